What follows belongs to an exercise in optimizing a design on an open flow for small area, a short achievable clock period and few clock cycles; a production flow would make more cautious choices. Where RTL was checked, it was by simulation tests only, not by an equivalence proof against the original. Runs are listed by start time; runs that overlapped did not see each other's results, and the first one shown may already differ from the original design. The series may have gaps, and a smaller design here may also do less where the tests do not look. Only the layout flow was run in run 3; the RTL was not checked for function there. Power and IR drop assume default switching activity.

### flow/design.v
`timescale 1ns/1ns
`default_nettype none
package l1_cache_pkg;
    localparam int ADDR_W   = 32;
    localparam int DATA_W   = 32;
    localparam int OFFSET_W = 2;
    localparam int INDEX_W  = 4;
    localparam int SETS     = 16;
    localparam int WAYS     = 2;
    localparam int TAG_W    = ADDR_W - INDEX_W - OFFSET_W;
    typedef logic [INDEX_W-1:0] index_t;
    typedef logic [TAG_W-1:0]   tag_t;
    typedef logic               way_t;
    typedef logic [DATA_W-1:0]  data_t;
    typedef enum logic [1:0] {
        line_invalid   = 2'b00,
        line_exclusive = 2'b10,
        line_modified  = 2'b11
    } line_state_e;
    typedef enum logic {
        op_read  = 1'b0,
        op_write = 1'b1
    } cpu_op_e;
    typedef enum logic {
        lv2_read  = 1'b0,
        lv2_write = 1'b1
    } lv2_op_e;
endpackage
`default_nettype wire
`timescale 1ns/1ns
`default_nettype none
module tag_state_array (
    input  logic        clk,
    input  logic        arst_n,
    input  l1_cache_pkg::index_t      lk_index,
    input  l1_cache_pkg::index_t      ct_index,
    input  logic        wr_en,
    input  l1_cache_pkg::way_t        wr_way,
    input  l1_cache_pkg::tag_t        wr_tag,
    input  l1_cache_pkg::line_state_e wr_state,
    input  logic        lru_en,
    input  l1_cache_pkg::way_t        lru_way,
    output l1_cache_pkg::tag_t [l1_cache_pkg::WAYS-1:0]             lk_tags,
    output logic [l1_cache_pkg::WAYS-1:0][1:0]      lk_states,
    output l1_cache_pkg::way_t             lk_lru,
    output l1_cache_pkg::tag_t [l1_cache_pkg::WAYS-1:0]             ct_tags,
    output logic [l1_cache_pkg::WAYS-1:0][1:0]      ct_states
);
    l1_cache_pkg::tag_t        tags   [l1_cache_pkg::WAYS][l1_cache_pkg::SETS];
    l1_cache_pkg::line_state_e states [l1_cache_pkg::WAYS][l1_cache_pkg::SETS];
    logic [l1_cache_pkg::SETS-1:0] lru;
    always_ff @(posedge clk) begin
        if (wr_en) begin
            tags[wr_way][ct_index] <= wr_tag;
        end
    end
    always_ff @(posedge clk or negedge arst_n) begin
        if (!arst_n) begin
            for (int s = 0; s < l1_cache_pkg::SETS; s++) begin
                lru[s] <= 1'b0;
                for (int w = 0; w < l1_cache_pkg::WAYS; w++) begin
                    states[w][s] <= l1_cache_pkg::line_invalid;
                end
            end
        end else begin
            if (wr_en) begin
                states[wr_way][ct_index] <= wr_state;
            end
            if (lru_en) begin
                lru[ct_index] <= lru_way;
            end
        end
    end
    always_comb begin
        for (int w = 0; w < l1_cache_pkg::WAYS; w++) begin
            lk_tags[w]   = tags[w][lk_index];
            lk_states[w] = states[w][lk_index];
            ct_tags[w]   = tags[w][ct_index];
            ct_states[w] = states[w][ct_index];
        end
    end
    assign lk_lru = lru[lk_index];
endmodule
`default_nettype wire
`timescale 1ns/1ns
`default_nettype none
module data_array (
    input  logic   clk,
    input  logic   wr_en,
    input  l1_cache_pkg::index_t wr_index,
    input  l1_cache_pkg::way_t   wr_way,
    input  l1_cache_pkg::data_t  wr_data,
    input  l1_cache_pkg::index_t rd_index,
    input  l1_cache_pkg::way_t   rd_way,
    output l1_cache_pkg::data_t       rd_data
);
    l1_cache_pkg::data_t mem [l1_cache_pkg::WAYS][l1_cache_pkg::SETS];
    always_ff @(posedge clk) begin
        if (wr_en) begin
            mem[wr_way][wr_index] <= wr_data;
        end
    end
    assign rd_data = mem[rd_way][rd_index];
endmodule
`default_nettype wire
`timescale 1ns/1ns
`default_nettype none
module lookup_stage (
    input  logic        clk,
    input  logic        arst_n,
    input  logic        cpu_valid,
    output logic             cpu_ready,
    input  l1_cache_pkg::cpu_op_e     cpu_op,
    input  logic [l1_cache_pkg::ADDR_W-1:0] cpu_addr,
    input  l1_cache_pkg::data_t       cpu_wdata,
    input  l1_cache_pkg::tag_t [l1_cache_pkg::WAYS-1:0]        tags,
    input  logic [l1_cache_pkg::WAYS-1:0][1:0] states,
    input  l1_cache_pkg::way_t        lru,
    output l1_cache_pkg::index_t           index,
    output logic             lk_valid,
    input  logic        lk_ready,
    output l1_cache_pkg::cpu_op_e          lk_op,
    output l1_cache_pkg::tag_t             lk_tag,
    output l1_cache_pkg::index_t           lk_index,
    output l1_cache_pkg::data_t            lk_wdata,
    output logic             lk_hit,
    output l1_cache_pkg::way_t             lk_way
);
    logic            full_q;
    l1_cache_pkg::cpu_op_e         op_q;
    l1_cache_pkg::tag_t            tag_q;
    l1_cache_pkg::index_t          index_q;
    l1_cache_pkg::data_t           wdata_q;
    logic [l1_cache_pkg::WAYS-1:0] way_hit;
    logic            accept;
    assign cpu_ready = !full_q || lk_ready;
    assign accept    = cpu_valid && cpu_ready;
    always_ff @(posedge clk or negedge arst_n) begin
        if (!arst_n) begin
            full_q <= 1'b0;
        end else if (accept) begin
            full_q <= 1'b1;
        end else if (lk_ready) begin
            full_q <= 1'b0;
        end
    end
    always_ff @(posedge clk) begin
        if (accept) begin
            op_q    <= cpu_op;
            tag_q   <= cpu_addr[l1_cache_pkg::ADDR_W-1 -: l1_cache_pkg::TAG_W];
            index_q <= cpu_addr[l1_cache_pkg::OFFSET_W +: l1_cache_pkg::INDEX_W];
            wdata_q <= cpu_wdata;
        end
    end
    always_comb begin
        for (int w = 0; w < l1_cache_pkg::WAYS; w++) begin
            way_hit[w] = (states[w] != l1_cache_pkg::line_invalid) && (tags[w] == tag_q);
        end
    end
    always_comb begin
        lk_hit = |way_hit;
        lk_way = ~lru;
        for (int w = l1_cache_pkg::WAYS - 1; w >= 0; w--) begin
            if (states[w] == l1_cache_pkg::line_invalid) begin
                lk_way = l1_cache_pkg::way_t'(w);
            end
        end
        for (int w = l1_cache_pkg::WAYS - 1; w >= 0; w--) begin
            if (way_hit[w]) begin
                lk_way = l1_cache_pkg::way_t'(w);
            end
        end
    end
    assign index    = index_q;
    assign lk_valid = full_q;
    assign lk_op    = op_q;
    assign lk_tag   = tag_q;
    assign lk_index = index_q;
    assign lk_wdata = wdata_q;
endmodule
`default_nettype wire
`timescale 1ns/1ns
`default_nettype none
module line_ctrl_stage (
    input  logic        clk,
    input  logic        arst_n,
    input  logic        lk_valid,
    output logic             lk_ready,
    input  l1_cache_pkg::cpu_op_e     lk_op,
    input  l1_cache_pkg::tag_t        lk_tag,
    input  l1_cache_pkg::index_t      lk_index,
    input  l1_cache_pkg::data_t       lk_wdata,
    input  logic        lk_hit,
    input  l1_cache_pkg::way_t        lk_way,
    input  l1_cache_pkg::tag_t [l1_cache_pkg::WAYS-1:0]        victim_tag,
    input  logic [l1_cache_pkg::WAYS-1:0][1:0] victim_state,
    output l1_cache_pkg::index_t           ct_index,
    output logic             tag_wr_en,
    output l1_cache_pkg::way_t             tag_wr_way,
    output l1_cache_pkg::tag_t             tag_wr_tag,
    output l1_cache_pkg::line_state_e      tag_wr_state,
    output logic             lru_en,
    output l1_cache_pkg::way_t             lru_way,
    output logic             data_wr_en,
    output l1_cache_pkg::way_t             data_wr_way,
    output l1_cache_pkg::data_t            data_wr_data,
    output l1_cache_pkg::index_t           data_rd_index,
    output l1_cache_pkg::way_t             data_rd_way,
    input  l1_cache_pkg::data_t       data_rd_data,
    output logic             rsp_valid,
    output l1_cache_pkg::data_t            rsp_rdata,
    output logic             lv2_req_valid,
    input  logic        lv2_req_ready,
    output l1_cache_pkg::lv2_op_e          lv2_req_op,
    output logic [l1_cache_pkg::ADDR_W-1:0] lv2_addr,
    output l1_cache_pkg::data_t            lv2_wdata,
    input  logic        lv2_rsp_valid,
    input  l1_cache_pkg::data_t       lv2_rsp_rdata
);
    typedef enum logic [2:0] {
        st_idle,
        st_writeback,
        st_fill_req,
        st_fill_wait,
        st_update,
        st_respond
    } ctrl_state_e;
    ctrl_state_e state_q;
    ctrl_state_e state_d;
    l1_cache_pkg::cpu_op_e op_q;
    l1_cache_pkg::tag_t    tag_q;
    l1_cache_pkg::index_t  index_q;
    l1_cache_pkg::data_t   wdata_q;
    logic    hit_q;
    l1_cache_pkg::way_t    way_q;
    l1_cache_pkg::data_t   fill_q;
    logic    line_write;
    l1_cache_pkg::tag_t    req_tag;
    always_comb begin
        state_d = state_q;
        case (state_q)
            st_idle: begin
                if (lk_valid) begin
                    if (lk_hit) begin
                        state_d = st_update;
                    end else if (victim_state[lk_way] == l1_cache_pkg::line_modified) begin
                        state_d = st_writeback;
                    end else begin
                        state_d = st_fill_req;
                    end
                end
            end
            st_writeback: begin
                if (lv2_req_ready) begin
                    state_d = st_fill_req;
                end
            end
            st_fill_req: begin
                if (lv2_req_ready) begin
                    state_d = st_fill_wait;
                end
            end
            st_fill_wait: begin
                if (lv2_rsp_valid) begin
                    state_d = st_update;
                end
            end
            st_update:  state_d = st_respond;
            st_respond: state_d = st_idle;
            default:    state_d = st_idle;
        endcase
    end
    always_ff @(posedge clk or negedge arst_n) begin
        if (!arst_n) begin
            state_q <= st_idle;
        end else begin
            state_q <= state_d;
        end
    end
    always_ff @(posedge clk) begin
        if (state_q == st_idle && lk_valid) begin
            op_q    <= lk_op;
            tag_q   <= lk_tag;
            index_q <= lk_index;
            wdata_q <= lk_wdata;
            hit_q   <= lk_hit;
            way_q   <= lk_way;
        end
        if (state_q == st_fill_wait && lv2_rsp_valid) begin
            fill_q <= lv2_rsp_rdata;
        end
    end
    assign lk_ready = (state_q == st_idle);
    assign ct_index = (state_q == st_idle) ? lk_index : index_q;
    assign line_write = (state_q == st_update) && (op_q == l1_cache_pkg::op_write || !hit_q);
    assign tag_wr_en    = line_write;
    assign tag_wr_way   = way_q;
    assign tag_wr_tag   = tag_q;
    assign tag_wr_state = (op_q == l1_cache_pkg::op_write) ? l1_cache_pkg::line_modified : l1_cache_pkg::line_exclusive;
    assign lru_en       = (state_q == st_update);
    assign lru_way      = way_q;
    assign data_wr_en   = line_write;
    assign data_wr_way  = way_q;
    assign data_wr_data = (op_q == l1_cache_pkg::op_write) ? wdata_q : fill_q;
    assign data_rd_index = index_q;
    assign data_rd_way   = way_q;
    assign rsp_valid = (state_q == st_respond);
    assign rsp_rdata = data_rd_data;
    assign req_tag       = (state_q == st_writeback) ? victim_tag[way_q] : tag_q;
    assign lv2_req_valid = (state_q == st_writeback) || (state_q == st_fill_req);
    assign lv2_req_op    = (state_q == st_writeback) ? l1_cache_pkg::lv2_write : l1_cache_pkg::lv2_read;
    assign lv2_addr      = {req_tag, index_q, {l1_cache_pkg::OFFSET_W{1'b0}}};
    assign lv2_wdata     = data_rd_data;
endmodule
`default_nettype wire
`timescale 1ns/1ns
`default_nettype none
module l1_dcache_top (
    input  logic        clk,
    input  logic        arst_n,
    input  logic        cpu_valid,
    output logic        cpu_ready,
    input  logic        cpu_op,
    input  logic [31:0] cpu_addr,
    input  logic [31:0] cpu_wdata,
    output logic        rsp_valid,
    output logic [31:0] rsp_rdata,
    output logic        lv2_req_valid,
    input  logic        lv2_req_ready,
    output logic        lv2_req_op,
    output logic [31:0] lv2_addr,
    output logic [31:0] lv2_wdata,
    input  logic        lv2_rsp_valid,
    input  logic [31:0] lv2_rsp_rdata
);
    l1_cache_pkg::lv2_op_e lv2_req_op_e;
    assign lv2_req_op = lv2_req_op_e;
    l1_cache_pkg::tag_t [l1_cache_pkg::WAYS-1:0]        lk_tags;
    logic [l1_cache_pkg::WAYS-1:0][1:0] lk_states;
    l1_cache_pkg::way_t        lk_lru;
    l1_cache_pkg::index_t      lk_arr_index;
    l1_cache_pkg::tag_t [l1_cache_pkg::WAYS-1:0]        ct_tags;
    logic [l1_cache_pkg::WAYS-1:0][1:0] ct_states;
    l1_cache_pkg::index_t      ct_index;
    logic    lk_valid;
    logic    lk_ready;
    l1_cache_pkg::cpu_op_e lk_op;
    l1_cache_pkg::tag_t    lk_tag;
    l1_cache_pkg::index_t  lk_index;
    l1_cache_pkg::data_t   lk_wdata;
    logic    lk_hit;
    l1_cache_pkg::way_t    lk_way;
    logic        tag_wr_en;
    l1_cache_pkg::way_t        tag_wr_way;
    l1_cache_pkg::tag_t        tag_wr_tag;
    l1_cache_pkg::line_state_e tag_wr_state;
    logic        lru_en;
    l1_cache_pkg::way_t        lru_way;
    logic        data_wr_en;
    l1_cache_pkg::way_t        data_wr_way;
    l1_cache_pkg::data_t       data_wr_data;
    l1_cache_pkg::index_t      data_rd_index;
    l1_cache_pkg::way_t        data_rd_way;
    l1_cache_pkg::data_t       data_rd_data;
    lookup_stage u_lookup (
        .clk       (clk),
        .arst_n    (arst_n),
        .cpu_valid (cpu_valid),
        .cpu_ready (cpu_ready),
        .cpu_op    (l1_cache_pkg::cpu_op_e'(cpu_op)),
        .cpu_addr  (cpu_addr),
        .cpu_wdata (cpu_wdata),
        .tags      (lk_tags),
        .states    (lk_states),
        .lru       (lk_lru),
        .index     (lk_arr_index),
        .lk_valid  (lk_valid),
        .lk_ready  (lk_ready),
        .lk_op     (lk_op),
        .lk_tag    (lk_tag),
        .lk_index  (lk_index),
        .lk_wdata  (lk_wdata),
        .lk_hit    (lk_hit),
        .lk_way    (lk_way)
    );
    line_ctrl_stage u_ctrl (
        .clk           (clk),
        .arst_n        (arst_n),
        .lk_valid      (lk_valid),
        .lk_ready      (lk_ready),
        .lk_op         (lk_op),
        .lk_tag        (lk_tag),
        .lk_index      (lk_index),
        .lk_wdata      (lk_wdata),
        .lk_hit        (lk_hit),
        .lk_way        (lk_way),
        .victim_tag    (ct_tags),
        .victim_state  (ct_states),
        .ct_index      (ct_index),
        .tag_wr_en     (tag_wr_en),
        .tag_wr_way    (tag_wr_way),
        .tag_wr_tag    (tag_wr_tag),
        .tag_wr_state  (tag_wr_state),
        .lru_en        (lru_en),
        .lru_way       (lru_way),
        .data_wr_en    (data_wr_en),
        .data_wr_way   (data_wr_way),
        .data_wr_data  (data_wr_data),
        .data_rd_index (data_rd_index),
        .data_rd_way   (data_rd_way),
        .data_rd_data  (data_rd_data),
        .rsp_valid     (rsp_valid),
        .rsp_rdata     (rsp_rdata),
        .lv2_req_valid (lv2_req_valid),
        .lv2_req_ready (lv2_req_ready),
        .lv2_req_op    (lv2_req_op_e),
        .lv2_addr      (lv2_addr),
        .lv2_wdata     (lv2_wdata),
        .lv2_rsp_valid (lv2_rsp_valid),
        .lv2_rsp_rdata (lv2_rsp_rdata)
    );
    tag_state_array u_tags (
        .clk       (clk),
        .arst_n    (arst_n),
        .lk_index  (lk_arr_index),
        .ct_index  (ct_index),
        .wr_en     (tag_wr_en),
        .wr_way    (tag_wr_way),
        .wr_tag    (tag_wr_tag),
        .wr_state  (tag_wr_state),
        .lru_en    (lru_en),
        .lru_way   (lru_way),
        .lk_tags   (lk_tags),
        .lk_states (lk_states),
        .lk_lru    (lk_lru),
        .ct_tags   (ct_tags),
        .ct_states (ct_states)
    );
    data_array u_data (
        .clk      (clk),
        .wr_en    (data_wr_en),
        .wr_index (ct_index),
        .wr_way   (data_wr_way),
        .wr_data  (data_wr_data),
        .rd_index (data_rd_index),
        .rd_way   (data_rd_way),
        .rd_data  (data_rd_data)
    );
endmodule
`default_nettype wire
### flow/run.sh
#!/bin/bash
# synth_recipe.tcl (not shown) runs the flow's synth.tcl, then flattens the netlist and writes it again
# the make line also repeats each setting of config.mk as NAME=value (left out here)
make -C /OpenROAD-flow-scripts/flow DESIGN_CONFIG=/design/flow/config.mk WORK_HOME=/design/flow/orfs CLKGATE_MAP_FILE= SYNTH_SCRIPT=/design/flow/synth_recipe.tcl finish
### flow/config.mk
export PLATFORM = sky130hd
export DESIGN_NAME = l1_dcache_top
export DESIGN_NICKNAME = l1_dcache_top
export VERILOG_FILES = /design/flow/design.v
export SDC_FILE = /design/flow/constraint.sdc
export NUM_CORES = 4
export LEC_CHECK = 0
export CAP_MARGIN = 20
export CORE_MARGIN = 2
export CORE_UTILIZATION = 40
export SLEW_MARGIN = 20
### flow/constraint.sdc
create_clock -name core_clock -period 8.0 [get_ports {clk}]
set_input_delay 1.6000 -clock core_clock [delete_from_list [all_inputs] [get_ports {clk}]]
set_output_delay 1.6000 -clock core_clock [all_outputs]
set_load 0.01 [all_outputs]
==> results.txt, run 1 <==
Layout area overhead=14.2%; share of cells above drive strength 1=roughly 25%; Ports=approximately 200; Avg WL per Cell=33.1 um; Leakage=around 0.033 uW; CP Buf/Inv Count=3; gr ovfl total=0; final antenna-violating net count=0; Num CTS Buffers=217; overall routing resource usage=around 23%; Data required, critical path=6400 ps; post-DR vias/cell=6.16; status=timing/DRC/antenna clean; #FFs+latches synth=2104; DRC Markers=0; post_cts resized=0; post-synth cell types=86; Root Driver=clkbuf_16; CP max stage delay=740 ps; Avg Cell Area, Syn=18.9 um2; fill count=between 15000 and 20000; Clk pin slew, worst setup/hold paths=60 ps; # hold bufs at CTS=0; maximum vdd drop=about 0.29 mV; min Tclk post-route=7440 ps; worst hold slack=417 ps; clock power share=28.3%; Post-synth EDFFs=2016; Slowest-stage cell, CP=nor3_1; hpwl dp=149000 um; Cell Pwr Density=340 nW/um2; P_int=23200 uW; Power Total=34700 uW; CP Max Fanout=71; port bufs=a little under 200; iteration count of the initial detailed-routing pass=8; Placed Area=95200 um2; RSZ-0062 raised after global routing=no; Horiz. Die Dim=between 400 and 500 um; Fmax achieved=134 MHz; most common cell after layout, fill and taps aside=edfxtp_1; Seq pwr share=40.7%; height of the die=477 um; Max clock buf depth=3; startpoint types=flop; Synth warnings=5; Final Cycle Share=93.0%; Post-CTS Setup Inserts=0; sequential fraction of the synthesis area=70.2%; switching part of the total=~33%; skew final=74.1 ps; setup TNS=0 ps; CTS tree=done; Fin. Hold Viols=0; die area=~230000 um2; Initial Util=40.2%; row count=173; Nets=5072; commonest non-fill, non-tap cells in the layout=edfxtp_1 (2016), mux4_2 (609), nand2_1 (425); crit path DAT=~5800 ps; first-pass GRT wire length=378000 um; core area=222000 um2; drt initial violations=around 6300; worst hold path type=flop to flop; Yosys top cell area share=67.7%; critical path cell sequence=nor3_1 -> mux2_8 -> inv_4 -> buf_12 -> nand2_1 -> and3_1 -> a311oi_1 -> a311oi_1 -> a31oi_1 -> a21oi_1 -> o21ai_0 -> clkdlybuf4s50_1; biggest area consumer among synthesized cells=edfxtp_1; antenna violations before repair=6; worst relative slew slack=22.5%; Setup violations, final=0; Async S/R FF share, synth=under 10%; crit end category=primary output; largest net degree at the start of global routing=131; Final Instance Area=102000 um2; max-cap violations=0; WS Path Type=flop to primary output; worst-margin pin slew=between 1000 and 1500 ps; vias in the first global route=49900; Net Sw Power=11500 uW; Synth Cell Area=between 80000 and 90000 um2; DRT Wirelength=~270000 um; main area contributors after synthesis=edfxtp_1 (68%), mux4_2 (15%), dfrtp_1 (2.4%), mux2i_1 (1.8%), nand2_1 (1.8%); ys flop type=edfxtp_1; final core utilization=a little under half; detailed-route via count=50000; Post-Synthesis Cells=4742; CP delay by family, top=buffers and inverters; clock sinks=2104; routability cong.=0.855; Logic pwr share=between 30% and 40%; most used cell, CP=a311oi_1; Final Max Tran Viols=0; Clock Latency Late Sink=880 ps; H-tree levels=4
## power by group through the flow
stage	clock network, uW	logic (uW)	registers (uW)
2_1_floorplan	0	6990	14000
3_3_place_gp	0	10600	14300
3_5_place_dp	0	10700	14400
4_1_cts	9980	10700	14200
5_1_grt	10400	11300	14200
6_report	9820	10700	14100
## metal layers
layer	share of wire, %	GRT usage [%]
met1	40	31.8
met2	48	37.6
met3	8.4	4.37
met4	3.5	7.78
met5	0.0048	0
## metrics by stage
step,instances,worst slack [ps]
6_report,8121,562
3_3_place_gp,7714,1450
4_1_cts,8113,574
3_5_place_dp,7717,1450
5_1_grt,8118,280
2_1_floorplan,4743,2090
## worst register-to-register path, stage by stage, from the launching register on
cell	delay [ps]
dfrtp_1	550
nor3_1	740
mux2_8	680
buf_12	440
buf_12	520
ha_1	770
nand2_1	460
nor2_4	780
buf_12	510
## Yosys cell counts (22+ instances only)
cell type     n
a31oi_1      26
o21ai_0      59
buf_6        25
or2_2        31
xor2_1       22
buf_1        44
mux4_2      609
clkbuf_1    122
a22o_1       23
xnor2_1      45
nand2_1     425
nand3_1     152
a21oi_1      52
edfxtp_1   2016
o22ai_1      26
nor2_1       71
a311oi_1     47
buf_4        65
dfrtp_1      84
mux2_2      128
mux2i_1     162
and3_1       40
buf_2        85
a22oi_1      79
nor3_1       22
inv_1        31
## worst paths after layout
check                      depth (start not counted)                  end  slack [ps]                  from
max reg2reg                                        8  u_tags.tags[15][20]        2090     u_ctrl.state_q[1]
min reg2reg                                        0   u_ctrl.wdata_q[21]         420  u_lookup.wdata_q[21]
max                                               12         lv2_addr[23]         560     u_ctrl.state_q[1]
max in group asynchronous                          2  u_tags.states[6][1]        6150                arst_n
min in group asynchronous                          1        u_tags.lru[8]         640                arst_n
min                                                0   u_ctrl.wdata_q[21]         420  u_lookup.wdata_q[21]
## layout make-up
class / count / area, um2 / share of cell area [%]
Timing Repair Buffer: 347 / 3650 / 3.57
Inverter: 36 / 145 / 0.142
Clock buffer: 280 / 5770 / 5.65
Multi-Input combinational cell: 2260 / 25000 / 24.5
Tap cell: 2975 / 3720 / 3.65
Clock inverter: 116 / 1080 / 1.06
Antenna cell: 3 / 7.51 / 0.00735
Sequential cell: 2104 / 62700 / 61.4
## cell families (layout without fill, tap and decap cells)
| family | count (synthesis) | after routing | synth area share, % |
|---|---|---|---|
| flip-flops | 2104 | 2104 | 70.2 |
| buffers and inverters | 379 | 779 | 2.22 |
| XOR/XNOR | 67 | 67 | 0.656 |
| AO/OA/AOI/OAI | 460 | 460 | 3.77 |
| AND/OR/NAND/NOR | 823 | 823 | 4.24 |
| adder cells (fa/ha/maj) | 4 | 4 | 0.0560 |
| other | 1 | 5 | 0.00420 |
| multiplexers | 904 | 904 | 18.9 |
## sequential cells by signal (all words and copies together) (netlist names), named ones only
signal            cells
u_tags.states        64
u_ctrl.tag_q         26
u_ctrl.op_q           1
u_ctrl.wdata_q       32
u_tags.lru           16
u_lookup.index_q      4
u_lookup.full_q       1
u_lookup.op_q         1
u_tags.tags         832
u_ctrl.way_q          1
u_ctrl.hit_q          1
u_lookup.wdata_q     32
u_lookup.tag_q       26
u_ctrl.state_q        3
u_ctrl.index_q        4
u_data.mem         1024
u_ctrl.fill_q        32
Testbench counts, summed over its fixed seeds: cycles 88,844.
==> inputs of run 2 (changes only) <==
==> flow/design.v (replaced) <==
`timescale 1ns/1ns
`default_nettype none
package l1_cache_pkg;
    localparam int ADDR_W   = 32;
    localparam int DATA_W   = 32;
    localparam int OFFSET_W = 2;
    localparam int INDEX_W  = 4;
    localparam int SETS     = 16;
    localparam int WAYS     = 2;
    localparam int TAG_W    = ADDR_W - INDEX_W - OFFSET_W;
endpackage
`default_nettype wire
`timescale 1ns/1ns
`default_nettype none
module l1_dcache_top (
    input  logic        clk,
    input  logic        arst_n,
    input  logic        cpu_valid,
    output logic        cpu_ready,
    input  logic        cpu_op,
    input  logic [31:0] cpu_addr,
    input  logic [31:0] cpu_wdata,
    output logic        rsp_valid,
    output logic [31:0] rsp_rdata,
    output logic        lv2_req_valid,
    input  logic        lv2_req_ready,
    output logic        lv2_req_op,
    output logic [31:0] lv2_addr,
    output logic [31:0] lv2_wdata,
    input  logic        lv2_rsp_valid,
    input  logic [31:0] lv2_rsp_rdata
);
    localparam int TW = l1_cache_pkg::TAG_W;
    localparam int IW = l1_cache_pkg::INDEX_W;
    localparam int DW = l1_cache_pkg::DATA_W;
    localparam int NS = l1_cache_pkg::SETS;
    logic [TW-1:0] tag0 [NS];
    logic [TW-1:0] tag1 [NS];
    logic [DW-1:0] dmem [2*NS];      
    logic [NS-1:0] val0, val1;       
    logic [NS-1:0] dty0, dty1;       
    logic [NS-1:0] lru;              
    logic          p_full;
    logic          p_op;
    logic [TW-1:0] p_tag;
    logic [IW-1:0] p_idx;
    logic [DW-1:0] p_wdata;
    logic          l_full;
    logic          l_wait;           
    logic          l_op;
    logic [TW-1:0] l_tag;
    logic [IW-1:0] l_idx;
    logic [DW-1:0] l_wdata;
    logic          l_hit;
    logic          l_way;
    logic          l_vdty;           
    logic [TW-1:0] l_vtag;           
    logic          e_busy;
    logic          e_wb;             
    logic          e_disc;           
    logic [TW-1:0] e_vtag;
    logic [TW-1:0] e_rtag;
    logic [IW-1:0] e_idx;
    logic [DW-1:0] e_wdata;
    logic [3:0]    disc_cnt;         
    logic          r_valid;
    logic [DW-1:0] r_data;
    logic          disc_ok;
    logic          l_exec;
    logic          l_fill;
    logic          l_done;
    logic          l_free;
    logic          l_newdty;
    logic [DW-1:0] rd_data;
    assign disc_ok  = (disc_cnt != 4'hf);
    assign l_exec   = l_full && !l_wait && (l_hit || (!e_busy && (!l_op || disc_ok)));
    assign l_fill   = l_wait && lv2_rsp_valid && (disc_cnt == 4'd0);
    assign l_done   = (l_exec && (l_hit || l_op)) || l_fill;
    assign l_free   = !l_full || l_done;
    assign l_newdty = l_op || (l_hit && l_vdty);
    assign rd_data  = dmem[{l_way, l_idx}];
    logic [TW-1:0] t0, t1;
    logic          same;
    logic          eq_l;
    logic          m0, m1;
    logic          v0c, v1c;
    logic          d0c, d1c;
    logic          lru_c;
    logic          pk_hit;
    logic          pk_way;
    assign t0    = tag0[p_idx];
    assign t1    = tag1[p_idx];
    assign same  = l_exec && (l_idx == p_idx);
    assign eq_l  = (p_tag == l_tag);
    assign m0    = (same && !l_way) ? eq_l : (val0[p_idx] && (p_tag == t0));
    assign m1    = (same &&  l_way) ? eq_l : (val1[p_idx] && (p_tag == t1));
    assign v0c   = val0[p_idx] || (same && !l_way);
    assign v1c   = val1[p_idx] || (same &&  l_way);
    assign d0c   = (same && !l_way) ? l_newdty : (val0[p_idx] && dty0[p_idx]);
    assign d1c   = (same &&  l_way) ? l_newdty : (val1[p_idx] && dty1[p_idx]);
    assign lru_c = same ? l_way : lru[p_idx];
    assign pk_hit = m0 || m1;
    always_comb begin
        if (m0)        pk_way = 1'b0;
        else if (m1)   pk_way = 1'b1;
        else if (!v0c) pk_way = 1'b0;
        else if (!v1c) pk_way = 1'b1;
        else           pk_way = !lru_c;
    end
    assign cpu_ready = !p_full || !l_full || (l_exec && (l_hit || l_op));
    always_ff @(posedge clk or negedge arst_n) begin
        if (!arst_n) begin
            p_full <= 1'b0;
        end else if (cpu_ready) begin
            p_full <= cpu_valid;
        end else if (l_free) begin
            p_full <= 1'b0;
        end
    end
    always_ff @(posedge clk) begin
        if (cpu_ready) begin
            p_op    <= cpu_op;
            p_tag   <= cpu_addr[31 -: TW];
            p_idx   <= cpu_addr[2 +: IW];
            p_wdata <= cpu_wdata;
        end
    end
    always_ff @(posedge clk or negedge arst_n) begin
        if (!arst_n) begin
            l_full <= 1'b0;
            l_wait <= 1'b0;
        end else if (l_free) begin
            l_full <= p_full;
            l_wait <= 1'b0;
        end else if (l_exec) begin
            l_wait <= 1'b1;
        end
    end
    always_ff @(posedge clk) begin
        if (l_free) begin
            l_op    <= p_op;
            l_tag   <= p_tag;
            l_idx   <= p_idx;
            l_wdata <= p_wdata;
            l_hit   <= pk_hit;
            l_way   <= pk_way;
            l_vdty  <= pk_way ? d1c : d0c;
            l_vtag  <= pk_way ? t1 : t0;
        end
    end
    always_ff @(posedge clk or negedge arst_n) begin
        if (!arst_n) begin
            val0 <= '0;
            val1 <= '0;
            lru  <= '0;
        end else if (l_exec) begin
            if (l_way) val1[l_idx] <= 1'b1;
            else       val0[l_idx] <= 1'b1;
            lru[l_idx] <= l_way;
        end
    end
    always_ff @(posedge clk) begin
        if (l_exec) begin
            if (l_way) begin
                tag1[l_idx] <= l_tag;
                dty1[l_idx] <= l_newdty;
            end else begin
                tag0[l_idx] <= l_tag;
                dty0[l_idx] <= l_newdty;
            end
        end
    end
    always_ff @(posedge clk) begin
        if (l_wait) begin
            dmem[{l_way, l_idx}] <= lv2_rsp_rdata;
        end else if (l_exec && l_op) begin
            dmem[{l_way, l_idx}] <= l_wdata;
        end
    end
    always_ff @(posedge clk or negedge arst_n) begin
        if (!arst_n) begin
            r_valid <= 1'b0;
        end else begin
            r_valid <= l_done;
        end
    end
    always_ff @(posedge clk) begin
        if (l_wait)    r_data <= lv2_rsp_rdata;
        else if (l_op) r_data <= l_wdata;
        else           r_data <= rd_data;
    end
    assign rsp_valid = r_valid;
    assign rsp_rdata = r_data;
    always_ff @(posedge clk or negedge arst_n) begin
        if (!arst_n) begin
            e_busy <= 1'b0;
            e_wb   <= 1'b0;
        end else if (!e_busy) begin
            e_busy <= l_exec && !l_hit;
            e_wb   <= l_vdty;
        end else if (lv2_req_ready) begin
            if (e_wb) e_wb   <= 1'b0;
            else      e_busy <= 1'b0;
        end
    end
    always_ff @(posedge clk) begin
        if (!e_busy) begin
            e_disc  <= l_op;
            e_vtag  <= l_vtag;
            e_rtag  <= l_tag;
            e_idx   <= l_idx;
            e_wdata <= rd_data;
        end
    end
    always_ff @(posedge clk or negedge arst_n) begin
        if (!arst_n) begin
            disc_cnt <= 4'd0;
        end else begin
            disc_cnt <= disc_cnt
                      + {3'd0, (e_busy && !e_wb && e_disc && lv2_req_ready)}
                      - {3'd0, (lv2_rsp_valid && (disc_cnt != 4'd0))};
        end
    end
    assign lv2_req_valid = e_busy;
    assign lv2_req_op    = e_wb;
    assign lv2_addr      = {(e_wb ? e_vtag : e_rtag), e_idx, 2'b00};
    assign lv2_wdata     = e_wdata;
endmodule
`default_nettype wire
==> results.txt, run 2 <==
crit path DAT=4450 ps; Max clock buf depth=3; grt peak-use layer=met2; Final Max Tran Viols=0; iteration count of the initial detailed-routing pass=5; HP Start=p_wdata[31]; DRC Markers=0; switching part of the total=approximately a third; worst-margin pin slew=1170 ps; antenna violations before repair=10; Horiz. Die Dim=470 um; overall routing resource usage=approximately a fifth; Data required, critical path=6400 ps; core area=about 220000 um2; crit end category=primary output; most frequent cell after synthesis=edfxtp_1; vias in the first global route=43400; share of cells above drive strength 1=25.9%; Avg WL per Cell=30.7 um; M3 GR Usage=3.08%; Nets=4565; Net Sw Power=14200 uW; final critical-path setup slack=slightly below 2000 ps; H-tree levels=4; Clock Latency Late Sink=870 ps; routability cong.=0.795; Post-Synthesis Cells=4128; drt initial violations=around 5100; Avg Cell Area, Syn=roughly 21 um2; Setup WS pre-CTS=2140 ps; Synth Cell Area=87000 um2; Leakage=0.0322 uW; skew final=58.3 ps; Power Total=42100 uW; sequential fraction of the synthesis area=76.2%; post-synthesis simple-gate area fraction=about 2.4%; clock power share=about a quarter; worst hold path depth=0; Yosys top cell area share=between 70% and 80%; row count=between 150 and 200; Ports=202; Post-synth EDFFs=2132; setup TNS=0 ps; Cell Pwr Density=420 nW/um2; Logic pwr share=32.6%; main area contributors after synthesis=edfxtp_1 (74%), mux4_2 (13%), dfrtp_1 (1.7%), mux2_2 (1.6%), mux2i_1 (1.6%); Seq pwr share=42.8%; WS Path Type=flop to primary output; Layout area overhead=15.3%; clock sinks=2231; post-DR vias/cell=~5.8; RSZ-0062 raised after global routing=no; CTS tree=done; post_cts resized=0; mux contribution to synthesized area=between 10% and 20%; Hold Path End=l_wdata[31]; first-pass GRT wire length=325000 um; GR met2 Demand/Resource=32.2%; R2R setup slack=2030 ps; Initial Util=40.1%; max reg flops=1024; startpoint types=flop; biggest area consumer among synthesized cells=edfxtp_1; Clk pin slew, worst setup/hold paths=60 ps; die area=221000 um2; largest net degree at the start of global routing=105; hpwl dp=124000 um; post-synthesis adder-cell area fraction=less than 1%; Num CTS Buffers=220; Final Cycle Share=75.7%; Fmax achieved=between 150 and 200 MHz; Post-CTS Setup Inserts=0; Async S/R FF share, synth=2.60%; height of the die=470 um; top cells by count, synth=edfxtp_1 (2132), mux4_2 (509), nand2_1 (185); worst-case reg-to-reg path depth=12; worst hold path type=flop to flop; M1 GR Usage=a little under a third; post-synthesis compound-gate area fraction=around 2.4%; #FFs+latches synth=2231; commonest non-fill, non-tap cells in the layout=edfxtp_1 (2132), mux4_2 (509), clkbuf_16 (224); worst relative slew slack=22.1%; max-cap violations=0; Synth warnings=1; post-synth cell types=about 80; most common cell after layout, fill and taps aside=edfxtp_1; r2r endpoint=l_vtag[4]; Fin. Hold Viols=0; largest family of logic cells by synthesized area=multiplexers; P_int=27900 uW; CP Max Fanout=70; status=timing/DRC/antenna clean; ys flop type=edfxtp_1; XOR/XNOR Fraction of Synth Area=0.886%; gr ovfl total=0; maximum vdd drop=0.287 mV; min Tclk post-route=6050 ps; final antenna-violating net count=0; Setup violations, final=0; DRT Wirelength=230000 um; Root Driver=clkbuf_16; port bufs=197; detailed-route via count=between 40000 and 50000; # hold bufs at CTS=0
## run 2: kinds of logic after synthesis
logic type                 count (synthesis)
DFF                                     2231
buffers and inverters                    254
other                                      1
adders and majority gates                 13
and+or+nand+nor                          465
AOI/OAI and AO/OA                        301
xor gates and xnor gates                  88
muxes                                    775
## run 2: worst max-delay path by stage
stage                     cells past startpoint          start        end  slack, ps
after floorplan                               4  lv2_rsp_valid       flop       2620
after global placement                       12           flop  l_vtag[8]       2120
after detailed placement                     12           flop  l_vtag[4]       2140
after CTS                                     6         l_wait  cpu_ready       1860
after global routing                          6         l_wait  cpu_ready       1750
final                                         6         l_wait  cpu_ready       1950
## run 2: final cells by class
class | instances | area [um2]
antenna | 6 | 15.0
clock buffer | 274 | 5830
clock inverter | 135 | 1430
fill | 17900 | 116000
inverter | 24 | 97.6
multi-input combinational | 1644 | 19900
sequential | 2231 | 66300
tap | 2854 | 3570
timing repair buffer | 329 | 3140
## run 2: power groups by stage
stage                     sequential, uW  combinational (uW)  clock (uW)
after floorplan                    17500                8850           0
after global placement             18300               13400           0
after detailed placement           18500               13500           0
after CTS                          18200               13600       10600
after global routing               18200               14600       11000
final                              18000               13700       10400
## run 2: stage by stage
step                std cells  hold WS [ps]  util, %  area, um2
floorplan                4129           400        -      87000
global placement         7070           402     42.8      92900
detailed placement       7070           405     42.8      92900
CTS                      7479           386     46.2     100000
global route             7496           387     46.3     100000
finish                   7497           379     46.3     100000
## run 2: layer usage
| layer | part of all wire [%] | up-vias |
|---|---|---|
| li1 | - | 17700 |
| met3 | 7.2 | 314 |
| met4 | 2.6 | 8 |
| met5 | 0.023 | - |
| met1 | 43 | 23600 |
| met2 | 47 | 1780 |
## run 2: worst max-delay path, cell delays in order (launching register included)
cell	delay [ps]
dfrtp_4	830
nor2b_1	330
o21a_1	800
nand2_4	70
o2111a_1	390
inv_4	490
clkdlybuf4s50_1	630
Testbench counts for the RTL of run 2, summed over its fixed seeds: cycles 48,086.
==> inputs of run 3 (changes only) <==
--- a/flow/design.v
+++ b/flow/design.v
@@ -40,6 +40,11 @@
     logic [NS-1:0] val0, val1;       
     logic [NS-1:0] dty0, dty1;       
     logic [NS-1:0] lru;              
+    logic          q_full;           
+    logic          q_op;
+    logic [TW-1:0] q_tag;
+    logic [IW-1:0] q_idx;
+    logic [DW-1:0] q_wdata;
     logic          p_full;
     logic          p_op;
     logic [TW-1:0] p_tag;
@@ -107,22 +112,43 @@
         else if (!v1c) pk_way = 1'b1;
         else           pk_way = !lru_c;
     end
-    assign cpu_ready = !p_full || !l_full || (l_exec && (l_hit || l_op));
+    logic p_load;
+    assign cpu_ready = !q_full;
+    assign p_load    = !p_full || l_free;
     always_ff @(posedge clk or negedge arst_n) begin
         if (!arst_n) begin
             p_full <= 1'b0;
-        end else if (cpu_ready) begin
-            p_full <= cpu_valid;
-        end else if (l_free) begin
-            p_full <= 1'b0;
-        end
-    end
-    always_ff @(posedge clk) begin
-        if (cpu_ready) begin
-            p_op    <= cpu_op;
-            p_tag   <= cpu_addr[31 -: TW];
-            p_idx   <= cpu_addr[2 +: IW];
-            p_wdata <= cpu_wdata;
+            q_full <= 1'b0;
+        end else begin
+            if (p_load) begin
+                p_full <= q_full || cpu_valid;
+            end
+            if (p_load) begin
+                q_full <= 1'b0;
+            end else if (!q_full) begin
+                q_full <= cpu_valid;
+            end
+        end
+    end
+    always_ff @(posedge clk) begin
+        if (p_load) begin
+            if (q_full) begin
+                p_op    <= q_op;
+                p_tag   <= q_tag;
+                p_idx   <= q_idx;
+                p_wdata <= q_wdata;
+            end else begin
+                p_op    <= cpu_op;
+                p_tag   <= cpu_addr[31 -: TW];
+                p_idx   <= cpu_addr[2 +: IW];
+                p_wdata <= cpu_wdata;
+            end
+        end
+        if (!q_full) begin
+            q_op    <= cpu_op;
+            q_tag   <= cpu_addr[31 -: TW];
+            q_idx   <= cpu_addr[2 +: IW];
+            q_wdata <= cpu_wdata;
         end
     end
     always_ff @(posedge clk or negedge arst_n) begin
--- a/flow/config.mk
+++ b/flow/config.mk
@@ -5,7 +5,9 @@
 export SDC_FILE = /design/flow/constraint.sdc
 export NUM_CORES = 4
 export LEC_CHECK = 0
+export ABC_CLOCK_PERIOD_IN_PS = 3000
 export CAP_MARGIN = 20
 export CORE_MARGIN = 2
 export CORE_UTILIZATION = 40
+export SETUP_SLACK_MARGIN = 4
 export SLEW_MARGIN = 20
==> results.txt, run 3 <==
Final Max Tran Viols=0; skew final=46.7 ps; Cell Count, Final, Fillers Out=7610; DRT Wirelength=226000 um; Cell Pwr Density=361 nW/um2; first-pass GRT wire length=319000 um; Layout area overhead=16.8%; Nets=roughly 4600; RSZ-0062 raised after global routing=yes; Fmax achieved=247 MHz; largest net degree at the start of global routing=155; vias in the first global route=between 40000 and 50000; Avg WL per Cell=29.6 um; worst hold path type=flop to flop; core area=around 220000 um2; post-DR vias/cell=5.63; max-cap violations=0; Num CTS Buffers=224; setup TNS=0 ps; worst-margin pin slew=between 1000 and 1500 ps; main area contributors after synthesis=edfxtp_1 (72%), mux4_2 (15%), mux2_2 (2.4%), dfxtp_1 (2.4%), dfrtp_1 (1.7%); Horiz. Die Dim=~470 um; R2R setup slack=3980 ps; Avg Cell Area, Syn=21.9 um2; worst relative slew slack=26.2%; Synth Cell Area=88400 um2; min Tclk post-route=a little over 4000 ps; Clock Latency Late Sink=890 ps; sequential fraction of the synthesis area=roughly 76%; routability cong.=0.837; antenna violations before repair=14; CTS tree=done; crit end category=primary output; overall routing resource usage=between 20% and 30%; Post-synth EDFFs=2132; worst-case reg-to-reg path depth=13; die area=225000 um2; maximum vdd drop=approximately 0.26 mV; row count=between 150 and 200; Max clock buf depth=3; worst hold slack=401 ps; worst hold path depth=0; Post-Synthesis Cells=4038; drt initial violations=between 4000 and 5000; most frequent cell after synthesis=edfxtp_1; startpoint types=flop; Data required, critical path=~6400 ps; most common cell after layout, fill and taps aside=edfxtp_1; biggest area consumer among synthesized cells=edfxtp_1; ys flop type=edfxtp_1; clock sinks=2295; hpwl dp=122000 um; DRC Markers=0; share of cells above drive strength 1=30.5%; CP Max Fanout=30; Setup violations, final=0; crit path DAT=2440 ps; final antenna-violating net count=0; WS Path Type=flop to primary output; # hold bufs at CTS=0; Async S/R FF share, synth=2.57%; DP Cell Count=7108; port bufs=roughly 200; Ports=202; Root Driver=clkbuf_16; height of the die=about 470 um; Final Cycle Share=50.6%; status=timing/DRC/antenna clean; detailed-route via count=42900; #FFs+latches synth=roughly 2300; gr ovfl total=0; commonest non-fill, non-tap cells in the layout=edfxtp_1 (2132), mux4_2 (570), clkbuf_16 (225); top cells by count, synth=edfxtp_1 (2132), mux4_2 (570), mux2_2 (192); Clk pin slew, worst setup/hold paths=about 60 ps; Yosys top cell area share=72.4%; Initial Util=40.3%; Fin. Hold Viols=0; Synth warnings=1; iteration count of the initial detailed-routing pass=5; Leakage=~0.033 uW; H-tree levels=4; max reg flops=about 1000; post-synth cell types=between 60 and 70
## run 3: cell count changes in the layout (fill, tap and decap cells not counted), moves of 26 or more
cell     previous run  this run
a21oi_1            34         8
buf_4             113       150
dfxtp_1            32        95
mux2_2            126       192
mux2i_1           135        92
mux4_2            509       570
nor2_1             73        28
## run 3: cell families (layout without fill, tap and decap cells)
group / Yosys count / after routing / share of synthesized area (%)
flip-flops: 2295 / 2295 / 76.4
multiplexers: 862 / 862 / 18.1
AND/OR/NAND/NOR: 347 / 349 / 1.72
buffers and inverters: 234 / 838 / 1.19
AO/OA/AOI/OAI: 196 / 196 / 1.50
XOR/XNOR: 90 / 90 / 0.891
adder cells (fa/ha/maj): 13 / 13 / 0.192
other: 1 / 9 / 0.00424
## run 3: critical path: stages, from the launching register on
cell             delay [ps]
dfrtp_1                 370
buf_12                  210
mux2_2                  450
clkdlybuf4s50_1         520
## run 3: timing repair
item / 4_1_cts / 5_1_grt
setup buffers: 37 / 22
gates cloned: 6 / 1
endpoints found under the setup margin: 93 / 111
resized for setup: 59 / 23
pin swaps: 9 / 9
## run 3: per-stage QoR
| stage | worst slack, ps | util, % | total power, uW | cell area [um2] |
|---|---|---|---|---|
| 2_1_floorplan | 4170 | - | 22600 | 88500 |
| 3_3_place_gp | 2380 | 43.1 | 26400 | 94700 |
| 3_5_place_dp | 2390 | 43.1 | 26500 | 94800 |
| 4_1_cts | 3880 | 46.8 | 37400 | 103000 |
| 5_1_grt | 3890 | 47.0 | 38700 | 103000 |
| 6_report | 3960 | 47.0 | 37300 | 103000 |
## run 3: routing by layer
layer	GRT usage, %	up-vias	share of wire (%)
met2	31.9	1611	48
met5	0	-	0
met1	28.6	23300	42
met3	3.03	333	7.1
met4	6.08	0	3.0
li1	-	17600	-
## run 3: final timing paths
kind | start | end
worst max-delay path | e_wb | lv2_addr[19]
worst min-delay path | p_wdata[10] | l_wdata[10]
worst max register to register | flop | l_vtag[25]
worst min register to register | p_wdata[10] | l_wdata[10]
max in group asynchronous | arst_n | l_wait
min in group asynchronous | arst_n | val0[10]
## run 3: power breakdown
group	total, uW	internal, uW	leakage, uW	switching [uW]
Clock	10300	5790	0.00348	4500
Sequential	15800	15000	0.0210	785
Combinational	11300	5250	0.00866	6030
Total	37300	26000	0.0331	11300
## run 3: area by class of cell
cell class              count  area [um2]
diodes                      7        17.5
clock buffers             290        5930
clock inverters           125        1210
fillers                 18000      116000
inverters                  23         115
multi-input cells        1512       20500
flip-flops and latches   2295       67600
well taps                2958        3700
repair buffers            400        4140
==> inputs of run 4 (changes only) <==
==> flow/design.v (replaced) <==
`timescale 1ns/1ns
`default_nettype none
package l1_cache_pkg;
    localparam int ADDR_W   = 32;
    localparam int DATA_W   = 32;
    localparam int OFFSET_W = 2;
    localparam int INDEX_W  = 4;
    localparam int SETS     = 16;
    localparam int WAYS     = 2;
    localparam int TAG_W    = ADDR_W - INDEX_W - OFFSET_W;
endpackage
`default_nettype wire
`timescale 1ns/1ns
`default_nettype none
module l1_dcache_top (
    input  logic        clk,
    input  logic        arst_n,
    input  logic        cpu_valid,
    output logic        cpu_ready,
    input  logic        cpu_op,
    input  logic [31:0] cpu_addr,
    input  logic [31:0] cpu_wdata,
    output logic        rsp_valid,
    output logic [31:0] rsp_rdata,
    output logic        lv2_req_valid,
    input  logic        lv2_req_ready,
    output logic        lv2_req_op,
    output logic [31:0] lv2_addr,
    output logic [31:0] lv2_wdata,
    input  logic        lv2_rsp_valid,
    input  logic [31:0] lv2_rsp_rdata
);
    localparam int TW = l1_cache_pkg::TAG_W;
    localparam int IW = l1_cache_pkg::INDEX_W;
    localparam int DW = l1_cache_pkg::DATA_W;
    localparam int NS = l1_cache_pkg::SETS;
    localparam int RQN = 8;              
    localparam int RQB = 3;              
    localparam int MFN = 8;              
    localparam int MFB = 3;              
    logic [TW-1:0] tag0 [NS];
    logic [TW-1:0] tag1 [NS];
    logic [DW-1:0] dmem [2*NS];          
    logic [NS-1:0] val0, val1;           
    logic [NS-1:0] dty0, dty1;           
    logic [NS-1:0] lru;                  
    logic [NS-1:0] pend0, pend1;         
    logic [2:0]    pmf0 [NS];            
    logic [2:0]    pmf1 [NS];
    logic          q_full;
    logic          q_op;
    logic [TW-1:0] q_tag;
    logic [IW-1:0] q_idx;
    logic [DW-1:0] q_wdata;
    logic          p_full;
    logic          p_op;
    logic [TW-1:0] p_tag;
    logic [IW-1:0] p_idx;
    logic [DW-1:0] p_wdata;
    logic          l_full;
    logic          l_op;
    logic [TW-1:0] l_tag;
    logic [IW-1:0] l_idx;
    logic [DW-1:0] l_wdata;
    logic          l_hit;
    logic          l_way;
    logic          l_vdty;               
    logic [TW-1:0] l_vtag;               
    logic [DW-1:0] rq_data [RQN];
    logic [RQN-1:0] rq_rdy;
    logic [MFB-1:0] rq_wmf [RQN];        
    logic [RQB-1:0] rq_hp, rq_tp;
    logic [RQB:0]   rq_cnt;
    logic [MFN-1:0] mf_way;
    logic [IW-1:0]  mf_idx [MFN];
    logic [MFB-1:0] mf_hp, mf_tp;
    logic [MFB:0]   mf_cnt;
    logic          fq_valid;
    logic          fq_way;
    logic [IW-1:0] fq_idx;
    logic [DW-1:0] fq_data;
    logic [1:0]    e_busy;
    logic [1:0]    e_wb;
    logic [TW-1:0] e_vtag [2];
    logic [TW-1:0] e_rtag [2];
    logic [IW-1:0] e_idx [2];
    logic [DW-1:0] e_wdata [2];
    logic          e_hp, e_tp;
    logic          r_valid;
    logic [DW-1:0] r_data;
    logic          l_exec;
    logic          l_miss;
    logic          l_newdty;
    logic [DW-1:0] rd_data;
    logic          l_lpend;              
    logic [MFB-1:0] l_pmf;
    logic [DW-1:0] rd_raw;
    assign l_lpend  = l_way ? pend1[l_idx] : pend0[l_idx];
    assign l_pmf    = l_way ? pmf1[l_idx] : pmf0[l_idx];
    assign l_exec   = l_full && (rq_cnt != RQN[RQB:0])
                   && !(l_op && fq_valid)
                   && (l_hit || (!e_busy[e_tp] && (mf_cnt != MFN[MFB:0])));
    assign l_miss   = l_exec && !l_hit;
    assign l_newdty = l_op || (l_hit && l_vdty);
    assign rd_raw   = dmem[{l_way, l_idx}];
    assign rd_data  = (fq_valid && fq_way == l_way && fq_idx == l_idx) ? fq_data : rd_raw;
    logic [TW-1:0] t0, t1;
    logic          same;
    logic          eq_l;
    logic          m0, m1;
    logic          v0c, v1c;
    logic          d0c, d1c;
    logic          lru_c;
    logic          pk_hit;
    logic          pk_way;
    assign t0    = tag0[p_idx];
    assign t1    = tag1[p_idx];
    assign same  = l_exec && (l_idx == p_idx);
    assign eq_l  = (p_tag == l_tag);
    assign m0    = (same && !l_way) ? eq_l : (val0[p_idx] && (p_tag == t0));
    assign m1    = (same &&  l_way) ? eq_l : (val1[p_idx] && (p_tag == t1));
    assign v0c   = val0[p_idx] || (same && !l_way);
    assign v1c   = val1[p_idx] || (same &&  l_way);
    assign d0c   = (same && !l_way) ? l_newdty : (val0[p_idx] && dty0[p_idx]);
    assign d1c   = (same &&  l_way) ? l_newdty : (val1[p_idx] && dty1[p_idx]);
    assign lru_c = same ? l_way : lru[p_idx];
    assign pk_hit = m0 || m1;
    always_comb begin
        if (m0)        pk_way = 1'b0;
        else if (m1)   pk_way = 1'b1;
        else if (!v0c) pk_way = 1'b0;
        else if (!v1c) pk_way = 1'b1;
        else           pk_way = !lru_c;
    end
    logic l_free;
    logic p_load;
    assign l_free    = !l_full || l_exec;
    assign p_load    = !p_full || l_free;
    assign cpu_ready = !q_full;
    always_ff @(posedge clk or negedge arst_n) begin
        if (!arst_n) begin
            p_full <= 1'b0;
            q_full <= 1'b0;
            l_full <= 1'b0;
        end else begin
            if (p_load) begin
                p_full <= q_full || cpu_valid;
            end
            if (p_load) begin
                q_full <= 1'b0;
            end else if (!q_full) begin
                q_full <= cpu_valid;
            end
            if (l_free) begin
                l_full <= p_full;
            end
        end
    end
    always_ff @(posedge clk) begin
        if (p_load) begin
            if (q_full) begin
                p_op    <= q_op;
                p_tag   <= q_tag;
                p_idx   <= q_idx;
                p_wdata <= q_wdata;
            end else begin
                p_op    <= cpu_op;
                p_tag   <= cpu_addr[31 -: TW];
                p_idx   <= cpu_addr[2 +: IW];
                p_wdata <= cpu_wdata;
            end
        end
        if (!q_full) begin
            q_op    <= cpu_op;
            q_tag   <= cpu_addr[31 -: TW];
            q_idx   <= cpu_addr[2 +: IW];
            q_wdata <= cpu_wdata;
        end
        if (l_free) begin
            l_op    <= p_op;
            l_tag   <= p_tag;
            l_idx   <= p_idx;
            l_wdata <= p_wdata;
            l_hit   <= pk_hit;
            l_way   <= pk_way;
            l_vdty  <= pk_way ? d1c : d0c;
            l_vtag  <= pk_way ? t1 : t0;
        end
    end
    always_ff @(posedge clk or negedge arst_n) begin
        if (!arst_n) begin
            val0 <= '0;
            val1 <= '0;
            lru  <= '0;
            pend0 <= '0;
            pend1 <= '0;
        end else begin
            if (fill_wr) begin
                if (mf_way[mf_hp]) pend1[mf_idx[mf_hp]] <= 1'b0;
                else               pend0[mf_idx[mf_hp]] <= 1'b0;
            end
            if (l_exec) begin
                if (l_way) val1[l_idx] <= 1'b1;
                else       val0[l_idx] <= 1'b1;
                lru[l_idx] <= l_way;
                if (l_op || !l_hit) begin
                    if (l_way) pend1[l_idx] <= !l_op;
                    else       pend0[l_idx] <= !l_op;
                end
            end
        end
    end
    always_ff @(posedge clk) begin
        if (l_miss) begin
            if (l_way) pmf1[l_idx] <= mf_tp;
            else       pmf0[l_idx] <= mf_tp;
        end
    end
    always_ff @(posedge clk) begin
        if (l_exec) begin
            if (l_way) begin
                tag1[l_idx] <= l_tag;
                dty1[l_idx] <= l_newdty;
            end else begin
                tag0[l_idx] <= l_tag;
                dty0[l_idx] <= l_newdty;
            end
        end
    end
    always_ff @(posedge clk) begin
        if (fq_valid) begin
            dmem[{fq_way, fq_idx}] <= fq_data;
        end else if (l_exec && l_op) begin
            dmem[{l_way, l_idx}] <= l_wdata;
        end
    end
    logic          mf_take;
    logic          fill_wr;
    logic          head_wait;
    logic          rq_push;
    logic          rq_pop;
    logic          fill_head;
    assign mf_take    = lv2_rsp_valid;
    assign head_wait  = (mf_way[mf_hp] ? (pend1[mf_idx[mf_hp]] && pmf1[mf_idx[mf_hp]] == mf_hp)
                                        : (pend0[mf_idx[mf_hp]] && pmf0[mf_idx[mf_hp]] == mf_hp))
                     && !(l_exec && (l_op || !l_hit) && l_way == mf_way[mf_hp] && l_idx == mf_idx[mf_hp]);
    assign fill_wr    = lv2_rsp_valid && head_wait;
    always_ff @(posedge clk or negedge arst_n) begin
        if (!arst_n) begin
            mf_hp    <= '0;
            mf_tp    <= '0;
            mf_cnt   <= '0;
            fq_valid <= 1'b0;
        end else begin
            if (l_miss) begin
                mf_tp <= mf_tp + 1'b1;
            end
            if (mf_take) begin
                mf_hp <= mf_hp + 1'b1;
            end
            mf_cnt   <= mf_cnt + {{MFB{1'b0}}, l_miss} - {{MFB{1'b0}}, mf_take};
            fq_valid <= fill_wr;
        end
    end
    always_ff @(posedge clk) begin
        if (l_miss) begin
            mf_way[mf_tp]  <= l_way;
            mf_idx[mf_tp]  <= l_idx;
        end
        fq_way  <= mf_way[mf_hp];
        fq_idx  <= mf_idx[mf_hp];
        fq_data <= lv2_rsp_rdata;
    end
    logic          push_wait;
    logic [MFB-1:0] push_wmf;
    logic          push_now;
    assign rq_push   = l_exec;
    assign push_wait = !l_op && (!l_hit || l_lpend);
    assign push_wmf  = l_hit ? l_pmf : mf_tp;
    assign push_now  = lv2_rsp_valid && (push_wmf == mf_hp);
    assign fill_head = lv2_rsp_valid && !rq_rdy[rq_hp] && (rq_wmf[rq_hp] == mf_hp);
    assign rq_pop    = (rq_cnt != '0) && (rq_rdy[rq_hp] || fill_head);
    always_ff @(posedge clk or negedge arst_n) begin
        if (!arst_n) begin
            rq_hp   <= '0;
            rq_tp   <= '0;
            rq_cnt  <= '0;
            r_valid <= 1'b0;
        end else begin
            if (rq_push) begin
                rq_tp <= rq_tp + 1'b1;
            end
            if (rq_pop) begin
                rq_hp <= rq_hp + 1'b1;
            end
            rq_cnt  <= rq_cnt + {{RQB{1'b0}}, rq_push} - {{RQB{1'b0}}, rq_pop};
            r_valid <= rq_pop;
        end
    end
    always_ff @(posedge clk) begin
        for (int e = 0; e < RQN; e++) begin
            if (rq_push && rq_tp == RQB'(e)) begin
                rq_rdy[e]  <= !push_wait || push_now;
                rq_wmf[e]  <= push_wmf;
                rq_data[e] <= (push_wait && push_now) ? lv2_rsp_rdata
                            : l_op ? l_wdata : rd_data;
            end else if (lv2_rsp_valid && !rq_rdy[e] && rq_wmf[e] == mf_hp) begin
                rq_rdy[e]  <= 1'b1;
                rq_data[e] <= lv2_rsp_rdata;
            end
        end
        r_data <= fill_head ? lv2_rsp_rdata : rq_data[rq_hp];
    end
    assign rsp_valid = r_valid;
    assign rsp_rdata = r_data;
    always_ff @(posedge clk or negedge arst_n) begin
        if (!arst_n) begin
            e_busy <= '0;
            e_wb   <= '0;
            e_hp   <= 1'b0;
            e_tp   <= 1'b0;
        end else begin
            if (e_busy[e_hp] && lv2_req_ready) begin
                if (e_wb[e_hp]) begin
                    e_wb[e_hp] <= 1'b0;
                end else begin
                    e_busy[e_hp] <= 1'b0;
                    e_hp         <= !e_hp;
                end
            end
            if (l_miss) begin
                e_busy[e_tp] <= 1'b1;
                e_wb[e_tp]   <= l_vdty;
                e_tp         <= !e_tp;
            end
        end
    end
    always_ff @(posedge clk) begin
        if (l_miss) begin
            e_vtag[e_tp]  <= l_vtag;
            e_rtag[e_tp]  <= l_tag;
            e_idx[e_tp]   <= l_idx;
            e_wdata[e_tp] <= rd_data;
        end
    end
    assign lv2_req_valid = e_busy[e_hp];
    assign lv2_req_op    = e_wb[e_hp];
    assign lv2_addr      = {(e_wb[e_hp] ? e_vtag[e_hp] : e_rtag[e_hp]), e_idx[e_hp], 2'b00};
    assign lv2_wdata     = e_wdata[e_hp];
endmodule
`default_nettype wire
--- a/flow/config.mk
+++ b/flow/config.mk
@@ -5,9 +5,7 @@
 export SDC_FILE = /design/flow/constraint.sdc
 export NUM_CORES = 4
 export LEC_CHECK = 0
-export ABC_CLOCK_PERIOD_IN_PS = 3000
 export CAP_MARGIN = 20
 export CORE_MARGIN = 2
 export CORE_UTILIZATION = 40
-export SETUP_SLACK_MARGIN = 4
 export SLEW_MARGIN = 20
==> results.txt, run 4 <==
Avg WL per Cell=29.1 um; Post-Synthesis Cells=around 6200; Clk pin slew, worst setup/hold paths=roughly 60 ps; DRT Wirelength=310000 um; post-DR vias/cell=5.76; drt initial violations=~7200; Clock Latency Late Sink=roughly 870 ps; CP Max Fanout=94; share of cells above drive strength 1=a little over a quarter; Final Cycle Share=70.1%; max reg flops=around 1000; max-cap violations=0; worst relative slew slack=24.5%; #FFs+latches synth=about 2900; Layout area overhead=14.6%; final antenna-violating net count=0; Setup WS pre-CTS=approximately 2400 ps; fill count=24600; Power Total=just under 60000 uW; final core utilization=between 40% and 50%; multi-input logic area=31600 um2; total area of sequential cells=85000 um2; die area=299000 um2; status=timing/DRC/antenna clean; Async S/R FF share, synth=3.83%; Final Instance Area=135000 um2; worst-margin pin slew=1130 ps; Post-CTS Setup Inserts=0; RSZ-0062 raised after global routing=no; worst-case reg-to-reg path depth=11; biggest area consumer among synthesized cells=edfxtp_1; worst hold path depth=0; post-synth cell types=83; Horiz. Die Dim=547 um; row count=199; setup TNS=0 ps; maximum vdd drop=between 0.2 and 0.3 mV; overall routing resource usage=20.3%; vias in the first global route=61600; R2R setup slack=between 2000 and 2500 ps; first-pass GRT wire length=444000 um; antenna violations before repair=7; core area=294000 um2; CTS tree=done; Cell Pwr Density=~440 nW/um2; crit end category=flop; Root Driver=clkbuf_16; Nets=6659; Leakage=0.0434 uW; worst hold path type=flop to flop; Num CTS Buffers=302; Initial Util=40.1%; H-tree levels=5; Data required, critical path=between 8000 and 9000 ps; routability cong.=0.887; clock sinks=2895; crit path DAT=about 6200 ps; sequential fraction of the synthesis area=72.1%; Avg Cell Area, Syn=19.0 um2; Hold Path End=l_wdata[7]; gr ovfl total=0; Fmax achieved=178 MHz; Ports=202; largest net degree at the start of global routing=around 130; most common cell after layout, fill and taps aside=edfxtp_1; port bufs=around 200; Post-synth EDFFs=2643; height of the die=roughly 550 um; Setup violations, final=0; ys flop type=edfxtp_1; r2r endpoint=l_vtag[0]; # hold bufs at CTS=0; detailed-route via count=approximately 60000; main area contributors after synthesis=edfxtp_1 (67%), mux4_2 (11%), mux2_2 (4.4%), dfxtp_1 (2.4%), dfrtp_1 (2.4%); Placed Area=125000 um2; iteration count of the initial detailed-routing pass=6; Synth Cell Area=118000 um2; Final Max Tran Viols=0; Fin. Hold Viols=0; final critical-path setup slack=roughly 2400 ps; min Tclk post-route=5600 ps; skew final=55.7 ps; WS Path Type=flop to flop; commonest non-fill, non-tap cells in the layout=edfxtp_1 (2643), mux4_2 (593), mux2_2 (462); HP Start=p_wdata[7]; post_cts resized=0; Synth warnings=3; Max clock buf depth=4; most frequent cell after synthesis=edfxtp_1; Yosys top cell area share=67.4%; hpwl dp=roughly 180000 um; DRC Markers=0; startpoint types=flop; top cells by count, synth=edfxtp_1 (2643), mux4_2 (593), mux2_2 (462)
==> run 4: worst max path at each step <==
stage                     from      endpoint  cells past startpoint
after floorplan           l_op       e_wb[0]                      9
after global placement    flop    l_vtag[11]                     11
after detailed placement  flop    l_vtag[23]                     11
after CTS                 e_hp  lv2_addr[23]                      4
after global routing      flop    l_vtag[11]                     11
final                     flop     l_vtag[0]                     11
==> run 4: logic make-up after synthesis <==
| family | share of synthesized area, % |
|---|---|
| flops | 72.1 |
| other cells | 0.00318 |
| compound gates | 3.42 |
| mux | 18.2 |
| fa+ha+maj | 0.427 |
| xor+xnor | 1.09 |
| simple gates | 3.04 |
| buf+inv | 1.73 |
==> run 4: worst max-delay path: stages (launching register included) <==
cell and delay [ps]:
dfxtp_4 720, buf_12 580, mux4_2 580, mux2_2 310, a21oi_2 280, xnor2_1 180
a211o_1 300, a2111oi_4 340, nand4_1 230, a211oi_4 720, buf_4 530, mux2_1 380
==> run 4: final cells by class <==
class                           instances  area share [%]
Clock buffer                          402            6.16
Multi-Input combinational cell       2865            23.4
Clock inverter                        133           0.886
Inverter                               59           0.164
Antenna cell                            5         0.00927
Sequential cell                      2895            63.0
Tap cell                             3919            3.63
Timing Repair Buffer                  395            2.78
==> run 4: routing by layer <==
metal	vias up	global-route usage [%]	wire length [um]
li1	25800	-	-
met1	32900	28.8	130000
met2	2407	33.4	151000
met3	453	2.68	21200
met4	0	5.10	7400
met5	-	0	0
==> run 4: through the flow <==
stage                     std cells  hold slack, ps
after global placement        10100             402
after floorplan                6213             400
after CTS                     10700             413
after detailed placement      10100             405
after global routing          10700             430
final                         10700             415
==> run 4: report_power, final <==
group	total, uW	switching, uW	internal [uW]
Sequential	23600	1810	21800
Clock	13700	5760	7920
Combinational	22200	13900	8310
Total	59400	21400	38000
Testbench counts for the RTL of run 4, summed over its fixed seeds: cycles 23,202.
==> inputs of run 5 (changes only) <==
--- a/flow/design.v
+++ b/flow/design.v
@@ -36,8 +36,8 @@
     localparam int NS = l1_cache_pkg::SETS;
     localparam int RQN = 8;              
     localparam int RQB = 3;              
-    localparam int MFN = 8;              
-    localparam int MFB = 3;              
+    localparam int MFN = 4;              
+    localparam int MFB = 2;              
     logic [TW-1:0] tag0 [NS];
     logic [TW-1:0] tag1 [NS];
     logic [DW-1:0] dmem [2*NS];          
@@ -45,8 +45,8 @@
     logic [NS-1:0] dty0, dty1;           
     logic [NS-1:0] lru;                  
     logic [NS-1:0] pend0, pend1;         
-    logic [2:0]    pmf0 [NS];            
-    logic [2:0]    pmf1 [NS];
+    logic [1:0]    pmf0 [NS];            
+    logic [1:0]    pmf1 [NS];
     logic          q_full;
     logic          q_op;
     logic [TW-1:0] q_tag;
@@ -64,6 +64,7 @@
     logic [DW-1:0] l_wdata;
     logic          l_hit;
     logic          l_way;
+    logic          l_d0, l_d1;           
     logic          l_vdty;               
     logic [TW-1:0] l_vtag;               
     logic [DW-1:0] rq_data [RQN];
@@ -79,13 +80,16 @@
     logic          fq_way;
     logic [IW-1:0] fq_idx;
     logic [DW-1:0] fq_data;
-    logic [1:0]    e_busy;
-    logic [1:0]    e_wb;
-    logic [TW-1:0] e_vtag [2];
-    logic [TW-1:0] e_rtag [2];
-    logic [IW-1:0] e_idx [2];
-    logic [DW-1:0] e_wdata [2];
-    logic          e_hp, e_tp;
+    logic          a_valid;
+    logic          a_wb;                 
+    logic [TW+IW-1:0] a_addr;
+    logic [TW-1:0] a_rtag;
+    logic [DW-1:0] a_wdata;
+    logic          n_valid;
+    logic          n_wb;
+    logic [TW+IW-1:0] n_addr;
+    logic [TW-1:0] n_rtag;
+    logic [DW-1:0] n_wdata;
     logic          r_valid;
     logic [DW-1:0] r_data;
     logic          l_exec;
@@ -98,9 +102,10 @@
     assign l_lpend  = l_way ? pend1[l_idx] : pend0[l_idx];
     assign l_pmf    = l_way ? pmf1[l_idx] : pmf0[l_idx];
     assign l_exec   = l_full && (rq_cnt != RQN[RQB:0])
-                   && !(l_op && fq_valid)
-                   && (l_hit || (!e_busy[e_tp] && (mf_cnt != MFN[MFB:0])));
+                   && !(l_op && fq_valid && fq_way == l_way)
+                   && (l_hit || (!n_valid && (mf_cnt != MFN[MFB:0])));
     assign l_miss   = l_exec && !l_hit;
+    assign l_vdty   = l_way ? l_d1 : l_d0;
     assign l_newdty = l_op || (l_hit && l_vdty);
     assign rd_raw   = dmem[{l_way, l_idx}];
     assign rd_data  = (fq_valid && fq_way == l_way && fq_idx == l_idx) ? fq_data : rd_raw;
@@ -113,6 +118,7 @@
     logic          lru_c;
     logic          pk_hit;
     logic          pk_way;
+    logic          pk_vict;              
     assign t0    = tag0[p_idx];
     assign t1    = tag1[p_idx];
     assign same  = l_exec && (l_idx == p_idx);
@@ -124,14 +130,9 @@
     assign d0c   = (same && !l_way) ? l_newdty : (val0[p_idx] && dty0[p_idx]);
     assign d1c   = (same &&  l_way) ? l_newdty : (val1[p_idx] && dty1[p_idx]);
     assign lru_c = same ? l_way : lru[p_idx];
-    assign pk_hit = m0 || m1;
-    always_comb begin
-        if (m0)        pk_way = 1'b0;
-        else if (m1)   pk_way = 1'b1;
-        else if (!v0c) pk_way = 1'b0;
-        else if (!v1c) pk_way = 1'b1;
-        else           pk_way = !lru_c;
-    end
+    assign pk_hit  = m0 || m1;
+    assign pk_vict = !v0c ? 1'b0 : !v1c ? 1'b1 : !lru_c;
+    assign pk_way  = m0 ? 1'b0 : m1 ? 1'b1 : pk_vict;
     logic l_free;
     logic p_load;
     assign l_free    = !l_full || l_exec;
@@ -183,8 +184,9 @@
             l_wdata <= p_wdata;
             l_hit   <= pk_hit;
             l_way   <= pk_way;
-            l_vdty  <= pk_way ? d1c : d0c;
-            l_vtag  <= pk_way ? t1 : t0;
+            l_d0    <= d0c;
+            l_d1    <= d1c;
+            l_vtag  <= pk_vict ? t1 : t0;
         end
     end
     always_ff @(posedge clk or negedge arst_n) begin
@@ -228,10 +230,12 @@
         end
     end
     always_ff @(posedge clk) begin
-        if (fq_valid) begin
-            dmem[{fq_way, fq_idx}] <= fq_data;
-        end else if (l_exec && l_op) begin
-            dmem[{l_way, l_idx}] <= l_wdata;
+        for (int w = 0; w < 2; w++) begin
+            if (fq_valid && fq_way == w[0]) begin
+                dmem[{w[0], fq_idx}] <= fq_data;
+            end else if (l_exec && l_op && l_way == w[0]) begin
+                dmem[{w[0], l_idx}] <= l_wdata;
+            end
         end
     end
     logic          mf_take;
@@ -313,39 +317,60 @@
     end
     assign rsp_valid = r_valid;
     assign rsp_rdata = r_data;
+    logic          a_next;               
+    logic          a_take_l;             
+    logic [TW+IW-1:0] l_first;           
+    assign a_next   = a_valid && lv2_req_ready && !a_wb;
+    assign a_take_l = l_miss && (!a_valid || (a_next && !n_valid));
+    assign l_first  = {(l_vdty ? l_vtag : l_tag), l_idx};
     always_ff @(posedge clk or negedge arst_n) begin
         if (!arst_n) begin
-            e_busy <= '0;
-            e_wb   <= '0;
-            e_hp   <= 1'b0;
-            e_tp   <= 1'b0;
+            a_valid <= 1'b0;
+            a_wb    <= 1'b0;
+            n_valid <= 1'b0;
         end else begin
-            if (e_busy[e_hp] && lv2_req_ready) begin
-                if (e_wb[e_hp]) begin
-                    e_wb[e_hp] <= 1'b0;
+            if (a_take_l) begin
+                a_valid <= 1'b1;
+                a_wb    <= l_vdty;
+            end else if (a_valid && lv2_req_ready) begin
+                if (a_wb) begin
+                    a_wb <= 1'b0;
                 end else begin
-                    e_busy[e_hp] <= 1'b0;
-                    e_hp         <= !e_hp;
+                    a_valid <= n_valid;
+                    a_wb    <= n_wb;
                 end
             end
-            if (l_miss) begin
-                e_busy[e_tp] <= 1'b1;
-                e_wb[e_tp]   <= l_vdty;
-                e_tp         <= !e_tp;
+            if (l_miss && !a_take_l) begin
+                n_valid <= 1'b1;
+            end else if (a_next) begin
+                n_valid <= 1'b0;
             end
         end
     end
     always_ff @(posedge clk) begin
-        if (l_miss) begin
-            e_vtag[e_tp]  <= l_vtag;
-            e_rtag[e_tp]  <= l_tag;
-            e_idx[e_tp]   <= l_idx;
-            e_wdata[e_tp] <= rd_data;
-        end
-    end
-    assign lv2_req_valid = e_busy[e_hp];
-    assign lv2_req_op    = e_wb[e_hp];
-    assign lv2_addr      = {(e_wb[e_hp] ? e_vtag[e_hp] : e_rtag[e_hp]), e_idx[e_hp], 2'b00};
-    assign lv2_wdata     = e_wdata[e_hp];
+        if (a_take_l) begin
+            a_addr  <= l_first;
+            a_rtag  <= l_tag;
+            a_wdata <= rd_data;
+        end else if (a_valid && lv2_req_ready) begin
+            if (a_wb) begin
+                a_addr[IW +: TW] <= a_rtag;
+            end else begin
+                a_addr  <= n_addr;
+                a_rtag  <= n_rtag;
+                a_wdata <= n_wdata;
+            end
+        end
+        if (l_miss && !a_take_l) begin
+            n_wb    <= l_vdty;
+            n_addr  <= l_first;
+            n_rtag  <= l_tag;
+            n_wdata <= rd_data;
+        end
+    end
+    assign lv2_req_valid = a_valid;
+    assign lv2_req_op    = a_wb;
+    assign lv2_addr      = {a_addr, 2'b00};
+    assign lv2_wdata     = a_wdata;
 endmodule
 `default_nettype wire
--- a/flow/config.mk
+++ b/flow/config.mk
@@ -5,7 +5,9 @@
 export SDC_FILE = /design/flow/constraint.sdc
 export NUM_CORES = 4
 export LEC_CHECK = 0
+export ABC_CLOCK_PERIOD_IN_PS = 2500
 export CAP_MARGIN = 20
 export CORE_MARGIN = 2
-export CORE_UTILIZATION = 40
+export CORE_UTILIZATION = 55
+export SETUP_SLACK_MARGIN = 4.5
 export SLEW_MARGIN = 20
==> results.txt, run 5 <==
hpwl dp=183000 um; final critical-path setup slack=4430 ps; Cell Count, Final, Fillers Out=9746; commonest non-fill, non-tap cells in the layout=edfxtp_1 (2585), mux4_2 (611), nand2_1 (457); biggest area consumer among synthesized cells=edfxtp_1; height of the die=460 um; sequential fraction of the synthesis area=72.6%; max-cap violations=0; Setup violations, final=0; Synth Cell Area=114000 um2; CTS tree=done; Layout area overhead=17.2%; Root Driver=clkbuf_16; vias in the first global route=60800; antenna violations before repair=24; Fmax achieved=280 MHz; maximum vdd drop=0.316 mV; Post-synth EDFFs=between 2000 and 3000; switching part of the total=between 30% and 40%; most common cell after layout, fill and taps aside=edfxtp_1; worst-margin pin slew=1120 ps; iteration count of the initial detailed-routing pass=8; Ports=202; Leakage=around 0.045 uW; largest net degree at the start of global routing=101; gr ovfl total=0; RSZ-0062 raised after global routing=yes; Logic pwr share=between 40% and 50%; post-DR vias/cell=6.49; Seq pwr share=37.0%; crit path DAT=4220 ps; clock power share=21.5%; skew final=46.2 ps; die area=212000 um2; setup TNS=0 ps; top cells by count, synth=edfxtp_1 (2585), mux4_2 (611), nand2_1 (469); final antenna-violating net count=0; Clock Latency Late Sink=930 ps; Avg Cell Area, Syn=roughly 18 um2; crit end category=flop; worst hold path type=flop to flop; detailed-route via count=63200; Async S/R FF share, synth=3.71%; Yosys top cell area share=between 60% and 70%; post-synth cell types=74; # hold bufs at CTS=0; DP Cell Count=8988; clock sinks=2830; Initial Util=about 55%; Fin. Hold Viols=0; Cell Pwr Density=~460 nW/um2; row count=between 150 and 200; Clk pin slew, worst setup/hold paths=approximately 60 ps; port bufs=197; Num CTS Buffers=307; P_int=38900 uW; Avg WL per Cell=roughly 34 um; Data required, critical path=8650 ps; share of cells above drive strength 1=between 20% and 30%; first-pass GRT wire length=461000 um; most frequent cell after synthesis=edfxtp_1; H-tree levels=5; Net Sw Power=roughly 22000 uW; worst relative slew slack=25.1%; startpoint types=flop; main area contributors after synthesis=edfxtp_1 (68%), mux4_2 (12%), mux2_2 (2.6%), dfxtp_1 (2.4%), dfrtp_1 (2.3%); Setup WS pre-CTS=2360 ps; status=timing/DRC/antenna clean; Post-Synthesis Cells=around 6200; WS Path Type=flop to flop; min Tclk post-route=3570 ps; drt initial violations=8678; Horiz. Die Dim=460 um; routability cong.=0.859; Max clock buf depth=4; DRC Markers=0; Final Cycle Share=44.6%; Nets=6863; overall routing resource usage=31.1%; CP Max Fanout=35; Final Max Tran Viols=0; DRT Wirelength=~330000 um; max reg flops=1024; #FFs+latches synth=2830; final core utilization=approximately two thirds; Synth warnings=3; ys flop type=edfxtp_1; core area=around 210000 um2; worst hold slack=around 410 ps
==> run 5: cells by family after synthesis <==
kind of cell,count (synthesis),share of synthesized area (%)
AOI/OAI and AO/OA,722,3.94
xor gates and xnor gates,143,1.09
adders and majority gates,37,0.418
buffers and inverters,462,1.78
DFF,2830,72.6
muxes,1106,16.7
other,1,0.00328
and+or+nand+nor,936,3.47
==> run 5: per-layer routing <==
layer  share of wire, %  wire, um  vias to the layer above  track usage, %
li1                   -         -                    25900               -
met1                 42    140000                    33400            48.4
met2                 45    148000                     3298            45.3
met3                9.7     32000                      543            5.54
met4                2.9      9510                        8            9.03
met5              0.015        51                        -               0
==> run 5: what timing repair did <==
item	in CTS	in global routing
gates cloned	32	11
setup buffers	122	38
endpoints found under the hold margin	0	0
setup endpoints to repair	3352	840
pin swaps	44	22
resized for setup	394	88
==> run 5: power by group through the flow <==
| stage | Clock [uW] | Sequential, uW | Combinational, uW |
|---|---|---|---|
| after floorplan | 0 | 22700 | 13200 |
| after global placement | 0 | 23200 | 21000 |
| after detailed placement | 0 | 23300 | 21200 |
| after CTS | 13400 | 22900 | 24200 |
| after global routing | 13900 | 22900 | 26700 |
| final | 13200 | 22700 | 25400 |
==> run 5: area by class of cell <==
type	instances	area, um2
Inverter	59	240
Tap cell	2788	3490
Antenna cell	10	25.0
Timing Repair Buffer	567	6680
Multi-Input combinational cell	2959	31500
Clock inverter	116	736
Fill cell	14200	72900
Sequential cell	2830	83100
Clock buffer	417	8420
==> run 5: worst paths after layout <==
check,slack [ps],from,endpoint,cells past startpoint
setup reg to reg,4430,l_idx[0],rq_data[1][9],10
setup / recovery,4430,l_idx[0],rq_data[1][9],10
hold reg to reg,410,p_wdata[31],l_wdata[31],0
hold / removal,410,p_wdata[31],l_wdata[31],0
max in group asynchronous,5850,arst_n,q_full,2
min in group asynchronous,720,arst_n,r_valid,1
==> run 5: worst max-delay path, cell delays in order (launching register included) <==
cell and delay [ps]:
edfxtp_1 350, buf_4 150, buf_12 200, buf_16 270, mux4_2 580, mux4_2 540, mux2i_2 390, o21ai_0 250
mux2i_2 200, buf_4 180, o21ai_0 100
==> run 5: metrics by stage <==
step | area [um2] | power (uW)
global route | 134000 | 63500
floorplan | 115000 | 35900
finish | 134000 | 61300
detailed placement | 120000 | 44500
CTS | 133000 | 60400
global placement | 120000 | 44100
Testbench counts for the RTL of run 5, summed over its fixed seeds: cycles 22,924.
==> inputs of run 6 (changes only) <==
--- a/flow/design.v
+++ b/flow/design.v
@@ -79,7 +79,9 @@
     logic          fq_valid;
     logic          fq_way;
     logic [IW-1:0] fq_idx;
-    logic [DW-1:0] fq_data;
+    logic [DW-1:0] fq_data;              
+    logic          rf_valid;             
+    logic [MFB-1:0] rf_mf;               
     logic          a_valid;
     logic          a_wb;                 
     logic [TW+IW-1:0] a_addr;
@@ -255,6 +257,7 @@
             mf_tp    <= '0;
             mf_cnt   <= '0;
             fq_valid <= 1'b0;
+            rf_valid <= 1'b0;
         end else begin
             if (l_miss) begin
                 mf_tp <= mf_tp + 1'b1;
@@ -264,6 +267,7 @@
             end
             mf_cnt   <= mf_cnt + {{MFB{1'b0}}, l_miss} - {{MFB{1'b0}}, mf_take};
             fq_valid <= fill_wr;
+            rf_valid <= lv2_rsp_valid;
         end
     end
     always_ff @(posedge clk) begin
@@ -274,16 +278,17 @@
         fq_way  <= mf_way[mf_hp];
         fq_idx  <= mf_idx[mf_hp];
         fq_data <= lv2_rsp_rdata;
+        rf_mf   <= mf_hp;
     end
     logic          push_wait;
     logic [MFB-1:0] push_wmf;
-    logic          push_now;
+    logic          fill_head_q;
     assign rq_push   = l_exec;
     assign push_wait = !l_op && (!l_hit || l_lpend);
     assign push_wmf  = l_hit ? l_pmf : mf_tp;
-    assign push_now  = lv2_rsp_valid && (push_wmf == mf_hp);
-    assign fill_head = lv2_rsp_valid && !rq_rdy[rq_hp] && (rq_wmf[rq_hp] == mf_hp);
-    assign rq_pop    = (rq_cnt != '0) && (rq_rdy[rq_hp] || fill_head);
+    assign fill_head   = lv2_rsp_valid && !rq_rdy[rq_hp] && (rq_wmf[rq_hp] == mf_hp);
+    assign fill_head_q = rf_valid && !rq_rdy[rq_hp] && (rq_wmf[rq_hp] == rf_mf);
+    assign rq_pop      = (rq_cnt != '0) && (rq_rdy[rq_hp] || fill_head || fill_head_q);
     always_ff @(posedge clk or negedge arst_n) begin
         if (!arst_n) begin
             rq_hp   <= '0;
@@ -304,16 +309,15 @@
     always_ff @(posedge clk) begin
         for (int e = 0; e < RQN; e++) begin
             if (rq_push && rq_tp == RQB'(e)) begin
-                rq_rdy[e]  <= !push_wait || push_now;
+                rq_rdy[e]  <= !push_wait;
                 rq_wmf[e]  <= push_wmf;
-                rq_data[e] <= (push_wait && push_now) ? lv2_rsp_rdata
-                            : l_op ? l_wdata : rd_data;
-            end else if (lv2_rsp_valid && !rq_rdy[e] && rq_wmf[e] == mf_hp) begin
+                rq_data[e] <= l_op ? l_wdata : rd_data;
+            end else if (rf_valid && !rq_rdy[e] && rq_wmf[e] == rf_mf) begin
                 rq_rdy[e]  <= 1'b1;
-                rq_data[e] <= lv2_rsp_rdata;
+                rq_data[e] <= fq_data;
             end
         end
-        r_data <= fill_head ? lv2_rsp_rdata : rq_data[rq_hp];
+        r_data <= fill_head ? lv2_rsp_rdata : fill_head_q ? fq_data : rq_data[rq_hp];
     end
     assign rsp_valid = r_valid;
     assign rsp_rdata = r_data;
--- a/flow/config.mk
+++ b/flow/config.mk
@@ -9,5 +9,5 @@
 export CAP_MARGIN = 20
 export CORE_MARGIN = 2
 export CORE_UTILIZATION = 55
-export SETUP_SLACK_MARGIN = 4.5
+export SETUP_SLACK_MARGIN = 5
 export SLEW_MARGIN = 20
==> results.txt, run 6 <==
first-pass GRT wire length=roughly 500000 um; grt peak-use layer=met2; overall routing resource usage=33.5%; crit end category=flop; Cell Pwr Density=484 nW/um2; vias in the first global route=64500; biggest area consumer among synthesized cells=edfxtp_1; worst-margin pin slew=1100 ps; die area=213000 um2; Synth Cell Area=115000 um2; Fmax achieved=roughly 270 MHz; HP Start=p_wdata[16]; Post-synth EDFFs=2585; Avg WL per Cell=35.2 um; Hold Path End=l_wdata[16]; crit path DAT=4410 ps; post-DR vias/cell=6.50; Cell Count, Final, Fillers Out=10200; most used cell, CP=mux4_2; maximum vdd drop=0.402 mV; Layout area overhead=22.0%; Data required, critical path=8750 ps; startpoint types=flop; critical path cell sequence=buf_12 -> buf_6 -> mux4_2 -> mux4_2 -> xnor2_4 -> nand4_1 -> nor4_4 -> nand3b_1 -> a31oi_1; Slowest-stage cell, CP=mux4_2; CP max stage delay=560 ps; DRT Wirelength=360000 um; detailed-route via count=66500; Ports=between 200 and 250; RSZ-0062 raised after global routing=yes; commonest non-fill, non-tap cells in the layout=edfxtp_1 (2585), nand2_1 (777), mux4_2 (616); Post-Synthesis Cells=6531; min Tclk post-route=about 3700 ps; ys flop type=edfxtp_1; Nets=7329; max-cap violations=0; Clk pin slew, worst setup/hold paths=approximately 60 ps; Max clock buf depth=4; Synth warnings=3; gr ovfl total=0; r2r endpoint=l_way; height of the die=about 460 um; drt initial violations=around 8200; DP Cell Count=~9300; Horiz. Die Dim=462 um; Setup violations, final=0; hpwl dp=190000 um; Final Cycle Share=about 46%; Fin. Hold Viols=0; Leakage=0.0481 uW; R2R setup slack=4340 ps; CP Max Fanout=9; most frequent cell after synthesis=edfxtp_1; H-tree levels=5; Power Total=68100 uW; M3 GR Usage=5.46%; row count=~170; Initial Util=55.2%; port bufs=roughly 200; post-synth cell types=75; antenna violations before repair=12; M1 GR Usage=44.2%; main area contributors after synthesis=edfxtp_1 (67%), mux4_2 (12%), nand2_1 (2.6%), dfxtp_1 (2.5%), dfrtp_1 (2.3%); clock sinks=around 2800; iteration count of the initial detailed-routing pass=7; worst hold path depth=0; routability cong.=0.866; status=timing/DRC/antenna clean; core area=209000 um2; Avg Cell Area, Syn=between 15 and 20 um2; setup TNS=0 ps; largest net degree at the start of global routing=75; most common cell after layout, fill and taps aside=edfxtp_1; Final Max Tran Viols=0; #FFs+latches synth=around 2800; Yosys top cell area share=67.3%; share of cells above drive strength 1=about a third; Async S/R FF share, synth=3.74%; worst hold path type=flop to flop; CTS tree=done; Root Driver=clkbuf_16; WS Path Type=flop to flop; sequential fraction of the synthesis area=72.1%; worst-case reg-to-reg path depth=9; final antenna-violating net count=0; DRC Markers=0; worst relative slew slack=26.7%; GR met2 Demand/Resource=55.4%; Clock Latency Late Sink=940 ps; skew final=around 58 ps; max reg flops=1024; Num CTS Buffers=309; top cells by count, synth=edfxtp_1 (2585), nand2_1 (804), mux4_2 (614)
## run 6: cell count changes in the layout (fill, tap and decap cells not counted), sizes merged, moves of 17 or more
cell           delta
a21o             +19
mux2             -41
buf             +283
and3             -17
o21ai            +29
nand2           +340
nor2             -24
clkdlybuf4s50    -70
a22oi            -44
a21oi            -56
nand4            -26
dlygate4sd2      -26
mux2i            +24
a41oi            +32
## run 6: worst max path at each step
stage / start / end / slack, ps / depth (start not counted)
floorplan: lv2_req_ready / n_addr[0] / 4480 / 3
global route: flop / l_way / 4340 / 9
global placement: l_idx[0] / rq_data[2][23] / 3020 / 7
detailed placement: rq_cnt[1] / dmem[16][8] / 2960 / 9
finish: flop / l_way / 4340 / 9
CTS: flop / l_way / 4280 / 9
## run 6: logic make-up after synthesis
logic type	count (synthesis)	synth area share, %
compound gates	715	3.88
xor+xnor	155	1.18
fa+ha+maj	37	0.414
buf+inv	484	1.75
flops	2833	72.1
mux	1088	16.4
other cells	1	0.00325
simple gates	1218	4.33
## run 6: repair_timing
item,CTS,global route
hold buffers,0,0
gates cloned,68,13
pin swaps,139,260
endpoints found under the hold margin,0,0
setup buffers,225,79
resized for setup,1166,624
endpoints found under the setup margin,4250,2036
## run 6: per-layer routing
layer	vias to the layer above	wire length, um
li1	27200	-
met1	35200	134000
met2	3397	177000
met3	724	29400
met4	6	19500
met5	-	65
## run 6: report_power, final
group / total (uW) / switching [uW] / leakage, uW / internal, uW
Sequential: 23200 / 1730 / 0.0260 / 21500
Clock: 13900 / 5700 / 0.00476 / 8200
Combinational: 31000 / 18300 / 0.0173 / 12700
## run 6: stage by stage
stage / worst slack [ps] / instance area [um2] / hold WS, ps / util [%]
after floorplan: 4480 / 116000 / 368 / -
after global placement: 3020 / 121000 / 402 / 58.1
after detailed placement: 2960 / 121000 / 406 / 58.1
after CTS: 4280 / 138000 / 419 / 65.9
after global routing: 4340 / 141000 / 426 / 67.3
final: 4340 / 141000 / 419 / 67.3
## run 6: cell type report
type | instances | area (um2)
flip-flops and latches | 2833 | 83200
multi-input cells | 3230 | 34400
diodes | 3 | 7.51
inverters | 57 | 243
clock buffers | 415 | 8560
well taps | 2805 | 3510
fillers | 14100 | 68300
clock inverters | 126 | 1170
repair buffers | 759 | 9640
## run 6: critical path: cells and delay by family (launching register included)
kind	cells	cell delay, ps
buffers and inverters	2	340
flip-flops	1	350
AO/OA/AOI/OAI	1	230
XOR/XNOR	1	290
multiplexers	2	1070
AND/OR/NAND/NOR	3	1190
Testbench counts for the RTL of run 6, summed over its fixed seeds: cycles 22,924.
==> inputs of run 7 (changes only) <==
--- a/flow/config.mk
+++ b/flow/config.mk
@@ -9,5 +9,5 @@
 export CAP_MARGIN = 20
 export CORE_MARGIN = 2
 export CORE_UTILIZATION = 55
-export SETUP_SLACK_MARGIN = 5
+export SETUP_SLACK_MARGIN = 4.5
 export SLEW_MARGIN = 20
==> results.txt, run 7 <==
Fmax achieved=275 MHz; Synth Cell Area=between 100000 and 150000 um2; # hold bufs at CTS=0; port bufs=197; Final Cycle Share=between 40 and 50%; top cells by count, synth=edfxtp_1 (2585), nand2_1 (804), mux4_2 (614); CTS tree=done; skew final=roughly 48 ps; share of cells above drive strength 1=a little over a quarter; Fin. Hold Viols=0; Avg WL per Cell=34.3 um; fill count=roughly 15000; worst hold path type=flop to flop; CP Max Fanout=5; Final Max Tran Viols=0; worst hold path depth=0; status=timing/DRC/antenna clean; Clk pin slew, worst setup/hold paths=60 ps; Root Driver=clkbuf_16; clock sinks=2833; antenna violations before repair=10; max reg flops=between 1000 and 1500; first-pass GRT wire length=478000 um; main area contributors after synthesis=edfxtp_1 (67%), mux4_2 (12%), nand2_1 (2.6%), dfxtp_1 (2.5%), dfrtp_1 (2.3%); #FFs+latches synth=2833; gr ovfl total=0; Yosys top cell area share=67.3%; most frequent cell after synthesis=edfxtp_1; Post-Synthesis Cells=between 6000 and 7000; Leakage=0.0458 uW; Post-synth EDFFs=2585; R2R setup slack=4360 ps; die area=213000 um2; overall routing resource usage=32.2%; post-synth cell types=between 70 and 80; maximum vdd drop=0.332 mV; ys flop type=edfxtp_1; Async S/R FF share, synth=3.74%; Cell Count, Final, Fillers Out=10000; critical path cell sequence=ha_4 -> ha_4 -> buf_12 -> buf_6 -> nor4_4 -> nand2b_4 -> a41oi_4 -> xnor2_2 -> nand4_1 -> a32oi_4 -> ha_4 -> inv_4 -> ha_4 -> inv_2 -> fa_1 -> inv_1; core area=209000 um2; CP max stage delay=between 400 and 500 ps; crit path DAT=4450 ps; Final Instance Area=between 100000 and 150000 um2; Top Layer Used=met4; height of the die=462 um; Slowest-stage cell, CP=fa_1; biggest area consumer among synthesized cells=edfxtp_1; metal3 WL=26300 um; Setup violations, final=0; multi-input logic area=around 32000 um2; Ports=202; DRT met1 WL=roughly 130000 um; Placed Area=121000 um2; reg2reg start=rq_hp[0]; DP Cell Count=9306; hpwl dp=190000 um; sequential fraction of the synthesis area=between 70% and 80%; final antenna-violating net count=0; H-tree levels=5; largest net degree at the start of global routing=79; max-cap violations=0; min Tclk post-route=roughly 3600 ps; worst relative slew slack=~23%; total area of sequential cells=83200 um2; Synth warnings=3; post-DR vias/cell=between 6 and 7; Initial Util=55.2%; Horiz. Die Dim=462 um; worst-margin pin slew=1150 ps; RSZ-0062 raised after global routing=yes; Max clock buf depth=4; Num CTS Buffers=311; row count=~170; WS Path Type=flop to flop; commonest non-fill, non-tap cells in the layout=edfxtp_1 (2585), nand2_1 (784), mux4_2 (615); Layout area overhead=16.9%; Cell Pwr Density=467 nW/um2; Avg Cell Area, Syn=~18 um2; most common cell after layout, fill and taps aside=edfxtp_1; Clock Latency Late Sink=960 ps; vias in the first global route=roughly 63000; Data required, critical path=between 8000 and 9000 ps; metal2 WL=169000 um; startpoint types=flop; r2r endpoint=rq_cnt[1]; DRC Markers=0; detailed-route via count=64500; setup TNS=0 ps; Nets=between 7000 and 8000; drt initial violations=between 7000 and 8000; worst-case reg-to-reg path depth=16; Hold Path End=l_wdata[30]; crit end category=flop; most used cell, CP=ha_4; routability cong.=approximately 0.83; iteration count of the initial detailed-routing pass=6; HP Start=p_wdata[30]; DRT Wirelength=343000 um
run 7: cell count changes in the layout (fill, tap and decap cells not counted), sizes merged:
cell / change
buf: -307
bufbuf: +5
bufinv: +2
clkbuf: -6
clkdlybuf4s15: +1
clkdlybuf4s50: +56
clkinv: +1
diode: +3
dlygate4sd2: +39
dlymetal6s2s: +1
inv: -4
nand2: -6
nand3: +1
nor2: -6
run 7: area by class of cell:
type,count,area share (%)
Tap cell,2805,2.60
Inverter,57,0.188
Antenna cell,6,0.0111
Timing Repair Buffer,552,4.77
Sequential cell,2833,61.7
Clock inverter,125,0.878
Multi-Input combinational cell,3219,23.5
Clock buffer,411,6.34
run 7: logic make-up after synthesis:
group / Yosys count / synth area share, %
and+or+nand+nor: 1218 / 4.33
DFF: 2833 / 72.1
other: 1 / 0.00325
AOI/OAI and AO/OA: 715 / 3.88
xor gates and xnor gates: 155 / 1.18
muxes: 1088 / 16.4
adders and majority gates: 37 / 0.414
buffers and inverters: 484 / 1.75
run 7: per-layer routing:
layer  up-vias  track usage (%)
li1      26600                -
met2      3030             52.6
met3       563             5.12
met4         0             13.2
met5         -                0
met1     34200             43.6
run 7: how the worst max path moves through the flow:
| stage | slack [ps] | from | cells after the start | endpoint |
|---|---|---|---|---|
| 2_1_floorplan | 4140 | rq_cnt[2] | 11 | dmem[10][0] |
| 3_3_place_gp | 3090 | mf_hp[0] | 8 | pend1[0] |
| 3_5_place_dp | 3040 | mf_hp[0] | 8 | pend1[0] |
| 4_1_cts | 4400 | rq_hp[0] | 14 | rq_cnt[2] |
| 5_1_grt | 4260 | rq_hp[0] | 16 | rq_cnt[1] |
| 6_report | 4360 | rq_hp[0] | 16 | rq_cnt[1] |
run 7: per-stage QoR:
step	utilization, %	hold WS [ps]	setup WS, ps	total power [uW]
detailed placement	58.1	406	3040	46200
global placement	58.1	407	3090	45900
global route	64.5	424	4260	65100
floorplan	-	368	4140	36700
CTS	64.2	414	4400	62400
finish	64.5	414	4360	62900
run 7: worst max-delay path, delay by kind of cell, from the launching register on:
kind / cells / cell delay, ps
xor+xnor: 1 / 160
simple gates: 3 / 660
buf+inv: 5 / 350
fa+ha+maj: 5 / 1210
flops: 1 / 440
compound gates: 2 / 690
run 7: what timing repair did:
action,4_1_cts,5_1_grt
resized for setup,332,80
cloned,29,10
pin swaps,29,14
setup buffers,102,18
endpoints found under the setup margin,3876,1223
run 7: power breakdown:
group / total, uW / leakage, uW / switching, uW / internal [uW]
registers: 23100 / 0.0260 / 1640 / 21500
clock network: 13900 / 0.00476 / 5660 / 8240
logic: 25900 / 0.0151 / 16100 / 9800
total: 62900 / 0.0458 / 23400 / 39500
==> inputs of run 8 (changes only) <==
--- a/flow/config.mk
+++ b/flow/config.mk
@@ -5,9 +5,11 @@
 export SDC_FILE = /design/flow/constraint.sdc
 export NUM_CORES = 4
 export LEC_CHECK = 0
-export ABC_CLOCK_PERIOD_IN_PS = 2500
+export ABC_AREA = 1
 export CAP_MARGIN = 20
 export CORE_MARGIN = 2
 export CORE_UTILIZATION = 55
+export CTS_CLUSTER_DIAMETER = 100
+export CTS_CLUSTER_SIZE = 30
 export SETUP_SLACK_MARGIN = 4.5
 export SLEW_MARGIN = 20
==> results.txt, run 8 <==
status=timing/DRC/antenna clean; crit end category=flop; Synth Cell Area=about 120000 um2; biggest area consumer among synthesized cells=edfxtp_1; max reg flops=1024; Avg Cell Area, Syn=11.6 um2; metal3 WL=34400 um; Fin. Hold Viols=0; Clk pin slew, worst setup/hold paths=110 ps; first-pass GRT wire length=534000 um; Setup violations, final=0; Data required, critical path=8600 ps; CP delay by family, top=simple AND/OR/NAND/NOR gates; routability cong.=0.948; H-tree levels=3; min Tclk post-route=3510 ps; height of the die=466 um; top cells by count, synth=edfxtp_1 (2585), nand2_1 (1567), o21ai_0 (1449); post-DR vias/cell=6.28; sequential fraction of the synthesis area=70.8%; setup TNS=0 ps; R2R setup slack=between 4000 and 5000 ps; detailed-route via count=82400; clock sinks=2833; CP Max Fanout=28; Final Max Tran Viols=0; worst-case reg-to-reg path depth=13; mux contribution to synthesized area=0%; antenna violations before repair=13; overall routing resource usage=33.8%; Final Instance Area=130000 um2; core area=212000 um2; Placed Area=123000 um2; gr ovfl total=0; Final Cycle Share=43.9%; max-cap violations=0; maximum vdd drop=0.330 mV; row count=~170; largest net degree at the start of global routing=156; most frequent cell after synthesis=edfxtp_1; Top Layer Used=met5; largest family of logic cells by synthesized area=simple AND/OR/NAND/NOR gates; RSZ-0062 raised after global routing=yes; DRT met1 WL=146000 um; XOR/XNOR Fraction of Synth Area=0.328%; most common cell after layout, fill and taps aside=edfxtp_1; Layout area overhead=11.2%; post-synthesis compound-gate area fraction=11.9%; Post-synth EDFFs=2585; Async S/R FF share, synth=3.74%; Yosys top cell area share=66.2%; Fmax achieved=roughly 280 MHz; Max clock buf depth=3; Nets=approximately 10000; post-synthesis adder-cell area fraction=0.407%; DRC Markers=0; Slowest-stage cell, CP=buf_4; share of cells above drive strength 1=8.88%; Horiz. Die Dim=~470 um; crit path DAT=4100 ps; Avg WL per Cell=28.6 um; die area=~220000 um2; iteration count of the initial detailed-routing pass=6; Synth warnings=3; Ports=202; metal2 WL=176000 um; critical path cell sequence=buf_4 -> buf_4 -> nand3_1 -> nand3_1 -> o21ai_0 -> nor2_1 -> nand2_1 -> nor2_1 -> nand2_1 -> nor2_1 -> nor2_1 -> nand2_1 -> inv_1; drt initial violations=11500; worst hold path depth=0; WP depth=13; skew final=63.3 ps; post-synthesis simple-gate area fraction=12.6%; Root Driver=clkbuf_16; post-synth cell types=51; Initial Util=55.3%; Clock Latency Late Sink=880 ps; port bufs=~200; DRT Wirelength=375000 um; CP max stage delay=560 ps; CTS tree=done; final antenna-violating net count=0; Leakage=between 0.04 and 0.05 uW; WS Path Type=flop to flop; ys flop type=edfxtp_1; #FFs+latches synth=~2800; startpoint types=flop; worst relative slew slack=between 20 and 25%; worst hold path type=flop to flop; vias in the first global route=around 77000; Num CTS Buffers=109; Cell Pwr Density=434 nW/um2; most used cell, CP=nor2_1; Post-Synthesis Cells=roughly 10000; commonest non-fill, non-tap cells in the layout=edfxtp_1 (2585), nand2_1 (1545), o21ai_0 (1408); CP Buf/Inv Count=3; worst-margin pin slew=1160 ps; hpwl dp=approximately 210000 um; main area contributors after synthesis=edfxtp_1 (66%), o21ai_0 (6.2%), nand2_1 (5.0%), nor2_1 (4.4%), dfxtp_1 (2.4%)
-- run 8: cell count changes in the layout (fill, tap and decap cells not counted), sizes merged, moves of 365 or more --
cell,previous run,this run
nand2,804,1583
inv,55,420
nand3,27,455
o21ai,344,1606
mux4,618,0
nor2,258,1412
-- run 8: worst register-to-register path, delay by kind of cell, from the launching register on --
| kind | cells | cell delay, ps |
|---|---|---|
| DFF | 1 | 330 |
| and+or+nand+nor | 9 | 1700 |
| AOI/OAI and AO/OA | 1 | 130 |
| buffers and inverters | 3 | 1090 |
-- run 8: per-layer routing --
layer	up-vias	track usage (%)
met4	6	15.2
met5	-	0
met1	41000	45.9
li1	36400	-
met3	678	4.78
met2	4245	54.4
-- run 8: worst paths after layout --
kind	from	to
max in group asynchronous	arst_n	mf_hp[0]
min in group asynchronous	arst_n	val1[3]
max	flop	l_way
min	p_wdata[28]	l_wdata[28]
min reg2reg	p_wdata[28]	l_wdata[28]
max reg2reg	flop	l_way
-- run 8: power breakdown --
group / total (uW) / switching (uW) / internal (uW)
combinational: 26400 / 19200 / 7210
sequential: 22900 / 1550 / 21300
clock: 7310 / 4550 / 2760
-- run 8: layout make-up --
cell class,instances,area [um2]
timing repair inverter,4,33.8
clock inverter,29,354
multi-input combinational,6198,31300
timing repair buffer,645,7360
sequential,2833,83200
fill,16700,81600
antenna,13,32.5
clock buffer,159,2990
tap,2821,3530
inverter,422,1750
-- run 8: per-stage QoR --
step	setup WS, ps	power, uW	std cells	hold WS [ps]	util (%)
after global placement	2470	45900	12700	401	57.8
after floorplan	4130	36800	10100	368	-
after global routing	4410	59000	13100	406	61.5
final	4490	56600	13100	416	61.5
after detailed placement	2340	46400	12700	406	57.8
after CTS	4490	55500	13100	402	61.0
-- run 8: cell families (layout without fill, tap and decap cells) --
kind of cell | count (synthesis) | count (layout)
and+or+nand+nor | 3631 | 3650
other | 1 | 15
buffers and inverters | 1105 | 1259
DFF | 2833 | 2833
xor gates and xnor gates | 44 | 44
AOI/OAI and AO/OA | 2464 | 2465
adders and majority gates | 37 | 37
-- run 8: repair_timing --
| item | CTS | global route |
|---|---|---|
| setup buffers | 142 | 37 |
| setup endpoints to repair | 3520 | 1999 |
| hold buffers | 0 | 0 |
| pin swaps | 69 | 23 |
| resized for setup | 315 | 81 |
| cloned | 42 | 7 |
==> inputs of run 9 (changes only) <==
--- a/flow/config.mk
+++ b/flow/config.mk
@@ -9,7 +9,5 @@
 export CAP_MARGIN = 20
 export CORE_MARGIN = 2
 export CORE_UTILIZATION = 55
-export CTS_CLUSTER_DIAMETER = 100
-export CTS_CLUSTER_SIZE = 30
 export SETUP_SLACK_MARGIN = 4.5
 export SLEW_MARGIN = 20
==> results.txt, run 9 <==
status=timing/DRC/antenna clean; switching part of the total=42.1%; commonest non-fill, non-tap cells in the layout=edfxtp_1 (2585), nand2_1 (1543), o21ai_0 (1410); worst hold path depth=0; sequential fraction of the synthesis area=between 70% and 80%; most frequent cell after synthesis=edfxtp_1; Max clock buf depth=4; vias in the first global route=78600; worst-margin pin slew=1160 ps; Power Total=between 60000 and 70000 uW; metal2 WL=176000 um; max reg flops=approximately 1000; Hold Path End=l_wdata[28]; Leakage=0.0481 uW; post-synth cell types=51; Placed Area=123000 um2; maximum vdd drop=0.342 mV; largest family of logic cells by synthesized area=simple AND/OR/NAND/NOR gates; Synth Cell Area=117000 um2; die area=217000 um2; Clock Latency Late Sink=960 ps; Fmax achieved=approximately 290 MHz; P_int=36400 uW; post-synthesis compound-gate area fraction=11.9%; HP Start=p_wdata[28]; CP Max Fanout=4; Clk pin slew, worst setup/hold paths=about 60 ps; Setup violations, final=0; Final Instance Area=136000 um2; iteration count of the initial detailed-routing pass=7; mux contribution to synthesized area=0%; final antenna-violating net count=0; hpwl dp=209000 um; routability cong.=0.948; largest net degree at the start of global routing=about 160; skew final=89.2 ps; gr ovfl total=0; first-pass GRT wire length=about 540000 um; main area contributors after synthesis=edfxtp_1 (66%), o21ai_0 (6.2%), nand2_1 (5.0%), nor2_1 (4.4%), dfxtp_1 (2.4%); Data required, critical path=roughly 8800 ps; Avg WL per Cell=28.2 um; row count=169; crit end category=flop; Initial Util=between 50% and 60%; Fin. Hold Viols=0; Layout area overhead=16.1%; reg2reg start=rq_hp[0]; height of the die=about 470 um; DP Cell Count=12700; max-cap violations=0; worst relative slew slack=a little under a quarter; fill count=16200; post-DR vias/cell=6.24; worst-case reg-to-reg path depth=24; post-synthesis adder-cell area fraction=less than 1%; Nets=around 11000; CTS tree=done; setup TNS=0 ps; post-synthesis simple-gate area fraction=roughly an eighth; crit path DAT=between 4000 and 5000 ps; drt initial violations=11300; # hold bufs at CTS=0; R2R setup slack=approximately 4500 ps; Final Cycle Share=43.7%; XOR/XNOR Fraction of Synth Area=0.328%; top cells by count, synth=edfxtp_1 (2585), nand2_1 (1567), o21ai_0 (1449); worst hold path type=flop to flop; biggest area consumer among synthesized cells=edfxtp_1; RSZ-0062 raised after global routing=yes; Post-Synthesis Cells=between 10000 and 15000; worst hold slack=419 ps; DRT Wirelength=378000 um; most common cell after layout, fill and taps aside=edfxtp_1; DRT met1 WL=145000 um; ys flop type=edfxtp_1; Cell Pwr Density=~460 nW/um2; antenna violations before repair=13; DRC Markers=0; clock power share=21.6%; r2r endpoint=rq_cnt[1]; port bufs=slightly below 200; clock sinks=around 2800; Ports=202; multi-input logic area=31300 um2; min Tclk post-route=3490 ps; Root Driver=clkbuf_16; Seq pwr share=36.5%; Yosys top cell area share=66.2%; Async S/R FF share, synth=3.74%; Logic pwr share=around two fifths; WS Path Type=flop to flop; Net Sw Power=26400 uW; Final Max Tran Viols=0; Top Layer Used=met5; core area=212000 um2; #FFs+latches synth=2833; startpoint types=flop; H-tree levels=5; total area of sequential cells=83200 um2; overall routing resource usage=roughly a third; Synth warnings=3; Cell Count, Final, Fillers Out=about 13000; share of cells above drive strength 1=11.1%; detailed-route via count=about 84000; Horiz. Die Dim=~470 um; metal3 WL=37400 um; Post-synth EDFFs=roughly 2600; Avg Cell Area, Syn=approximately 12 um2; Num CTS Buffers=roughly 310
## run 9: cell count changes in the layout (fill, tap and decap cells not counted), sizes merged, moves of 3 or more
cell	previous run	this run
buf	423	408
bufinv	2	15
clkinvlp	9	13
clkbuf	166	417
clkinv	24	101
clkdlybuf4s15	0	3
dlygate4sd2	36	59
diode	13	5
inv	420	414
clkdlybuf4s50	159	131
## run 9: worst max path at each step
| stage | slack [ps] | cells past startpoint | from | endpoint |
|---|---|---|---|---|
| after floorplan | 4130 | 12 | l_way | dmem[11][0] |
| after global placement | 2470 | 23 | rq_hp[1] | rq_cnt[1] |
| after detailed placement | 2340 | 22 | rq_hp[1] | rq_cnt[2] |
| after CTS | 4310 | 14 | l_way | dmem[23][5] |
| after global routing | 4400 | 24 | rq_hp[0] | rq_cnt[1] |
| final | 4510 | 24 | rq_hp[0] | rq_cnt[1] |
## run 9: what timing repair did
item / 4_1_cts / 5_1_grt
setup endpoints to repair: 3523 / 2119
endpoints found under the hold margin: 0 / 0
gates cloned: 41 / 6
setup buffers: 133 / 28
pin swaps: 64 / 24
resized for setup: 345 / 106
## run 9: layout make-up
type	count	share of cell area, %
antenna	5	0.00918
clock buffer	414	6.28
clock inverter	117	0.681
inverter	422	1.28
multi-input combinational	6199	23.0
sequential	2833	61.0
tap	2821	2.59
timing repair buffer	623	5.08
timing repair inverter	4	0.0266
## run 9: worst max-delay path, cell delays in order, from the launching register on
cell and delay, ps:
dfrtp_2 480, ha_4 210, ha_4 180, buf_12 130, nand2_4 50, o21ai_4 50, a21oi_2 120, nand3_2 120
o21ai_4 90, nor2_2 60, inv_1 80, nand2_2 60, nor3_4 220, buf_12 140, nor2_4 40, buf_12 120
nand2_4 60, nand2_4 60, inv_4 90, ha_4 200, inv_2 60, ha_4 130, inv_2 40, fa_2 520
inv_1 40
## run 9: per-stage QoR
| stage | setup slack [ps] | utilization, % |
|---|---|---|
| 3_3_place_gp | 2470 | 57.8 |
| 3_5_place_dp | 2340 | 57.8 |
| 4_1_cts | 4310 | 63.8 |
| 5_1_grt | 4400 | 64.2 |
| 6_report | 4510 | 64.2 |
| 2_1_floorplan | 4130 | - |
## run 9: metal layers
metal | up-vias | track usage, %
li1 | 37000 | -
met1 | 41300 | 46.3
met2 | 4722 | 54.0
met3 | 852 | 6.06
met4 | 6 | 16.6
met5 | - | 0
## run 9: cell families after synthesis
logic type / Yosys count
and+or+nand+nor: 3631
other: 1
DFF: 2833
adders and majority gates: 37
AOI/OAI and AO/OA: 2464
xor gates and xnor gates: 44
buffers and inverters: 1105
## run 9: power groups by stage
stage	clock [uW]	combinational (uW)	sequential, uW
floorplan	0	13900	22900
global placement	0	22600	23300
detailed placement	0	23000	23400
global route	14300	28000	23100
CTS	13700	25000	23000
finish	13600	26300	22900
==> inputs of run 10 (changes only) <==
--- a/flow/config.mk
+++ b/flow/config.mk
@@ -9,5 +9,7 @@
 export CAP_MARGIN = 20
 export CORE_MARGIN = 2
 export CORE_UTILIZATION = 55
+export CTS_CLUSTER_DIAMETER = 100
+export CTS_CLUSTER_SIZE = 22
 export SETUP_SLACK_MARGIN = 4.5
 export SLEW_MARGIN = 20
==> results.txt, run 10 <==
#FFs+latches synth=2833; top cells by count, synth=edfxtp_1 (2585), nand2_1 (1567), o21ai_0 (1449); Avg WL per Cell=28.4 um; Placed Area=123000 um2; Cell Pwr Density=438 nW/um2; post-synth cell types=51; Ports=202; DP Cell Count=12700; Cell Count, Final, Fillers Out=13100; Final Instance Area=131000 um2; Data required, critical path=8600 ps; CP Max Fanout=40; gr ovfl total=0; critical path cell sequence=buf_12 -> or2_2 -> a21oi_4 -> nand4_4 -> buf_4 -> buf_4 -> o211ai_1 -> o21ai_1 -> o21ai_2 -> o21ai_1; Async S/R FF share, synth=3.74%; Power Total=between 50000 and 60000 uW; Setup violations, final=0; Post-Synthesis Cells=10100; Final Max Tran Viols=0; most frequent cell after synthesis=edfxtp_1; crit path DAT=4130 ps; crit end category=flop; DRC Markers=0; Nets=10400; main area contributors after synthesis=edfxtp_1 (66%), o21ai_0 (6.2%), nand2_1 (5.0%), nor2_1 (4.4%), dfxtp_1 (2.4%); hpwl dp=209000 um; commonest non-fill, non-tap cells in the layout=edfxtp_1 (2585), nand2_1 (1543), o21ai_0 (1412); maximum vdd drop=approximately 0.33 mV; max-cap violations=0; most common cell after layout, fill and taps aside=edfxtp_1; first-pass GRT wire length=~530000 um; # hold bufs at CTS=0; min Tclk post-route=3530 ps; final critical-path setup slack=approximately 4500 ps; Fin. Hold Viols=0; Synth warnings=3; Max clock buf depth=3; Num CTS Buffers=146; Setup WS pre-CTS=2340 ps; Avg Cell Area, Syn=11.6 um2; H-tree levels=4; Layout area overhead=11.5%; worst relative slew slack=24.8%; post-DR vias/cell=6.28; Yosys top cell area share=around 66%; Root Driver=clkbuf_16; ys flop type=edfxtp_1; DRT Wirelength=373000 um; port bufs=197; startpoint types=flop; detailed-route via count=between 80000 and 90000; Initial Util=55.3%; overall routing resource usage=33.8%; Final Cycle Share=44.1%; Fmax achieved=284 MHz; fill count=16700; Leakage=0.0454 uW; vias in the first global route=roughly 77000; antenna violations before repair=17; CP max stage delay=530 ps; Clock Latency Late Sink=870 ps; row count=~170; worst hold path type=flop to flop; share of cells above drive strength 1=8.89%; CTS tree=done; skew final=38.9 ps; largest net degree at the start of global routing=156; status=timing/DRC/antenna clean; Clk pin slew, worst setup/hold paths=90 ps; max reg flops=1024; routability cong.=0.948; biggest area consumer among synthesized cells=edfxtp_1; Slowest-stage cell, CP=o21ai_2; Horiz. Die Dim=466 um; sequential fraction of the synthesis area=between 70% and 80%; RSZ-0062 raised after global routing=yes; drt initial violations=roughly 11000; final antenna-violating net count=0; core area=212000 um2; die area=217000 um2; height of the die=466 um; setup TNS=0 ps; WS Path Type=flop to flop; Post-synth EDFFs=2585; worst-margin pin slew=1130 ps; iteration count of the initial detailed-routing pass=6; clock sinks=2833; Synth Cell Area=between 100000 and 150000 um2
## run 10: area by class of cell
class | count | area (um2) | area share [%]
antenna | 12 | 30.0 | 0.0229
clock buffer | 208 | 3940 | 3.01
clock inverter | 14 | 235 | 0.180
inverter | 422 | 1750 | 1.34
multi-input combinational | 6197 | 31300 | 23.9
sequential | 2833 | 83200 | 63.5
tap | 2821 | 3530 | 2.70
timing repair buffer | 620 | 6890 | 5.26
timing repair inverter | 5 | 47.5 | 0.0363
## run 10: timing repair
action | in CTS | in global routing
setup buffers | 123 | 34
cloned | 41 | 5
hold endpoints to repair | 0 | 0
gates resized for setup | 322 | 77
pin swaps | 59 | 26
endpoints found under the setup margin | 3556 | 2161
## run 10: worst max-delay path, delay by kind of cell (launching register included)
family                 cells  cell delay [ps]
DFF                        1              440
buffers and inverters      3              710
and+or+nand+nor            2              420
AOI/OAI and AO/OA          5             1640
## run 10: cell families (layout without fill, tap and decap cells)
kind of cell / after synthesis / count (layout) / share of synthesized area (%)
simple gates: 3631 / 3649 / 12.6
xor+xnor: 44 / 44 / 0.328
compound gates: 2464 / 2465 / 11.9
fa+ha+maj: 37 / 37 / 0.407
other cells: 1 / 14 / 0.00320
buf+inv: 1105 / 1269 / 3.90
flops: 2833 / 2833 / 70.8
## run 10: path summary, 6_finish.rpt
kind | start | end | slack (ps) | cells past startpoint
setup / recovery | l_idx[3] | rq_data[5][26] | 4470 | 10
hold / removal | p_wdata[28] | l_wdata[28] | 400 | 0
setup reg to reg | l_idx[3] | rq_data[5][26] | 4470 | 10
hold reg to reg | p_wdata[28] | l_wdata[28] | 400 | 0
max in group asynchronous | arst_n | mf_hp[0] | 5730 | 2
min in group asynchronous | arst_n | val1[0] | 790 | 1
## run 10: power breakdown
group | switching [uW] | total [uW] | internal [uW]
Clock | 4710 | 8210 | 3490
Sequential | 1540 | 22900 | 21300
Combinational | 19200 | 26300 | 7100
## run 10: routing by layer
layer  up-vias  global-route usage (%)  share of wire [%]
met4         4                    16.3                5.3
li1      36500                       -                  -
met5         -                       0             0.0072
met1     40900                    45.8                 39
met3       754                    5.38                9.6
met2      4380                    53.6                 47
## run 10: stage by stage
| stage | utilization (%) | hold WS [ps] |
|---|---|---|
| final | 61.7 | 404 |
| after global routing | 61.7 | 402 |
| after detailed placement | 57.8 | 406 |
| after CTS | 61.3 | 401 |
| after floorplan | - | 368 |
| after global placement | 57.8 | 401 |
==> inputs of run 11 (changes only) <==
--- a/flow/config.mk
+++ b/flow/config.mk
@@ -8,7 +8,7 @@
 export ABC_AREA = 1
 export CAP_MARGIN = 20
 export CORE_MARGIN = 2
-export CORE_UTILIZATION = 55
+export CORE_UTILIZATION = 65
 export CTS_CLUSTER_DIAMETER = 100
 export CTS_CLUSTER_SIZE = 22
 export SETUP_SLACK_MARGIN = 4.5
==> results.txt, run 11 <==
reg2reg start=mf_hp[1]; Synth warnings=3; Initial Util=approximately 66%; WS Path Type=flop to flop; largest net degree at the start of global routing=217; Net Sw Power=25300 uW; detailed-route via count=83400; main area contributors after synthesis=edfxtp_1 (66%), o21ai_0 (6.2%), nand2_1 (5.0%), nor2_1 (4.4%), dfxtp_1 (2.4%); Cell Pwr Density=439 nW/um2; commonest non-fill, non-tap cells in the layout=edfxtp_1 (2585), nand2_1 (1548), o21ai_0 (1424); min Tclk post-route=3580 ps; sequential fraction of the synthesis area=70.8%; maximum vdd drop=0.445 mV; Clk pin slew, worst setup/hold paths=100 ps; Power Total=roughly 57000 uW; crit path DAT=4310 ps; Hold Path End=l_wdata[28]; height of the die=approximately 430 um; Fin. Hold Viols=0; routability cong.=0.918; Max clock buf depth=3; post-DR vias/cell=6.61; Data required, critical path=8730 ps; die area=184000 um2; hpwl dp=around 200000 um; core area=~180000 um2; DRC Markers=0; antenna violations before repair=8; vias in the first global route=78100; Async S/R FF share, synth=3.74%; HP Start=p_wdata[28]; first-pass GRT wire length=between 500000 and 600000 um; R2R setup slack=4420 ps; Synth Cell Area=around 120000 um2; status=timing/DRC/antenna clean; share of cells above drive strength 1=8.57%; CP Max Fanout=14; CTS tree=done; worst relative slew slack=19.1%; most frequent cell after synthesis=edfxtp_1; Yosys top cell area share=approximately two thirds; row count=155; Leakage=0.0451 uW; worst-margin pin slew=1210 ps; top cells by count, synth=edfxtp_1 (2585), nand2_1 (1567), o21ai_0 (1449); biggest area consumer among synthesized cells=edfxtp_1; ys flop type=edfxtp_1; Post-synth EDFFs=between 2000 and 3000; max-cap violations=0; H-tree levels=4; final antenna-violating net count=0; DRT Wirelength=363000 um; Avg Cell Area, Syn=11.6 um2; Seq pwr share=40.0%; worst hold path type=flop to flop; iteration count of the initial detailed-routing pass=7; worst hold path depth=0; Avg WL per Cell=28.8 um; r2r endpoint=fq_valid; post-synth cell types=a little over 50; max reg flops=1024; overall routing resource usage=38.5%; # hold bufs at CTS=0; Num CTS Buffers=about 150; drt initial violations=12800; crit end category=flop; Logic pwr share=~46%; skew final=32.3 ps; Clock Latency Late Sink=850 ps; clock sinks=2833; Layout area overhead=10.8%; worst-case reg-to-reg path depth=11; setup TNS=0 ps; switching part of the total=44.3%; Fmax achieved=279 MHz; Post-Synthesis Cells=10100; Nets=10300; RSZ-0062 raised after global routing=yes; Final Cycle Share=~45%; Setup violations, final=0; most common cell after layout, fill and taps aside=edfxtp_1; P_int=roughly 32000 uW; Horiz. Die Dim=429 um; clock power share=between 10% and 20%; port bufs=around 200; Ports=202; #FFs+latches synth=2833; Root Driver=clkbuf_16; gr ovfl total=0; startpoint types=flop; Final Max Tran Viols=0
[run 11: cell count changes in the layout (fill, tap and decap cells not counted), moves of 8 or more]
| cell | previous run | this run |
|---|---|---|
| dlygate4sd2_1 | 44 | 19 |
| o21ai_4 | 17 | 9 |
| nor2_4 | 94 | 85 |
| o21ai_1 | 139 | 119 |
| clkbuf_16 | 150 | 159 |
| buf_4 | 276 | 225 |
| o21ai_0 | 1412 | 1424 |
| clkdlybuf4s50_1 | 149 | 176 |
| o21ai_2 | 38 | 54 |
| buf_6 | 32 | 56 |
[run 11: worst max path at each step]
stage / from / end / slack, ps / cells past startpoint
floorplan: l_way / dmem[11][0] / 4130 / 12
global placement: rq_hp[0] / rq_cnt[2] / 2210 / 21
detailed placement: rq_hp[0] / rq_cnt[2] / 2100 / 21
CTS: rq_hp[1] / rq_cnt[2] / 4410 / 23
global route: rq_hp[1] / rq_cnt[1] / 4310 / 21
finish: mf_hp[1] / fq_valid / 4420 / 11
[run 11: worst max-delay path: stages (launching register included)]
cell and delay, ps:
dfrtp_2 570, buf_4 290, nand2_1 210, o21ai_2 810, nand3_1 170, nand3_1 140, nand3_1 170, nand3_1 140
nand3_2 110, o21bai_4 390, inv_1 80, nor2_1 330
[run 11: kinds of logic (layout without fill, tap and decap cells)]
kind of cell	after synthesis	after routing	share of synthesized area, %
fa+ha+maj	37	37	0.407
xor+xnor	44	44	0.328
buf+inv	1105	1239	3.90
compound gates	2464	2465	11.9
flops	2833	2833	70.8
simple gates	3631	3644	12.6
other cells	1	9	0.00320
[run 11: final cells by class]
type | count | area, um2
diodes | 7 | 17.5
clock buffers | 207 | 3970
clock inverters | 12 | 145
fillers | 12100 | 49000
inverters | 422 | 1770
multi-input cells | 6192 | 31200
flip-flops and latches | 2833 | 83200
well taps | 2355 | 2950
repair buffers | 591 | 6720
repair inverters | 7 | 60.1
[run 11: through the flow]
stage          hold slack, ps  worst slack (ps)  util (%)  cells  area (um2)
2_1_floorplan             368              4130         -  10100      118000
3_3_place_gp              400              2210      68.1  12200      122000
3_5_place_dp              405              2100      68.2  12200      122000
4_1_cts                   426              4410      71.9  12600      129000
5_1_grt                   431              4310      72.6  12600      130000
6_report                  425              4420      72.6  12600      130000
[run 11: repair_timing]
item,4_1_cts,5_1_grt
endpoints found under the setup margin,3992,2119
hold endpoints to repair,0,0
pin swaps,49,30
gates cloned,31,12
setup buffers,89,40
gates resized for setup,292,140
[run 11: per-layer routing]
layer  global-route usage (%)  wire length, um  vias to the layer above
met5                        0               80                        -
met4                     23.9            26100                        8
met3                     6.77            39600                     1039
met2                     60.9           170000                     5431
met1                     50.2           128000                    40600
li1                         -                -                    36400
[run 11: power groups by stage]
stage	Combinational (uW)	Sequential, uW	Clock [uW]
after floorplan	13900	22900	0
after detailed placement	22900	23300	0
final	26200	22800	8060
after global placement	22300	23200	0
after global routing	27700	23000	8560
after CTS	24600	22900	8070

what the ideal ports hide:
No port has a modelled driver above. Below, the same layouts with a new extraction and two added sets of constraints. Step 1 (the two cells are an assumption about what drives the block):
set clk [get_ports {clk}]
set_driving_cell -lib_cell sky130_fd_sc_hd__clkbuf_16 $clk
set_driving_cell -lib_cell sky130_fd_sc_hd__buf_2 [delete_from_list [all_inputs] $clk]
Step 2 moves the port delays by t, midway between the first and last clock arrival at a register: inputs arrive t later, outputs are due t later. That takes back most of the time a late clock gives input paths. Three values: ideal ports, drivers, drivers and shift; two values: the first two.
| run | t (ns) | slack for setup (ns) | worst register clock-pin slew, ns |
|---|---|---|---|
| run 1 | 0.932 | 0.562 / 0.471 / 1.404 | 0.07 / 0.07 |
| run 2 | 0.926 | 1.945 / 1.858 / 2.029 | 0.06 / 0.06 |
| run 3 | 0.950 | 3.955 / 3.869 / 3.477 | 0.07 / 0.07 |
| run 4 | 0.945 | 2.396 / 2.342 / 2.396 | 0.07 / 0.07 |
| run 5 | 0.991 | 4.428 / 4.428 / 3.899 | 0.06 / 0.06 |
| run 6 | 1.013 | 4.345 / 4.345 / 3.844 | 0.07 / 0.07 |
| run 7 | 1.022 | 4.363 / 4.363 / 3.950 | 0.07 / 0.07 |
| run 8 | 0.926 | 4.491 / 4.411 / 3.694 | 0.12 / 0.12 |
| run 9 | 1.008 | 4.508 / 4.460 / 3.658 | 0.07 / 0.07 |
| run 10 | 0.950 | 4.474 / 4.416 / 3.687 | 0.10 / 0.10 |
| run 11 | 0.931 | 4.416 / 4.416 / 3.711 | 0.11 / 0.11 |
After both steps setup and hold are still met in every run listed. The setup slack of run 9, which loses most, moves by -0.048 ns with the drivers and by -0.850 ns with both steps.
